This is an optimization exercise on Yosys and OpenROAD, whose aim is small area, not a production implementation. The RTL was checked by simulation tests, not by an equivalence proof against the original design. The runs stand in the order in which they began. Some may have run side by side, so a run need not build on the results above it, and the first need not be the original design. The series may have gaps, and a smaller design here may also do less where the tests do not look. Power and IR drop assume default switching activity.

**design.v**
```verilog
module bp_top (
  input  logic        clk,
  input  logic        rst,
  input  logic [31:0] if_pc,
  output logic        pred_taken,
  output logic [31:0] pred_next_pc,
  input  logic        upd_valid,
  input  logic [31:0] upd_pc,
  input  logic        upd_taken,
  input  logic [31:0] upd_target,
  input  logic [31:0] upd_pred_next,
  output logic        mispredict,
  output logic [31:0] redirect_pc,
  output logic [15:0] branch_cnt,
  output logic [15:0] mispred_cnt
);
  branch_predictor #(
    .ENTRIES(32),
    .ADDR_W (32),
    .CNT_W  (16)
  ) u_bp (
    .clk          (clk),
    .rst          (rst),
    .if_pc        (if_pc),
    .pred_taken   (pred_taken),
    .pred_next_pc (pred_next_pc),
    .upd_valid    (upd_valid),
    .upd_pc       (upd_pc),
    .upd_taken    (upd_taken),
    .upd_target   (upd_target),
    .upd_pred_next(upd_pred_next),
    .mispredict   (mispredict),
    .redirect_pc  (redirect_pc),
    .branch_cnt   (branch_cnt),
    .mispred_cnt  (mispred_cnt)
  );
endmodule

module branch_predictor #(
  parameter int ENTRIES = 64,
  parameter int ADDR_W  = 32,
  parameter int CNT_W   = 32
) (
  input  logic              clk,
  input  logic              rst,
  input  logic [ADDR_W-1:0] if_pc,
  output logic              pred_taken,
  output logic [ADDR_W-1:0] pred_next_pc,
  input  logic              upd_valid,
  input  logic [ADDR_W-1:0] upd_pc,
  input  logic              upd_taken,
  input  logic [ADDR_W-1:0] upd_target,
  input  logic [ADDR_W-1:0] upd_pred_next,
  output logic              mispredict,
  output logic [ADDR_W-1:0] redirect_pc,
  output logic [CNT_W-1:0]  branch_cnt,
  output logic [CNT_W-1:0]  mispred_cnt
);
  localparam int IDX_W = $clog2(ENTRIES);
  localparam int TAG_W = ADDR_W - IDX_W - 2;
  logic              valid_arr  [ENTRIES];
  logic [TAG_W-1:0]  tag_arr    [ENTRIES];
  logic [ADDR_W-1:0] target_arr [ENTRIES];
  logic [1:0]        ctr_arr    [ENTRIES];
  logic [IDX_W-1:0] if_idx;
  logic [TAG_W-1:0] if_tag;
  logic             if_hit;
  assign if_idx       = if_pc[IDX_W+1:2];
  assign if_tag       = if_pc[ADDR_W-1:IDX_W+2];
  assign if_hit       = valid_arr[if_idx] && (tag_arr[if_idx] == if_tag);
  assign pred_taken   = if_hit && ctr_arr[if_idx][1];
  assign pred_next_pc = pred_taken ? target_arr[if_idx] : if_pc + ADDR_W'(4);
  logic [ADDR_W-1:0] actual_pc;
  assign actual_pc   = upd_taken ? upd_target : upd_pc + ADDR_W'(4);
  assign redirect_pc = actual_pc;
  assign mispredict  = upd_valid && (upd_pred_next != actual_pc);
  logic [IDX_W-1:0] upd_idx;
  logic [TAG_W-1:0] upd_tag;
  logic             upd_hit;
  logic [1:0]       upd_ctr;
  logic [1:0]       ctr_next;
  logic             entry_write;
  assign upd_idx = upd_pc[IDX_W+1:2];
  assign upd_tag = upd_pc[ADDR_W-1:IDX_W+2];
  assign upd_hit = valid_arr[upd_idx] && (tag_arr[upd_idx] == upd_tag);
  assign upd_ctr = ctr_arr[upd_idx];
  assign entry_write = upd_valid && (upd_hit || upd_taken);
  always_comb begin
    ctr_next = upd_ctr;
    if (!upd_hit) begin
      ctr_next = 2'b10;                        
    end else if (upd_taken) begin
      if (upd_ctr != 2'b11) ctr_next = upd_ctr + 2'b01;
    end else begin
      if (upd_ctr != 2'b00) ctr_next = upd_ctr - 2'b01;
    end
  end
  genvar gi;
  generate
    for (gi = 0; gi < ENTRIES; gi++) begin : g_entry
      logic              valid_reg;
      logic [TAG_W-1:0]  tag_reg;
      logic [ADDR_W-1:0] target_reg;
      logic [1:0]        ctr_reg;
      logic              sel;
      assign sel = entry_write && (upd_idx == IDX_W'(gi));
      always_ff @(posedge clk) begin
        if (rst) begin
          valid_reg <= 1'b0;
          ctr_reg   <= 2'b00;
        end else if (sel) begin
          valid_reg <= 1'b1;
          tag_reg   <= upd_tag;                 
          ctr_reg   <= ctr_next;
          if (upd_taken) target_reg <= upd_target;
        end
      end
      assign valid_arr[gi]  = valid_reg;
      assign tag_arr[gi]    = tag_reg;
      assign target_arr[gi] = target_reg;
      assign ctr_arr[gi]    = ctr_reg;
    end
  endgenerate
  logic [CNT_W-1:0] branch_cnt_reg, branch_cnt_next;
  logic [CNT_W-1:0] mispred_cnt_reg, mispred_cnt_next;
  always_comb begin
    branch_cnt_next  = branch_cnt_reg;
    mispred_cnt_next = mispred_cnt_reg;
    if (upd_valid && (branch_cnt_reg != {CNT_W{1'b1}}))
      branch_cnt_next = branch_cnt_reg + CNT_W'(1);
    if (mispredict && (mispred_cnt_reg != {CNT_W{1'b1}}))
      mispred_cnt_next = mispred_cnt_reg + CNT_W'(1);
  end
  always_ff @(posedge clk) begin
    if (rst) begin
      branch_cnt_reg  <= '0;
      mispred_cnt_reg <= '0;
    end else begin
      branch_cnt_reg  <= branch_cnt_next;
      mispred_cnt_reg <= mispred_cnt_next;
    end
  end
  assign branch_cnt  = branch_cnt_reg;
  assign mispred_cnt = mispred_cnt_reg;
endmodule
```
**run.sh**
```bash
#!/bin/bash
# synth_recipe.tcl (not shown) runs the flow's synth.tcl, then flattens the netlist and writes it again
# the make line also repeats each setting of config.mk as NAME=value (left out here)
make -C /OpenROAD-flow-scripts/flow DESIGN_CONFIG=/design/flow/config.mk WORK_HOME=/design/flow/orfs CLKGATE_MAP_FILE= SYNTH_SCRIPT=/design/flow/synth_recipe.tcl finish
```
**config.mk**
```make
export PLATFORM = sky130hd
export DESIGN_NAME = bp_top
export DESIGN_NICKNAME = bp_top
export VERILOG_FILES = /design/flow/design.v
export SDC_FILE = /design/flow/constraint.sdc
export NUM_CORES = 4
export LEC_CHECK = 0
export CAP_MARGIN = 20
export CORE_MARGIN = 2
export CORE_UTILIZATION = 40
export SLEW_MARGIN = 20
```
**constraint.sdc**
```tcl
create_clock -name core_clock -period 14.0 [get_ports {clk}]
set_input_delay 2.8000 -clock core_clock [delete_from_list [all_inputs] [get_ports {clk}]]
set_output_delay 2.8000 -clock core_clock [all_outputs]
set_load 0.01 [all_outputs]
```
==> results of run 1 <==
[final timing paths]
check	start	to	slack (ns)	depth (start not counted)
worst max register to register	u_bp.g_entry[8].tag_reg[18]$_DFFE_PP_	u_bp.g_entry[1].tag_reg[21]$_DFFE_PP_	7.27	13
worst min register to register	u_bp.g_entry[18].ctr_reg[0]$_SDFFE_PP0P_	u_bp.g_entry[18].ctr_reg[0]$_SDFFE_PP0P_	0.46	2
worst max-delay path	if_pc[2]	pred_next_pc[1]	0.86	16
worst min-delay path	u_bp.g_entry[18].ctr_reg[0]$_SDFFE_PP0P_	u_bp.g_entry[18].ctr_reg[0]$_SDFFE_PP0P_	0.46	2
[cell usage in the layout (no fill, tap or decap), types with 28 or more instances in the layout]
cell type / synthesis / final
sky130_fd_sc_hd__edfxtp_1: 1824 / 1824
sky130_fd_sc_hd__a22oi_1: 555 / 555
sky130_fd_sc_hd__buf_4: 14 / 331
sky130_fd_sc_hd__nand2_1: 247 / 246
sky130_fd_sc_hd__clkbuf_16: 0 / 205
sky130_fd_sc_hd__clkdlybuf4s50_1: 0 / 202
sky130_fd_sc_hd__a221oi_1: 193 / 193
sky130_fd_sc_hd__a22o_1: 174 / 174
sky130_fd_sc_hd__mux2i_1: 161 / 161
sky130_fd_sc_hd__nand4_1: 154 / 154
sky130_fd_sc_hd__nand3_1: 140 / 137
sky130_fd_sc_hd__dfxtp_1: 128 / 128
sky130_fd_sc_hd__o21ai_0: 118 / 118
sky130_fd_sc_hd__nor2_1: 176 / 108
sky130_fd_sc_hd__a222oi_1: 90 / 90
sky130_fd_sc_hd__xnor2_1: 83 / 82
sky130_fd_sc_hd__a21oi_1: 68 / 68
sky130_fd_sc_hd__o22ai_1: 67 / 67
sky130_fd_sc_hd__mux2_2: 67 / 67
sky130_fd_sc_hd__inv_1: 66 / 66
sky130_fd_sc_hd__xor2_1: 65 / 65
sky130_fd_sc_hd__nor2_4: 0 / 64
sky130_fd_sc_hd__o211ai_1: 52 / 52
sky130_fd_sc_hd__o32ai_1: 58 / 49
sky130_fd_sc_hd__diode_2: 0 / 43
sky130_fd_sc_hd__nor3_1: 46 / 38
sky130_fd_sc_hd__nor4_1: 37 / 37
sky130_fd_sc_hd__clkinv_2: 0 / 37
sky130_fd_sc_hd__a32oi_1: 35 / 35
sky130_fd_sc_hd__clkbuf_1: 278 / 35
sky130_fd_sc_hd__bufinv_16: 0 / 35
sky130_fd_sc_hd__clkinv_1: 2 / 32
sky130_fd_sc_hd__and3_1: 29 / 28
sky130_fd_sc_hd__o2bb2ai_2: 28 / 28
[power by group]
| group | internal (mW) | switching (mW) |
|---|---|---|
| Sequential | 6.39 | 0.0139 |
| Clock | 3.38 | 2.49 |
| Combinational | 0.284 | 0.819 |
| Total | 10.1 | 3.32 |
[worst max-delay path, delay by kind of cell]
family / cells / cell delay (ns)
AO/OA/AOI/OAI: 4 / 0.88
XOR/XNOR: 1 / 0.12
buffers and inverters: 5 / 2.87
AND/OR/NAND/NOR: 4 / 2.95
multiplexers: 1 / 0.38
adder cells (fa/ha/maj): 1 / 0.29
[cell type report]
| cell class | count | area (sq um) |
|---|---|---|
| Clock inverter | 139 | 1860 |
| Tap cell | 2688 | 3360 |
| Fill cell | 17700 | 107000 |
| Antenna cell | 43 | 108 |
| Multi-Input combinational cell | 3070 | 23900 |
| Clock buffer | 244 | 5320 |
| Sequential cell | 1952 | 57300 |
| Timing Repair Buffer | 578 | 5050 |
| Inverter | 70 | 263 |
[routing by layer]
layer | vias to the layer above | wire (um)
met2 | 6667 | 195000
met3 | 1983 | 61200
met4 | 16 | 45900
li1 | 23800 | -
met1 | 33400 | 157000
met5 | - | 127
[cells in the mapped netlist (37+ instances only)]
master                     instances
sky130_fd_sc_hd__dfxtp_1         128
sky130_fd_sc_hd__xor2_1           65
sky130_fd_sc_hd__mux2_2           67
sky130_fd_sc_hd__buf_1            58
sky130_fd_sc_hd__a221oi_1        193
sky130_fd_sc_hd__nor4_1           37
sky130_fd_sc_hd__nand4_1         154
sky130_fd_sc_hd__nand3_1         140
sky130_fd_sc_hd__nor3_1           46
sky130_fd_sc_hd__o22ai_1          67
sky130_fd_sc_hd__a21oi_1          68
sky130_fd_sc_hd__o21ai_0         118
sky130_fd_sc_hd__a22oi_1         555
sky130_fd_sc_hd__xnor2_1          83
sky130_fd_sc_hd__mux2i_1         161
sky130_fd_sc_hd__nor2_1          176
sky130_fd_sc_hd__buf_2            55
sky130_fd_sc_hd__edfxtp_1       1824
sky130_fd_sc_hd__clkbuf_1        278
sky130_fd_sc_hd__a22o_1          174
sky130_fd_sc_hd__o211ai_1         52
sky130_fd_sc_hd__inv_1            66
sky130_fd_sc_hd__a222oi_1         90
sky130_fd_sc_hd__nand2_1         247
sky130_fd_sc_hd__o32ai_1          58
[metrics by stage]
step / total power, mW / hold WS (ns) / setup WS (ns) / area [sq um]
final: 13.4 / 0.459 / 0.863 / 97100
after global routing: 13.6 / 0.480 / 1.14 / 97100
after CTS: 13.3 / 0.456 / 1.40 / 97000
after detailed placement: 7.57 / 0.446 / 1.42 / 89900
after global placement: 7.57 / 0.440 / 1.43 / 89800
after floorplan: 6.92 / 0.429 / 4.23 / 82100
[cells by family (layout without fill, tap and decap cells)]
logic type / Yosys count / count (layout)
xor gates and xnor gates: 151 / 151
and+or+nand+nor: 1041 / 1041
muxes: 240 / 240
adders and majority gates: 15 / 15
AOI/OAI and AO/OA: 1623 / 1623
buffers and inverters: 495 / 1031
DFF: 1952 / 1952
other: 0 / 43
==> flow_summary.toml, run 1 <==
[outcome]
run_status = "no timing/DRC/antenna violations"

[grt]
use_met3_pct = 14.6
antenna_violations_before_repair = 54
met2_usage_pct = 62.3
vias_in_the_first_global_route = 60500
globalRoute.busiestLayer = "met2"
grt_first_pass_wirelength_um = 592000
global_route.usage.met1_pct = 51.5
grt_util_all_layers_pct = 42.7
grt_start_max_net_pins = 70
gr-total-overflow = 0

[sta]
hold_viol = 0
finalWorstPathRequiredPeriod_ns = 13.14
drv_slew = 0
clock_skew_ns = 0.0423
timing_worst_slew_pin_value_ns = 1.40
tns_ns = 0
final_min_period_over_clock_period_pct = 93.8
rsz_0062_raised_after_global_routing = "no"
timing.max_slew.rel_slack_pct = 6.20
fmax_ghz = 0.0761
setup_viol_count_final = 0

[worst_setup_path]
worstSetupStartpointType = "input pin"
crit_path_top_delay_cell = "sky130_fd_sc_hd__nand3_2"
timing.critical_path.to_type = "output pin"
critical_path.max_fanout = 25
timing.critical_path.slowest_cell_delay_ns = 0.91
crit_type = "input pin to output pin"
timing.critical_path.arrival_ns = 10.34
cp_cell_sequence = "clkdlybuf4s50_1 -> ha_1 -> buf_4 -> nand2b_1 -> nor3_2 -> buf_4 -> a221oi_1 -> o211ai_1 -> a2111oi_0 -> a31oi_1 -> xnor2_1 -> nor3_1 -> nand3_2 -> inv_2 -> mux2_2 -> clkdlybuf4s50_1"
worstPathRequired_ns = 11.20

[synth]
synth.area.mux_share_pct = 3.17
main_combinational_cell_family_by_area_after_synthesis = "compound AO/OA/AOI/OAI gates"
xor_xnor_share_of_the_synthesized_area_pct = 1.66
synth_warnings = 5
ys_types = 100
avg_synthesized_cell_area_sq_um = 14.9
cells_taking_the_most_area_after_synthesis = "sky130_fd_sc_hd__edfxtp_1, sky130_fd_sc_hd__a22oi_1, sky130_fd_sc_hd__dfxtp_1"
yosys_most_used_dff = "sky130_fd_sc_hd__edfxtp_1"
synthSimpleGateAreaFrac_pct = 6.82
number_of_enable_flip_flop_cells_after_synthesis = 1824
asyncSetResetFlopFracSynth_pct = 0
synth.yosys.seq_area_share_pct = 69.8
syn-cell-area_sq_um = 82100
synth_top_area_share_pct = 66.7
postSynthRegisterBits = 1952
syn_inst = 5517
share_of_the_synthesized_area_in_compound_gates_ao_oa_aoi_oai_pct = 15.7
netlist.top_cell.by_area = "sky130_fd_sc_hd__edfxtp_1"
synth.net_count = 5663
synthAdderAreaFrac_pct = 0.225

[placed_design]
numPlacedInstances = 8356
routabilityCongestion = 1.09
port_buffers = 229
dpl.hpwl_um = 288000

[detailed_routing]
drt-initial-drc-count = 14100
number_of_vias_after_detailed_routing = 65800
routed_wl_um = 459000
drc_errors = 0
ant_nets = 0
detailedRoute.firstPassIterationCount = 12
routed_wire_length_per_instance_um = 52.2
via_per_inst = 7.49

[clocking]
clockRootBuffer = "sky130_fd_sc_hd__clkbuf_16"
cts_buffer_depth = 3
htree_num_levels = 4
holdBufCountCts = 0
cts.repair_timing.setup_buffer_count = 0
cts_inserted_buffers = 203
clock_tree_from_tritoncts = "done"
clkTransAtPathRegs_ns = 0.06
clk_latency_ns = 0.91
cts.sink_count = 1952
post_cts_sizing_count = 0

[floorplanning]
die_y_um = 457
design.portCount = 230
dieArea_sq_um = 209000
fp-row-count = 166
initial_core_util_pct = 40.2
core_region_area_sq_um = 204000
die_w_um = 457

[flow_run]
drv_cap = 0

[power_and_ir_drop]
power_density_nw_per_um2 = 138
power.leakage_nw = 30.8
max-vdd-ir-drop_v = 0.000147

[finish]
nNetsFinal = 6021
largest_reg_flops = 1024
post-route-util_pct = 47.5
flow.area_growth_from_synthesis_pct = 18.3
non_filler_instance_count_after_layout = 8784
post_route_cells_drive_above_1_share_pct = 16.5

[min_path]
timing.hold.worst.class = "register to register"
==> run 2: changes to the inputs <==
--- a/design.v
+++ b/design.v
@@ -64,11 +64,9 @@
   logic [1:0]        ctr_arr    [ENTRIES];
   logic [IDX_W-1:0] if_idx;
   logic [TAG_W-1:0] if_tag;
-  logic             if_hit;
   assign if_idx       = if_pc[IDX_W+1:2];
   assign if_tag       = if_pc[ADDR_W-1:IDX_W+2];
-  assign if_hit       = valid_arr[if_idx] && (tag_arr[if_idx] == if_tag);
-  assign pred_taken   = if_hit && ctr_arr[if_idx][1];
+  assign pred_taken   = ctr_arr[if_idx][1] && (tag_arr[if_idx] == if_tag);
   assign pred_next_pc = pred_taken ? target_arr[if_idx] : if_pc + ADDR_W'(4);
   logic [ADDR_W-1:0] actual_pc;
   assign actual_pc   = upd_taken ? upd_target : upd_pc + ADDR_W'(4);
@@ -79,12 +77,14 @@
   logic             upd_hit;
   logic [1:0]       upd_ctr;
   logic [1:0]       ctr_next;
-  logic             entry_write;
-  assign upd_idx = upd_pc[IDX_W+1:2];
-  assign upd_tag = upd_pc[ADDR_W-1:IDX_W+2];
-  assign upd_hit = valid_arr[upd_idx] && (tag_arr[upd_idx] == upd_tag);
-  assign upd_ctr = ctr_arr[upd_idx];
-  assign entry_write = upd_valid && (upd_hit || upd_taken);
+  logic             ctr_write;
+  logic             alloc;
+  assign upd_idx   = upd_pc[IDX_W+1:2];
+  assign upd_tag   = upd_pc[ADDR_W-1:IDX_W+2];
+  assign upd_hit   = valid_arr[upd_idx] && (tag_arr[upd_idx] == upd_tag);
+  assign upd_ctr   = ctr_arr[upd_idx];
+  assign alloc     = upd_valid && upd_taken;
+  assign ctr_write = upd_valid && (upd_hit || upd_taken);
   always_comb begin
     ctr_next = upd_ctr;
     if (!upd_hit) begin
@@ -102,17 +102,21 @@
       logic [TAG_W-1:0]  tag_reg;
       logic [ADDR_W-1:0] target_reg;
       logic [1:0]        ctr_reg;
-      logic              sel;
-      assign sel = entry_write && (upd_idx == IDX_W'(gi));
+      logic              at_idx;
+      assign at_idx = (upd_idx == IDX_W'(gi));
       always_ff @(posedge clk) begin
         if (rst) begin
-          valid_reg <= 1'b0;
-          ctr_reg   <= 2'b00;
-        end else if (sel) begin
-          valid_reg <= 1'b1;
-          tag_reg   <= upd_tag;                 
-          ctr_reg   <= ctr_next;
-          if (upd_taken) target_reg <= upd_target;
+          valid_reg  <= 1'b0;
+          ctr_reg    <= 2'b00;
+          tag_reg    <= '0;
+          target_reg <= '0;
+        end else begin
+          if (alloc && at_idx) begin
+            valid_reg  <= 1'b1;
+            tag_reg    <= upd_tag;
+            target_reg <= upd_target;
+          end
+          if (ctr_write && at_idx) ctr_reg <= ctr_next;
         end
       end
       assign valid_arr[gi]  = valid_reg;
@@ -121,23 +125,16 @@
       assign ctr_arr[gi]    = ctr_reg;
     end
   endgenerate
-  logic [CNT_W-1:0] branch_cnt_reg, branch_cnt_next;
-  logic [CNT_W-1:0] mispred_cnt_reg, mispred_cnt_next;
-  always_comb begin
-    branch_cnt_next  = branch_cnt_reg;
-    mispred_cnt_next = mispred_cnt_reg;
-    if (upd_valid && (branch_cnt_reg != {CNT_W{1'b1}}))
-      branch_cnt_next = branch_cnt_reg + CNT_W'(1);
-    if (mispredict && (mispred_cnt_reg != {CNT_W{1'b1}}))
-      mispred_cnt_next = mispred_cnt_reg + CNT_W'(1);
-  end
+  logic [CNT_W-1:0] branch_cnt_reg, mispred_cnt_reg;
   always_ff @(posedge clk) begin
     if (rst) begin
       branch_cnt_reg  <= '0;
       mispred_cnt_reg <= '0;
     end else begin
-      branch_cnt_reg  <= branch_cnt_next;
-      mispred_cnt_reg <= mispred_cnt_next;
+      if (upd_valid && (branch_cnt_reg != {CNT_W{1'b1}}))
+        branch_cnt_reg <= branch_cnt_reg + CNT_W'(1);
+      if (mispredict && (mispred_cnt_reg != {CNT_W{1'b1}}))
+        mispred_cnt_reg <= mispred_cnt_reg + CNT_W'(1);
     end
   end
   assign branch_cnt  = branch_cnt_reg;
==> flow/run.sh (new file) <==
#!/bin/bash
# Layout flow for bp_top.
#  1. The standard synthesis (standard.sh synth) fixes the registers: their
#     names and cell types.
#  2. gen.py writes the design again as a netlist with the same registers,
#     in which the tag/target write selects and the 32:1 read selects are
#     mapped to cells by hand; custom_synth.tcl maps the rest with yosys/abc.
#     That netlist replaces the standard one (kept as 1_2_yosys_std.v).
#  3. The standard flow runs on from there (floorplan to finish), with the
#     clock tree built without dummy loads and the port buffers made with
#     the smallest buffer cell.
# If step 2 fails, the standard netlist is laid out instead.
set -u -o pipefail
HERE=$(pwd)
FLOWDIR=$HERE/flow
cat >> config.mk <<'EOC'
export CTS_ARGS = -sink_clustering_enable -repair_clock_nets -dont_use_dummy_load
export BUFFER_PORTS_ARGS = -buffer_cell sky130_fd_sc_hd__buf_1
EOC

bash standard.sh synth > standard_synth.log 2>&1 || exit 1

RES=$HERE/orfs/results/${FLOW_PLATFORM:-sky130hd}/bp_top/base
LIB=$FLOW_HOME/platforms/sky130hd/lib/sky130_fd_sc_hd__tt_025C_1v80.lib
YOSYS=$FLOW_HOME/../tools/install/yosys/bin/yosys
[ -x "$YOSYS" ] || YOSYS=$(command -v yosys)

cp $RES/1_2_yosys.v $HERE/1_2_yosys_std.v
if python3 $FLOWDIR/gen.py $HERE/1_2_yosys_std.v $HERE/custom.v > gen.log 2>&1 &&
   LIB=$LIB CUSTOM_V=$HERE/custom.v OUT_V=$HERE/custom_net.v \
   ABC_SCRIPT=$FLOW_HOME/scripts/abc_speed.script \
   $YOSYS -c $FLOWDIR/custom_synth.tcl > custom_synth.log 2>&1 &&
   [ -s $HERE/custom_net.v ]; then
  cp $HERE/custom_net.v $RES/1_2_yosys.v
  rm -f $RES/1_synth.odb
  echo "using the hand-mapped netlist" > netlist_choice.log
else
  echo "hand-mapped netlist failed; using the standard netlist" > netlist_choice.log
fi

bash standard.sh > standard.log 2>&1
==> flow/custom_synth.tcl (new file) <==
# yosys -c custom_synth.tcl ; env: CUSTOM_V, OUT_V, LIB, ABC_SCRIPT
yosys read_liberty -lib $::env(LIB)
yosys read_verilog -sv $::env(CUSTOM_V)
yosys hierarchy -check -top bp_top
yosys synth -top bp_top -flatten -nofsm -noshare
yosys opt -purge
yosys abc -script $::env(ABC_SCRIPT) -liberty $::env(LIB) -dont_use *probe_p_8 -dont_use *probec_p_8 -dont_use *lpflow*
yosys opt_clean -purge
yosys setundef -zero
yosys splitnets
yosys hilomap -singleton -hicell sky130_fd_sc_hd__conb_1 HI -locell sky130_fd_sc_hd__conb_1 LO
yosys insbuf -buf sky130_fd_sc_hd__buf_4 A X
yosys check
yosys stat -liberty $::env(LIB)
yosys write_verilog -noattr -noexpr -nohex -nodec $::env(OUT_V)
==> flow/gen.py (new file) <==
#!/usr/bin/env python3
"""Write bp_top as a netlist whose storage and read paths are mapped by hand.

usage: gen.py STANDARD_NETLIST OUT_V

STANDARD_NETLIST is the standard synthesis of rtl/branch_predictor.sv (ORFS
1_2_yosys.v); the flip-flops here take its instance names and cell types, so
the registers pair one to one with it. The tag/target write path (one o22a
per bit) and the 32:1 read selects (a222oi/a22oi, nand4/nand3, nor3 per bit)
are instantiated as cells; the remaining logic is left as expressions for
yosys/abc to map.
"""
import re
import sys

ENT, TAG_W, ADDR_W, CNT_W = 32, 25, 32, 16
P = 'sky130_fd_sc_hd__'

std, out = sys.argv[1], sys.argv[2]
flops = {}
for m in re.finditer(r'^\s*(' + P + r'\w+)\s+\\u_bp\.(\S+)\s*\(', open(std).read(), re.M):
    cell, name = m.group(1), m.group(2)
    key = name.split('$')[0]
    if 'df' in cell:
        flops[key] = (cell, '\\u_bp.' + name + ' ')


def flop(key, d, q, lines):
    cell, inst = flops.pop(key)
    assert cell == P + 'dfxtp_1', (key, cell)
    lines.append(f'  {cell} {inst}(.CLK(clk), .D({d}), .Q({q}));')


L = []
W = []          # wire declarations
C = []          # cell instances
A = []          # assigns
n = [0]


def net(prefix):
    n[0] += 1
    name = f'{prefix}_{n[0]}'
    W.append(f'  wire {name};')
    return name


def cell(typ, pins):
    n[0] += 1
    conn = ', '.join(f'.{p}({s})' for p, s in pins)
    C.append(f'  {P}{typ} hm_{n[0]} ({conn});')


def rdmux(oh, data, tag):
    """active-low 32:1 AND-OR select of data[i] by one-hot oh[i]."""
    g = []
    for k in range(0, 30, 3):
        y = net(tag + 'g')
        cell('a222oi_1', [('A1', oh[k]), ('A2', data[k]), ('B1', oh[k + 1]), ('B2', data[k + 1]),
                          ('C1', oh[k + 2]), ('C2', data[k + 2]), ('Y', y)])
        g.append(y)
    y = net(tag + 'g')
    cell('a22oi_1', [('A1', oh[30]), ('A2', data[30]), ('B1', oh[31]), ('B2', data[31]), ('Y', y)])
    g.append(y)
    h = []
    for grp in (g[0:4], g[4:8]):
        y = net(tag + 'h')
        cell('nand4_1', [('A', grp[0]), ('B', grp[1]), ('C', grp[2]), ('D', grp[3]), ('Y', y)])
        h.append(y)
    y = net(tag + 'h')
    cell('nand3_1', [('A', g[8]), ('B', g[9]), ('C', g[10]), ('Y', y)])
    h.append(y)
    o = net(tag + 'n')
    cell('nor3_1', [('A', h[0]), ('B', h[1]), ('C', h[2]), ('Y', o)])
    return o


ohi = [f'ohi[{i}]' for i in range(ENT)]
ohu = [f'ohu[{i}]' for i in range(ENT)]

# ---- storage: tag/target with o22a write select --------------------------
for i in range(ENT):
    for b in range(TAG_W):
        q, d = f'tq_{i}[{b}]', f'tqd_{i}[{b}]'
        cell('o22a_1', [('A1', q), ('A2', f'sp[{i}]'), ('B1', f'dt[{b}]'), ('B2', f'spn[{i}]'), ('X', d)])
        flop(f'g_entry[{i}].tag_reg[{b}]', d, q, C)
    for b in range(ADDR_W):
        q, d = f'gq_{i}[{b}]', f'gqd_{i}[{b}]'
        cell('o22a_1', [('A1', q), ('A2', f'sp[{i}]'), ('B1', f'dg[{b}]'), ('B2', f'spn[{i}]'), ('X', d)])
        flop(f'g_entry[{i}].target_reg[{b}]', d, q, C)
    flop(f'g_entry[{i}].valid_reg', f'vd[{i}]', f'vq[{i}]', C)
    flop(f'g_entry[{i}].ctr_reg[0]', f'c0d[{i}]', f'c0q[{i}]', C)
    flop(f'g_entry[{i}].ctr_reg[1]', f'c1d[{i}]', f'c1q[{i}]', C)
for b in range(CNT_W):
    flop(f'branch_cnt_reg[{b}]', f'bcd[{b}]', f'branch_cnt[{b}]', C)
    flop(f'mispred_cnt_reg[{b}]', f'mcd[{b}]', f'mispred_cnt[{b}]', C)
assert not flops, sorted(flops)[:5]

# ---- read selects ---------------------------------------------------------
for b in range(TAG_W):
    A.append(f'  assign it_n[{b}] = {rdmux(ohi, [f"tq_{i}[{b}]" for i in range(ENT)], "it")};')
    A.append(f'  assign ut_n[{b}] = {rdmux(ohu, [f"tq_{i}[{b}]" for i in range(ENT)], "ut")};')
for b in range(ADDR_W):
    A.append(f'  assign ig_n[{b}] = {rdmux(ohi, [f"gq_{i}[{b}]" for i in range(ENT)], "ig")};')
A.append(f'  assign ic1_n = {rdmux(ohi, [f"c1q[{i}]" for i in range(ENT)], "ic")};')
A.append(f'  assign uv_n = {rdmux(ohu, [f"vq[{i}]" for i in range(ENT)], "uv")};')
A.append(f'  assign uc1_n = {rdmux(ohu, [f"c1q[{i}]" for i in range(ENT)], "uc")};')
A.append(f'  assign uc0_n = {rdmux(ohu, [f"c0q[{i}]" for i in range(ENT)], "uc")};')

hdr = '''// generated by gen.py
module bp_top (clk, rst, if_pc, pred_taken, pred_next_pc, upd_valid, upd_pc, upd_taken,
  upd_target, upd_pred_next, mispredict, redirect_pc, branch_cnt, mispred_cnt);
  input clk;
  input rst;
  input [31:0] if_pc;
  output pred_taken;
  output [31:0] pred_next_pc;
  input upd_valid;
  input [31:0] upd_pc;
  input upd_taken;
  input [31:0] upd_target;
  input [31:0] upd_pred_next;
  output mispredict;
  output [31:0] redirect_pc;
  output [15:0] branch_cnt;
  output [15:0] mispred_cnt;
'''
decl = ['  wire [31:0] ohi, ohu, sp, spn, vd, vq, c0d, c0q, c1d, c1q;',
        '  wire [24:0] dt, it_n, ut_n;',
        '  wire [31:0] dg, ig_n;',
        '  wire ic1_n, uv_n, uc1_n, uc0_n;',
        '  wire [15:0] bcd, mcd;']
for i in range(ENT):
    decl.append(f'  wire [24:0] tq_{i}, tqd_{i};')
    decl.append(f'  wire [31:0] gq_{i}, gqd_{i};')

rtl = '''
  // ---- index decode ----
  wire [4:0] if_idx = if_pc[6:2];
  wire [4:0] upd_idx = upd_pc[6:2];
  genvar gi;
  generate
    for (gi = 0; gi < 32; gi = gi + 1) begin : g_dec
      assign ohi[gi] = (if_idx == gi);
      assign ohu[gi] = (upd_idx == gi);
    end
  endgenerate

  // ---- write select (reset folded in: it writes zero to every entry) ----
  wire alloc = upd_valid & upd_taken;
  assign sp  = ({32{alloc}} & ohu) | {32{rst}};
  assign spn = ~sp;
  assign dt  = upd_pc[31:7] & {25{~rst}};
  assign dg  = upd_target & {32{~rst}};

  // ---- lookup ----
  wire [24:0] it = ~it_n;
  wire [31:0] ig = ~ig_n;
  assign pred_taken   = ~ic1_n & (it == if_pc[31:7]);
  assign pred_next_pc = pred_taken ? ig : if_pc + 32'd4;

  // ---- resolve ----
  wire [31:0] actual_pc = upd_taken ? upd_target : upd_pc + 32'd4;
  assign redirect_pc = actual_pc;
  assign mispredict  = upd_valid & (upd_pred_next != actual_pc);

  // ---- update: valid and direction counters ----
  wire [24:0] ut = ~ut_n;
  wire upd_hit = ~uv_n & (ut == upd_pc[31:7]);
  wire [1:0] upd_ctr = {~uc1_n, ~uc0_n};
  wire ctr_write = upd_valid & (upd_hit | upd_taken);
  reg [1:0] ctr_next;
  always @* begin
    ctr_next = upd_ctr;
    if (!upd_hit) ctr_next = 2'b10;
    else if (upd_taken) begin
      if (upd_ctr != 2'b11) ctr_next = upd_ctr + 2'b01;
    end else begin
      if (upd_ctr != 2'b00) ctr_next = upd_ctr - 2'b01;
    end
  end
  wire [31:0] cw = {32{ctr_write}} & ohu;
  assign vd  = {32{~rst}} & (vq | ({32{alloc}} & ohu));
  assign c1d = {32{~rst}} & ((cw & {32{ctr_next[1]}}) | (~cw & c1q));
  assign c0d = {32{~rst}} & ((cw & {32{ctr_next[0]}}) | (~cw & c0q));

  // ---- performance counters ----
  wire bc_inc = upd_valid & ~(&branch_cnt);
  wire mc_inc = mispredict & ~(&mispred_cnt);
  assign bcd = rst ? 16'd0 : branch_cnt + {15'd0, bc_inc};
  assign mcd = rst ? 16'd0 : mispred_cnt + {15'd0, mc_inc};
'''
with open(out, 'w') as f:
    f.write(hdr + '\n'.join(decl) + '\n' + '\n'.join(W) + '\n' + rtl + '\n'.join(A) + '\n' + '\n'.join(C) + '\nendmodule\n')
==> standard.sh (new file) <==
#!/bin/bash
# synth_recipe.tcl (not shown) runs the flow's synth.tcl, then flattens the netlist and writes it again
# the make line also repeats each setting of config.mk as NAME=value (left out here)
make -C /OpenROAD-flow-scripts/flow DESIGN_CONFIG=/design/flow/config.mk WORK_HOME=/design/flow/orfs CLKGATE_MAP_FILE= SYNTH_SCRIPT=/design/flow/synth_recipe.tcl "${@:-finish}"
--- a/config.mk
+++ b/config.mk
@@ -9,3 +9,5 @@
 export CORE_MARGIN = 2
 export CORE_UTILIZATION = 40
 export SLEW_MARGIN = 20
+export CTS_ARGS = -sink_clustering_enable -repair_clock_nets -dont_use_dummy_load
+export BUFFER_PORTS_ARGS = -buffer_cell sky130_fd_sc_hd__buf_1
removed: run.sh
==> flow_summary.toml, run 2 <==
[clocking]
clkTransAtPathRegs_ns = 0.06
cts.repair_timing.setup_buffer_count = 0
htree_num_levels = 4
clockRootBuffer = "sky130_fd_sc_hd__clkbuf_16"
post_cts_sizing_count = 0
cts_inserted_buffers = 197
cts_buffer_depth = 3
holdBufCountCts = 0
clock_tree_from_tritoncts = "done"
clk_latency_ns = 0.86
cts.sink_count = 1952

[worst_setup_path]
timing.critical_path.arrival_ns = 8.94
worstSetupStartpointType = "input pin"
crit_type = "input pin to output pin"
timing.critical_path.to_type = "output pin"
worstPathRequired_ns = 11.20
critical_path.max_fanout = 37

[sta]
finalWorstPathRequiredPeriod_ns = 11.75
timing.max_slew.rel_slack_pct = 14.2
tns_ns = 0
rsz_0062_raised_after_global_routing = "no"
drv_slew = 0
timing.final.ws_setup_ns = 2.26
final_min_period_over_clock_period_pct = 83.9
timing_worst_slew_pin_value_ns = 1.28
clock_skew_ns = 0.0812
setup_viol_count_final = 0
final.hold.worst_slack_ns = 0.470
fmax_ghz = 0.0851
hold_viol = 0

[placed_design]
routabilityCongestion = 0.968
dpl.hpwl_um = 211000
port_buffers = 229
pre_cts_ws_ns = 2.87
place_area_sq_um = 79400

[detailed_routing]
ant_nets = 0
drt-initial-drc-count = 16600
routed_wl_um = 355000
via_per_inst = 7.71
detailedRoute.firstPassIterationCount = 17
routed_wire_length_per_instance_um = 38.5
number_of_vias_after_detailed_routing = 71100
drc_errors = 0

[grt]
grt_util_all_layers_pct = 36.4
antenna_violations_before_repair = 23
grt_first_pass_wirelength_um = 495000
grt_start_max_net_pins = 137
vias_in_the_first_global_route = 66800
gr-total-overflow = 0

[floorplanning]
dieArea_sq_um = 186000
design.portCount = 230
die_y_um = 432
initial_core_util_pct = 40.4
core_region_area_sq_um = 181000
die_w_um = 432
fp-row-count = 156

[finish]
post-route-util_pct = 46.6
final_area_sq_um = 84400
nNetsFinal = 6972
flow.area_growth_from_synthesis_pct = 15.5
post_route_cells_drive_above_1_share_pct = 9.75
largest_reg_flops = 1024
final_common_cell = "sky130_fd_sc_hd__dfxtp_1"
fillCellCount = 16800
multi_input_area_sq_um = 34500
mostFrequentLayoutCells = "sky130_fd_sc_hd__dfxtp_1, sky130_fd_sc_hd__o22a_1, sky130_fd_sc_hd__a222oi_1, sky130_fd_sc_hd__buf_4, sky130_fd_sc_hd__buf_1"
ff_latch_area_sq_um = 39100

[outcome]
run_status = "no timing/DRC/antenna violations"

[synth]
avg_synthesized_cell_area_sq_um = 11.8
synth_warnings = 5
syn_inst = 6222
syn-cell-area_sq_um = 73100
synth.net_count = 6354

[min_path]
timing.hold.worst.class = "register to register"

[flow_run]
drv_cap = 0

[power_and_ir_drop]
power_density_nw_per_um2 = 149
max-vdd-ir-drop_v = 0.000113
power.leakage_nw = 32.1
==> run 2: area by class of cell <==
class,instances,area share (%)
antenna,12,0.0356
clock buffer,197,5.84
inverter,62,0.308
multi-input combinational,4167,40.9
sequential,1952,46.3
tap,2370,3.51
timing repair buffer,460,3.11
==> run 2: layer usage <==
layer  track usage [%]  up-vias  share of wire [%]
met3              11.7     1484                 13
met5             0.442        -              0.057
met1              45.1    35500                 37
met4              26.6       22                8.8
met2              52.7     5647                 41
li1                  -    28500                  -
==> run 2: final timing paths <==
path | from | endpoint | slack, ns | cells past startpoint
max | if_pc[4] | pred_next_pc[31] | 2.26 | 13
min | u_bp.g_entry[2].valid_reg$_SDFFE_PP0P_ | u_bp.g_entry[2].valid_reg$_SDFFE_PP0P_ | 0.47 | 2
max reg2reg | u_bp.g_entry[3].tag_reg[1]$_SDFFE_PP0P_ | u_bp.g_entry[24].ctr_reg[0]$_SDFFE_PP0P_ | 9.33 | 12
min reg2reg | u_bp.g_entry[2].valid_reg$_SDFFE_PP0P_ | u_bp.g_entry[2].valid_reg$_SDFFE_PP0P_ | 0.47 | 2
==> run 2: through the flow <==
stage / power, mW / std cells
6_report: 12.6 / 9220
5_1_grt: 12.9 / 9211
4_1_cts: 12.5 / 9208
3_5_place_dp: 8.05 / 9011
3_3_place_gp: 8.01 / 9011
2_1_floorplan: 7.31 / 6222
==> run 2: worst max-delay path, stage by stage <==
cell and delay, ns:
sky130_fd_sc_hd__buf_1 0.40, sky130_fd_sc_hd__nand2b_1 0.63, sky130_fd_sc_hd__nor2_4 0.93, sky130_fd_sc_hd__buf_4 0.67
sky130_fd_sc_hd__a222oi_1 0.19, sky130_fd_sc_hd__nand4_1 0.53, sky130_fd_sc_hd__nor3_1 0.15, sky130_fd_sc_hd__xor2_1 0.41
sky130_fd_sc_hd__nand2_1 0.09, sky130_fd_sc_hd__or3b_2 0.50, sky130_fd_sc_hd__nor4_4 0.77, sky130_fd_sc_hd__o31a_1 0.63
sky130_fd_sc_hd__buf_1 0.21
==> run 2: where the power goes <==
part           switching [mW]  leakage (nW)  internal [mW]
Combinational            1.01          13.2          0.562
Clock                    2.08          2.43           2.45
Sequential              0.366          16.4           6.09
==> run 3: changes to the inputs <==
--- a/flow/run.sh
+++ b/flow/run.sh
@@ -7,14 +7,15 @@
 #     mapped to cells by hand; custom_synth.tcl maps the rest with yosys/abc.
 #     That netlist replaces the standard one (kept as 1_2_yosys_std.v).
 #  3. The standard flow runs on from there (floorplan to finish), with the
-#     clock tree built without dummy loads and the port buffers made with
+#     clock tree built without dummy loads, from clkbuf_8 leaf buffers on
+#     clusters of at most 16 sinks, and the port buffers made with
 #     the smallest buffer cell.
 # If step 2 fails, the standard netlist is laid out instead.
 set -u -o pipefail
 HERE=$(pwd)
 FLOWDIR=$HERE/flow
 cat >> config.mk <<'EOC'
-export CTS_ARGS = -sink_clustering_enable -repair_clock_nets -dont_use_dummy_load
+export CTS_ARGS = -sink_clustering_enable -repair_clock_nets -dont_use_dummy_load -buf_list sky130_fd_sc_hd__clkbuf_8 -root_buf sky130_fd_sc_hd__clkbuf_16 -sink_clustering_size 16 -sink_clustering_max_diameter 60
 export BUFFER_PORTS_ARGS = -buffer_cell sky130_fd_sc_hd__buf_1
 EOC
 
--- a/config.mk
+++ b/config.mk
@@ -9,5 +9,5 @@
 export CORE_MARGIN = 2
 export CORE_UTILIZATION = 40
 export SLEW_MARGIN = 20
-export CTS_ARGS = -sink_clustering_enable -repair_clock_nets -dont_use_dummy_load
+export CTS_ARGS = -sink_clustering_enable -repair_clock_nets -dont_use_dummy_load -buf_list sky130_fd_sc_hd__clkbuf_8 -root_buf sky130_fd_sc_hd__clkbuf_16 -sink_clustering_size 16 -sink_clustering_max_diameter 60
 export BUFFER_PORTS_ARGS = -buffer_cell sky130_fd_sc_hd__buf_1
==> flow_summary.toml, run 3 <==
[power_and_ir_drop]
swShare_pct = 29.6
power.share.sequential_pct = 59.3
cell_internal_pwr_mw = 7.65
power.switching_mw = 3.22
power.leakage_nw = 30.8
clkPwrFrac_pct = 26.3
power_frac_comb_pct = 14.4
max-vdd-ir-drop_v = 0.000101
total_power_mw = 10.9
power_density_nw_per_um2 = 133

[worst_setup_path]
timing.critical_path.from = "if_pc[2]"
timing.critical_path.slowest_cell_delay_ns = 0.74
rrSetupSlack_ns = 9.55
worstSetupStartpointType = "input pin"
worstPathRequired_ns = 11.20
worstSetupEndpoint = "pred_next_pc[22]"
rr_worst_depth = 12
path_delay_family = "simple AND/OR/NAND/NOR gates"
worstReg2RegEnd = "u_bp.g_entry[1].ctr_reg[0]$_SDFFE_PP0P_"
worstSetupPathDepth = 15
timing.critical_path.to_type = "output pin"
r2r_start = "u_bp.g_entry[3].tag_reg[1]$_SDFFE_PP0P_"
critical_path.max_fanout = 50
cp_cell_sequence = "buf_1 -> or3b_2 -> nor2_4 -> buf_4 -> a222oi_1 -> nand4_1 -> nor3_1 -> xor2_1 -> nand4_1 -> or4_1 -> nor4_2 -> buf_4 -> nor2_1 -> a21oi_1 -> buf_1"
crit_path_top_delay_cell = "sky130_fd_sc_hd__nor2_4"
crit_type = "input pin to output pin"
buffer_and_inverter_count_on_the_worst_path = 4
timing.critical_path.arrival_ns = 8.82

[sta]
tns_ns = 0
final_min_period_over_clock_period_pct = 83.0
timing_worst_slew_pin_value_ns = 1.32
timing.final.ws_setup_ns = 2.38
finalWorstPathRequiredPeriod_ns = 11.62
rsz_0062_raised_after_global_routing = "no"
setup_viol_count_final = 0
drv_slew = 0
hold_viol = 0
fmax_ghz = 0.0860
timing.max_slew.rel_slack_pct = 11.0
clock_skew_ns = 0.153

[placed_design]
pre_cts_ws_ns = 2.87
dpl.hpwl_um = 211000
routabilityCongestion = 0.968
place_area_sq_um = 79400
port_buffers = 229

[synth]
synth.net_count = 6354
avg_synthesized_cell_area_sq_um = 11.8
syn_inst = 6222
synth_warnings = 5
syn-cell-area_sq_um = 73100

[outcome]
run_status = "no timing/DRC/antenna violations"

[clocking]
cts_buffer_depth = 3
clkTransAtPathRegs_ns = 0.03
clk_latency_ns = 0.85
htree_num_levels = 4
cts.repair_timing.setup_buffer_count = 0
holdBufCountCts = 0
cts_inserted_buffers = 157
post_cts_sizing_count = 0
clock_tree_from_tritoncts = "done"
cts.sink_count = 1952
clockRootBuffer = "sky130_fd_sc_hd__clkbuf_16"

[detailed_routing]
detailedRoute.firstPassIterationCount = 22
via_per_inst = 7.71
number_of_vias_after_detailed_routing = 70800
routed_wl_um = 354000
routed_wire_length_per_instance_um = 38.6
drc_errors = 0
drt-initial-drc-count = 16000
ant_nets = 0

[floorplanning]
die_w_um = 432
dieArea_sq_um = 186000
die_y_um = 432
fp-row-count = 156
design.portCount = 230
core_region_area_sq_um = 181000
initial_core_util_pct = 40.4

[grt]
grt_util_all_layers_pct = 36.2
grt_first_pass_wirelength_um = 493000
vias_in_the_first_global_route = 66200
grt_start_max_net_pins = 137
gr-total-overflow = 0
antenna_violations_before_repair = 17

[finish]
nNetsFinal = 6933
flow.area_growth_from_synthesis_pct = 11.7
fillCellCount = 17100
largest_reg_flops = 1024
final_common_cell = "sky130_fd_sc_hd__dfxtp_1"
post-route-util_pct = 45.1
mostFrequentLayoutCells = "sky130_fd_sc_hd__dfxtp_1, sky130_fd_sc_hd__o22a_1, sky130_fd_sc_hd__a222oi_1, sky130_fd_sc_hd__buf_4, sky130_fd_sc_hd__buf_1"
post_route_cells_drive_above_1_share_pct = 9.24
final_area_sq_um = 81700

[min_path]
timing.hold.worst.class = "register to register"

[flow_run]
drv_cap = 0
## run 3: how the worst min path moves through the flow
stage	startpoint	endpoint	slack [ns]	depth (start not counted)
2_1_floorplan	u_bp.g_entry[0].valid_reg$_SDFFE_PP0P_	u_bp.g_entry[0].valid_reg$_SDFFE_PP0P_	0.44	2
3_3_place_gp	u_bp.g_entry[16].valid_reg$_SDFFE_PP0P_	u_bp.g_entry[16].valid_reg$_SDFFE_PP0P_	0.45	2
3_5_place_dp	u_bp.g_entry[28].valid_reg$_SDFFE_PP0P_	u_bp.g_entry[28].valid_reg$_SDFFE_PP0P_	0.46	2
4_1_cts	u_bp.g_entry[15].valid_reg$_SDFFE_PP0P_	u_bp.g_entry[15].valid_reg$_SDFFE_PP0P_	0.47	2
5_1_grt	u_bp.g_entry[15].valid_reg$_SDFFE_PP0P_	u_bp.g_entry[15].valid_reg$_SDFFE_PP0P_	0.49	2
6_report	u_bp.g_entry[15].valid_reg$_SDFFE_PP0P_	u_bp.g_entry[15].valid_reg$_SDFFE_PP0P_	0.47	2
## run 3: layout make-up
cell class              instances  area, sq um  area share, %
inverters                      62          260          0.319
multi-input cells            4167        34500           42.3
diodes                         11         27.5         0.0337
repair buffers                461         2640           3.23
well taps                    2370         2970           3.63
clock buffers                 157         2170           2.66
flip-flops and latches       1952        39100           47.8
## run 3: worst register-to-register path, delay by kind of cell, from the launching register on
kind            cells  cell delay, ns
compound gates      2            0.50
flops               1            0.35
mux                 1            0.19
buf+inv             2            0.77
simple gates        6            2.04
xor+xnor            1            0.38
## run 3: power groups by stage
stage	Clock (mW)	Combinational [mW]	Sequential [mW]
4_1_cts	2.87	1.50	6.42
6_report	2.86	1.57	6.45
5_1_grt	3.07	1.60	6.50
3_3_place_gp	0	1.46	6.55
2_1_floorplan	0	0.866	6.45
3_5_place_dp	0	1.49	6.55
## run 3: per-layer routing
layer	track usage, %	vias up	routed length (um)
li1	-	28400	-
met1	45.2	35300	130000
met2	52.2	5678	146000
met3	11.5	1439	46200
met4	26.7	12	31500
met5	0.104	-	87
## run 3: metrics by stage
stage,hold slack (ns),std cells
after floorplan,0.436,6222
after global placement,0.448,9011
after detailed placement,0.457,9011
after CTS,0.471,9168
after global routing,0.492,9174
final,0.468,9180
==> run 4: changes to the inputs <==
--- a/flow/run.sh
+++ b/flow/run.sh
@@ -4,7 +4,8 @@
 #     names and cell types.
 #  2. gen.py writes the design again as a netlist with the same registers,
 #     in which the tag/target write selects and the 32:1 read selects are
-#     mapped to cells by hand; custom_synth.tcl maps the rest with yosys/abc.
+#     mapped to cells by hand; custom_synth.tcl maps the rest with yosys and
+#     abc (area mapping, abc_area_map.script).
 #     That netlist replaces the standard one (kept as 1_2_yosys_std.v).
 #  3. The standard flow runs on from there (floorplan to finish), with the
 #     clock tree built without dummy loads, from clkbuf_8 leaf buffers on
@@ -29,7 +30,7 @@
 cp $RES/1_2_yosys.v $HERE/1_2_yosys_std.v
 if python3 $FLOWDIR/gen.py $HERE/1_2_yosys_std.v $HERE/custom.v > gen.log 2>&1 &&
    LIB=$LIB CUSTOM_V=$HERE/custom.v OUT_V=$HERE/custom_net.v \
-   ABC_SCRIPT=$FLOW_HOME/scripts/abc_speed.script \
+   ABC_SCRIPT=$FLOWDIR/abc_area_map.script \
    $YOSYS -c $FLOWDIR/custom_synth.tcl > custom_synth.log 2>&1 &&
    [ -s $HERE/custom_net.v ]; then
   cp $HERE/custom_net.v $RES/1_2_yosys.v
==> flow/abc_area_map.script (new file) <==
strash
dch -f
amap
topo
==> flow_summary.toml, run 4 <==
[detailed_routing]
ant_nets = 0
routed_wl_um = 363000
routed_wire_length_per_instance_um = 39.1
via_per_inst = 7.72
drc_errors = 0
number_of_vias_after_detailed_routing = 71600
drt-initial-drc-count = 17000
detailedRoute.firstPassIterationCount = 22

[floorplanning]
fp-row-count = 155
core_region_area_sq_um = 178000
initial_core_util_pct = 40.2
design.portCount = 230
die_y_um = 427
die_w_um = 427
dieArea_sq_um = 182000

[finish]
fillCellCount = 16800
flow.area_growth_from_synthesis_pct = 13.0
mostFrequentLayoutCells = "sky130_fd_sc_hd__dfxtp_1, sky130_fd_sc_hd__o22a_1, sky130_fd_sc_hd__a222oi_1, sky130_fd_sc_hd__nor2_1, sky130_fd_sc_hd__buf_4"
final_common_cell = "sky130_fd_sc_hd__dfxtp_1"
largest_reg_flops = 1024
post_route_cells_drive_above_1_share_pct = 9.52
nNetsFinal = 7036

[power_and_ir_drop]
total_power_mw = 10.8
swShare_pct = 29.6
power.switching_mw = 3.21
power.share.sequential_pct = 59.4
max-vdd-ir-drop_v = 0.000115
power_frac_comb_pct = 14.3
power.leakage_nw = 30.4
cell_internal_pwr_mw = 7.63
power_density_nw_per_um2 = 134
clkPwrFrac_pct = 26.3

[grt]
grt_util_all_layers_pct = 37.9
globalRoute.busiestLayer = "met2"
grt_first_pass_wirelength_um = 498000
gr-total-overflow = 0
global_route.usage.met1_pct = 46.4
met2_usage_pct = 53.5
antenna_violations_before_repair = 20
grt_start_max_net_pins = 59
vias_in_the_first_global_route = 66500
use_met3_pct = 13.3

[sta]
finalWorstPathRequiredPeriod_ns = 12.64
clock_skew_ns = 0.113
hold_viol = 0
setup_viol_count_final = 0
drv_slew = 0
timing.max_slew.rel_slack_pct = 15.1
timing_worst_slew_pin_value_ns = 1.27
rsz_0062_raised_after_global_routing = "no"
fmax_ghz = 0.0791
final_min_period_over_clock_period_pct = 90.3
tns_ns = 0

[worst_setup_path]
critical_path.max_fanout = 30
timing.critical_path.arrival_ns = 9.84
worstSetupStartpointType = "input pin"
worstPathRequired_ns = 11.20
crit_type = "input pin to output pin"
timing.critical_path.to_type = "output pin"

[clocking]
clkTransAtPathRegs_ns = 0.06
clock_tree_from_tritoncts = "done"
cts.repair_timing.setup_buffer_count = 0
clockRootBuffer = "sky130_fd_sc_hd__clkbuf_16"
cts.sink_count = 1952
clk_latency_ns = 0.78
htree_num_levels = 4
post_cts_sizing_count = 0
holdBufCountCts = 0
cts_inserted_buffers = 155
cts_buffer_depth = 3

[synth]
syn_inst = 6217
synth_warnings = 5
avg_synthesized_cell_area_sq_um = 11.5
synth.net_count = 6349
syn-cell-area_sq_um = 71600

[min_path]
timing.hold.worst.class = "register to register"

[outcome]
run_status = "no timing/DRC/antenna violations"

[flow_run]
drv_cap = 0

[placed_design]
port_buffers = 229
dpl.hpwl_um = 222000
routabilityCongestion = 1.00
==> run 4: changes by cell type in the layout (fill, tap and decap cells not counted), sizes merged, moves of 30 or more <==
cell | before | now
a21oi | 102 | 52
buf | 459 | 526
clkinv | 22 | 189
inv | 40 | 2
mux2i | 40 | 0
nand2 | 103 | 73
nor2 | 244 | 469
nor2b | 67 | 32
o22ai | 4 | 92
xnor2 | 77 | 0
xor2 | 72 | 2
==> run 4: critical path, cell delays in order <==
cell and delay [ns]:
sky130_fd_sc_hd__buf_1 0.40, sky130_fd_sc_hd__clkinv_1 0.38, sky130_fd_sc_hd__nor2_1 0.27, sky130_fd_sc_hd__clkinv_1 0.19
sky130_fd_sc_hd__nor2_4 0.11, sky130_fd_sc_hd__buf_4 0.55, sky130_fd_sc_hd__clkinv_1 0.55, sky130_fd_sc_hd__nor2_1 0.21
sky130_fd_sc_hd__buf_4 0.17, sky130_fd_sc_hd__nand2_1 0.07, sky130_fd_sc_hd__nor2_1 0.20, sky130_fd_sc_hd__clkinv_1 0.16
sky130_fd_sc_hd__nor3_1 0.31, sky130_fd_sc_hd__clkinv_1 0.24, sky130_fd_sc_hd__nor4_1 0.23, sky130_fd_sc_hd__buf_4 0.23
sky130_fd_sc_hd__nor2b_1 0.25, sky130_fd_sc_hd__nand2_1 0.13, sky130_fd_sc_hd__nor2_1 0.16, sky130_fd_sc_hd__nor2_1 0.05
sky130_fd_sc_hd__o21ai_0 0.33, sky130_fd_sc_hd__a21oi_1 0.13, sky130_fd_sc_hd__a211oi_1 0.20, sky130_fd_sc_hd__o2111ai_1 0.49
sky130_fd_sc_hd__nor2_1 0.75, sky130_fd_sc_hd__nor2_1 0.08, sky130_fd_sc_hd__buf_1 0.15
==> run 4: area by class of cell <==
cell class	count	area [sq um]	area share (%)
timing repair buffer	530	3170	3.92
antenna	19	47.5	0.0588
clock buffer	155	2140	2.65
sequential	1952	39100	48.3
multi-input combinational	4074	32800	40.5
tap	2355	2950	3.64
inverter	191	757	0.936
==> run 4: stage by stage <==
stage | instances | util (%) | setup WS, ns | cell area [sq um] | hold slack [ns]
final | 9276 | 45.4 | 1.36 | 80900 | 0.477
after global routing | 9266 | 45.4 | 1.04 | 80900 | 0.498
after CTS | 9256 | 45.4 | 1.65 | 80800 | 0.478
after detailed placement | 9101 | 44.1 | 1.66 | 78700 | 0.462
after global placement | 9101 | 44.1 | 1.46 | 78700 | 0.451
after floorplan | 6217 | - | 0.487 | 71600 | 0.440
==> run 4: power by group through the flow <==
stage	registers (mW)	logic (mW)	clock network, mW
2_1_floorplan	6.45	0.852	0
3_3_place_gp	6.53	1.44	0
3_5_place_dp	6.55	1.47	0
4_1_cts	6.42	1.47	2.84
5_1_grt	6.49	1.58	3.04
6_report	6.44	1.55	2.85
==> run 4: metal layers <==
layer / share of wire [%] / vias up
met2: 40 / 6083
met3: 14 / 1631
met4: 9.6 / 10
met5: 0.065 / -
li1: - / 28500
met1: 36 / 35400
==> run 4: final timing paths <==
check                                                              from                                       to  slack (ns)  cells past startpoint
worst max register to register  u_bp.g_entry[6].tag_reg[9]$_SDFFE_PP0P_  u_bp.g_entry[4].ctr_reg[0]$_SDFFE_PP0P_        9.14                     13
worst min-delay path            u_bp.g_entry[22].valid_reg$_SDFFE_PP0P_  u_bp.g_entry[22].valid_reg$_SDFFE_PP0P_        0.48                      2
worst max-delay path                                          upd_pc[5]                               mispredict        1.36                     27
worst min register to register  u_bp.g_entry[22].valid_reg$_SDFFE_PP0P_  u_bp.g_entry[22].valid_reg$_SDFFE_PP0P_        0.48                      2
==> run 5: changes to the inputs <==
--- a/flow/gen.py
+++ b/flow/gen.py
@@ -7,7 +7,8 @@
 1_2_yosys.v); the flip-flops here take its instance names and cell types, so
 the registers pair one to one with it. The tag/target write path (one o22a
 per bit) and the 32:1 read selects (a222oi/a22oi, nand4/nand3, nor3 per bit)
-are instantiated as cells; the remaining logic is left as expressions for
+are instantiated as cells, and so are the final index decode and write
+select gates, with drivers sized for their 30-60 loads; the remaining logic is left as expressions for
 yosys/abc to map.
 """
 import re
@@ -78,6 +79,22 @@
 ohi = [f'ohi[{i}]' for i in range(ENT)]
 ohu = [f'ohu[{i}]' for i in range(ENT)]
 
+# ---- decode and write selects, with drivers sized for their loads -------
+for i in range(ENT):
+    j, k = i % 4, i // 4
+    cell('nand2_1', [('A', f'pi[{j}]'), ('B', f'qi[{k}]'), ('Y', f'ohi_n[{i}]')])
+    cell('inv_6', [('A', f'ohi_n[{i}]'), ('Y', f'ohi[{i}]')])
+    cell('nand2_1', [('A', f'pu[{j}]'), ('B', f'qu[{k}]'), ('Y', f'ohu_n[{i}]')])
+    cell('inv_4', [('A', f'ohu_n[{i}]'), ('Y', f'ohu[{i}]')])
+    # sp = (alloc & at index) | rst ; spn = ~sp
+    cell('o21ai_1', [('A1', f'pa_n[{j}]'), ('A2', f'qu_n[{k}]'), ('B1', 'rstn'), ('Y', f'sp0[{i}]')])
+    cell('inv_6', [('A', f'sp0[{i}]'), ('Y', f'spn[{i}]')])
+    cell('inv_6', [('A', f'spn[{i}]'), ('Y', f'sp[{i}]')])
+for b in range(TAG_W):
+    cell('and2_4', [('A', 'rstn'), ('B', f'upd_pc[{b + 7}]'), ('X', f'dt[{b}]')])
+for b in range(ADDR_W):
+    cell('and2_4', [('A', 'rstn'), ('B', f'upd_target[{b}]'), ('X', f'dg[{b}]')])
+
 # ---- storage: tag/target with o22a write select --------------------------
 for i in range(ENT):
     for b in range(TAG_W):
@@ -125,7 +142,10 @@
   output [15:0] branch_cnt;
   output [15:0] mispred_cnt;
 '''
-decl = ['  wire [31:0] ohi, ohu, sp, spn, vd, vq, c0d, c0q, c1d, c1q;',
+decl = ['  wire [31:0] ohi, ohu, ohi_n, ohu_n, sp0, sp, spn, vd, vq, c0d, c0q, c1d, c1q;',
+        '  wire [3:0] pi, pu, pa_n;',
+        '  wire [7:0] qi, qu, qu_n;',
+        '  wire rstn;',
         '  wire [24:0] dt, it_n, ut_n;',
         '  wire [31:0] dg, ig_n;',
         '  wire ic1_n, uv_n, uc1_n, uc0_n;',
@@ -135,23 +155,22 @@
     decl.append(f'  wire [31:0] gq_{i}, gqd_{i};')
 
 rtl = '''
-  // ---- index decode ----
-  wire [4:0] if_idx = if_pc[6:2];
-  wire [4:0] upd_idx = upd_pc[6:2];
+  // ---- index predecode (the final decode and write-select gates are cells) ----
+  wire alloc = upd_valid & upd_taken;
   genvar gi;
   generate
-    for (gi = 0; gi < 32; gi = gi + 1) begin : g_dec
-      assign ohi[gi] = (if_idx == gi);
-      assign ohu[gi] = (upd_idx == gi);
+    for (gi = 0; gi < 4; gi = gi + 1) begin : g_pre4
+      assign pi[gi]   = (if_pc[3:2] == gi);
+      assign pu[gi]   = (upd_pc[3:2] == gi);
+      assign pa_n[gi] = ~(alloc & (upd_pc[3:2] == gi));
+    end
+    for (gi = 0; gi < 8; gi = gi + 1) begin : g_pre8
+      assign qi[gi]   = (if_pc[6:4] == gi);
+      assign qu[gi]   = (upd_pc[6:4] == gi);
+      assign qu_n[gi] = ~(upd_pc[6:4] == gi);
     end
   endgenerate
-
-  // ---- write select (reset folded in: it writes zero to every entry) ----
-  wire alloc = upd_valid & upd_taken;
-  assign sp  = ({32{alloc}} & ohu) | {32{rst}};
-  assign spn = ~sp;
-  assign dt  = upd_pc[31:7] & {25{~rst}};
-  assign dg  = upd_target & {32{~rst}};
+  assign rstn = ~rst;
 
   // ---- lookup ----
   wire [24:0] it = ~it_n;
==> flow_summary.toml, run 5 <==
[outcome]
run_status = "no timing/DRC/antenna violations"

[detailed_routing]
number_of_vias_after_detailed_routing = 71200
via_per_inst = 7.87
detailedRoute.firstPassIterationCount = 15
drc_errors = 0
routed_wl_um = 359000
ant_nets = 0
drt-initial-drc-count = 17000
routed_wire_length_per_instance_um = 39.7

[sta]
tns_ns = 0
clock_skew_ns = 0.0944
rsz_0062_raised_after_global_routing = "no"
setup_viol_count_final = 0
drv_slew = 0
fmax_ghz = 0.0819
finalWorstPathRequiredPeriod_ns = 12.21
hold_viol = 0
timing_worst_slew_pin_value_ns = 1.15
timing.max_slew.rel_slack_pct = 22.2
final_min_period_over_clock_period_pct = 87.2

[floorplanning]
design.portCount = 230
die_y_um = 430
die_w_um = 430
initial_core_util_pct = 40.2
fp-row-count = 156
core_region_area_sq_um = 181000
dieArea_sq_um = 185000

[grt]
antenna_violations_before_repair = 27
vias_in_the_first_global_route = 66100
grt_start_max_net_pins = 84
grt_first_pass_wirelength_um = 496000
gr-total-overflow = 0
grt_util_all_layers_pct = 36.9

[power_and_ir_drop]
power_density_nw_per_um2 = 136
clkPwrFrac_pct = 26.1
max-vdd-ir-drop_v = 0.000114
power.leakage_nw = 29.5
cell_internal_pwr_mw = 7.57
swShare_pct = 29.7
power.switching_mw = 3.19
power.share.sequential_pct = 59.8
total_power_mw = 10.8
power_frac_comb_pct = 14.1

[clocking]
clockRootBuffer = "sky130_fd_sc_hd__clkbuf_16"
htree_num_levels = 4
post_cts_sizing_count = 0
cts_inserted_buffers = 149
cts.sink_count = 1952
clk_latency_ns = 0.83
clock_tree_from_tritoncts = "done"
clkTransAtPathRegs_ns = 0.07
cts.repair_timing.setup_buffer_count = 0
cts_buffer_depth = 3
holdBufCountCts = 0

[worst_setup_path]
crit_path_top_delay_cell = "sky130_fd_sc_hd__nor3_1"
critical_path.max_fanout = 10
worstPathRequired_ns = 11.20
critical-path-top-cell-by-count = "sky130_fd_sc_hd__nand2_1"
r2r_start = "u_bp.g_entry[3].tag_reg[17]$_SDFFE_PP0P_"
worstReg2RegEnd = "u_bp.g_entry[11].ctr_reg[0]$_SDFFE_PP0P_"
timing.critical_path.to_type = "output pin"
rrSetupSlack_ns = 8.69
rr_worst_depth = 14
worstSetupEndpoint = "pred_next_pc[30]"
worstSetupStartpointType = "input pin"
timing.critical_path.arrival_ns = 9.41
timing.critical_path.from = "if_pc[2]"
crit_type = "input pin to output pin"
timing.critical_path.slowest_cell_delay_ns = 0.65

[synth]
avg_synthesized_cell_area_sq_um = 11.7
synth_warnings = 5
syn-cell-area_sq_um = 72700
syn_inst = 6211
synth.net_count = 6343

[min_path]
min_from = "u_bp.g_entry[31].valid_reg$_SDFFE_PP0P_"
timing.hold.worst.class = "register to register"

[placed_design]
place_area_sq_um = 77100
routabilityCongestion = 0.991
dpl.hpwl_um = 199000
port_buffers = 229

[finish]
largest_reg_flops = 1024
final_area_sq_um = 79200
nNetsFinal = 6791
post_route_cells_drive_above_1_share_pct = 6.17
final_common_cell = "sky130_fd_sc_hd__dfxtp_1"
flow.area_growth_from_synthesis_pct = 8.93
mostFrequentLayoutCells = "sky130_fd_sc_hd__dfxtp_1, sky130_fd_sc_hd__o22a_1, sky130_fd_sc_hd__a222oi_1, sky130_fd_sc_hd__buf_1, sky130_fd_sc_hd__nor2_1"

[flow_run]
drv_cap = 0
run 5: changes by cell type in the layout (fill, tap and decap cells not counted), moves of 34 or more:
cell                      previous run  this run
sky130_fd_sc_hd__nand2_1            72       136
sky130_fd_sc_hd__nor2_1            343       220
sky130_fd_sc_hd__o21ai_1             0        34
sky130_fd_sc_hd__buf_4             296        68
sky130_fd_sc_hd__inv_6               0        96
sky130_fd_sc_hd__nor2_4             93         1
sky130_fd_sc_hd__and2_4              0        57
run 5: stage by stage:
stage / instances / util [%] / setup WS [ns] / hold WS [ns]
after floorplan: 6211 / - / 1.80 / 0.436
after global placement: 8877 / 42.6 / 2.34 / 0.447
after detailed placement: 8877 / 42.6 / 2.25 / 0.455
after CTS: 9026 / 43.8 / 2.23 / 0.477
after global routing: 9037 / 43.8 / 1.21 / 0.493
final: 9048 / 43.8 / 1.79 / 0.475
run 5: area by class of cell:
cell class / count / area (sq um)
well taps: 2370 / 2970
diodes: 21 / 52.6
clock buffers: 149 / 2060
inverters: 256 / 1520
multi-input cells: 4003 / 32100
fillers: 17300 / 102000
flip-flops and latches: 1952 / 39100
repair buffers: 297 / 1380
run 5: how the worst min path moves through the flow:
stage | end | depth (start not counted)
2_1_floorplan | u_bp.g_entry[0].valid_reg$_SDFFE_PP0P_ | 2
4_1_cts | u_bp.g_entry[17].valid_reg$_SDFFE_PP0P_ | 2
5_1_grt | u_bp.g_entry[5].valid_reg$_SDFFE_PP0P_ | 2
3_5_place_dp | u_bp.g_entry[11].valid_reg$_SDFFE_PP0P_ | 2
3_3_place_gp | u_bp.g_entry[7].valid_reg$_SDFFE_PP0P_ | 2
6_report | u_bp.g_entry[31].valid_reg$_SDFFE_PP0P_ | 2
run 5: worst max-delay path: cells and delay by family:
| family | cells | cell delay [ns] |
|---|---|---|
| AO/OA/AOI/OAI | 2 | 0.63 |
| AND/OR/NAND/NOR | 24 | 5.20 |
| buffers and inverters | 4 | 0.74 |
run 5: layer usage:
metal  part of all wire (%)  GRT usage (%)
met1                     36           45.4
met2                     41           52.6
met3                     14           12.7
met4                    9.2           28.4
met5                  0.036              0
run 5: power by group through the flow:
stage | logic [mW] | registers, mW | clock network (mW)
floorplan | 0.855 | 6.45 | 0
global placement | 1.40 | 6.53 | 0
detailed placement | 1.43 | 6.54 | 0
CTS | 1.43 | 6.41 | 2.80
global route | 1.54 | 6.49 | 3.02
finish | 1.52 | 6.43 | 2.81
==> run 6: changes to the inputs <==
--- a/config.mk
+++ b/config.mk
@@ -7,7 +7,8 @@
 export LEC_CHECK = 0
 export CAP_MARGIN = 20
 export CORE_MARGIN = 2
-export CORE_UTILIZATION = 40
+export CORE_UTILIZATION = 60
+export PLACE_DENSITY = 0.7
 export SLEW_MARGIN = 20
 export CTS_ARGS = -sink_clustering_enable -repair_clock_nets -dont_use_dummy_load -buf_list sky130_fd_sc_hd__clkbuf_8 -root_buf sky130_fd_sc_hd__clkbuf_16 -sink_clustering_size 16 -sink_clustering_max_diameter 60
 export BUFFER_PORTS_ARGS = -buffer_cell sky130_fd_sc_hd__buf_1
==> flow_summary.toml, run 6 <==
[detailed_routing]
ant_nets = 0
detailedRoute.firstPassIterationCount = 14
via_per_inst = 8.64
number_of_vias_after_detailed_routing = 71500
drc_errors = 0
routed_wl_um = 336000
routed_wire_length_per_instance_um = 40.6
drt-initial-drc-count = 17700

[synth]
synth_warnings = 5
avg_synthesized_cell_area_sq_um = 11.7
syn_inst = 6211
syn-cell-area_sq_um = 72700
synth.net_count = 6343

[worst_setup_path]
timing.critical_path.from = "if_pc[2]"
r2r_start = "u_bp.g_entry[9].tag_reg[13]$_SDFFE_PP0P_"
crit_type = "input pin to output pin"
worstPathRequired_ns = 11.20
timing.critical_path.arrival_ns = 10.11
buffer_and_inverter_count_on_the_worst_path = 3
timing.critical_path.to_type = "output pin"
cp_cell_sequence = "buf_1 -> clkinv_1 -> nor2_1 -> nand2_1 -> nor2_1 -> nand2_1 -> nor3_1 -> nand2_1 -> nor2_1 -> nand2_1 -> nor2_1 -> nand2_1 -> nor2_1 -> nand2_1 -> nor3_1 -> and3_1 -> nand2_1 -> nor2_1 -> nand2_1 -> nor2_1 -> o21ai_0 -> o22ai_1 -> buf_1"
critical_path.max_fanout = 10
path_delay_family = "simple AND/OR/NAND/NOR gates"
worstSetupStartpointType = "input pin"
timing.critical_path.slowest_cell_delay_ns = 0.98
crit_path_top_delay_cell = "sky130_fd_sc_hd__o22ai_1"
critical-path-top-cell-by-count = "sky130_fd_sc_hd__nand2_1"

[power_and_ir_drop]
max-vdd-ir-drop_v = 0.000120
power_density_nw_per_um2 = 137
cell_internal_pwr_mw = 7.55
power.share.sequential_pct = 60.1
swShare_pct = 29.3
power_frac_comb_pct = 14.4
power.switching_mw = 3.13
clkPwrFrac_pct = 25.5
power.leakage_nw = 29.5

[grt]
gr-total-overflow = 0
antenna_violations_before_repair = 18
grt_first_pass_wirelength_um = 464000
grt_util_all_layers_pct = 51.1
vias_in_the_first_global_route = 65700
grt_start_max_net_pins = 94

[sta]
tns_ns = 0
drv_slew = 0
final_min_period_over_clock_period_pct = 92.2
finalWorstPathRequiredPeriod_ns = 12.91
rsz_0062_raised_after_global_routing = "no"
clock_skew_ns = 0.0610
setup_viol_count_final = 0
timing_worst_slew_pin_value_ns = 1.36
fmax_ghz = 0.0775
timing.max_slew.rel_slack_pct = 8.47
hold_viol = 0

[floorplanning]
dieArea_sq_um = 124000
die_y_um = 352
initial_core_util_pct = 60.5
fp-row-count = 127
core_region_area_sq_um = 120000
design.portCount = 230
die_w_um = 352

[clocking]
cts.sink_count = 1952
clk_latency_ns = 0.77
clock_tree_from_tritoncts = "done"
clockRootBuffer = "sky130_fd_sc_hd__clkbuf_16"
cts_buffer_depth = 3
holdBufCountCts = 0
post_cts_sizing_count = 0
cts.repair_timing.setup_buffer_count = 0
cts_inserted_buffers = 145
htree_num_levels = 4
clkTransAtPathRegs_ns = 0.09

[outcome]
run_status = "no timing/DRC/antenna violations"

[finish]
post_route_cells_drive_above_1_share_pct = 6.21
mostFrequentLayoutCells = "sky130_fd_sc_hd__dfxtp_1, sky130_fd_sc_hd__o22a_1, sky130_fd_sc_hd__a222oi_1, sky130_fd_sc_hd__buf_1, sky130_fd_sc_hd__nor2_1"
non_filler_instance_count_after_layout = 8279
fillCellCount = 9931
largest_reg_flops = 1024
final_common_cell = "sky130_fd_sc_hd__dfxtp_1"
flow.area_growth_from_synthesis_pct = 7.61
nNetsFinal = 6789

[placed_design]
dpl.hpwl_um = 188000
numPlacedInstances = 8121
routabilityCongestion = 1.03
port_buffers = 229

[min_path]
timing.hold.worst.class = "register to register"
min_from = "u_bp.g_entry[3].valid_reg$_SDFFE_PP0P_"

[flow_run]
drv_cap = 0
[run 6: stage by stage]
step | hold WS (ns) | utilization (%) | power [mW] | cell area (sq um) | setup WS, ns
3_3_place_gp | 0.448 | 63.4 | 7.90 | 76100 | 1.59
3_5_place_dp | 0.459 | 63.4 | 7.95 | 76200 | 1.82
6_report | 0.484 | 65.1 | 10.7 | 78200 | 1.09
4_1_cts | 0.480 | 65.1 | 10.5 | 78200 | 1.82
2_1_floorplan | 0.436 | - | 7.30 | 72700 | 1.80
5_1_grt | 0.497 | 65.1 | 10.9 | 78200 | 0.844
[run 6: final timing paths]
kind	to	slack [ns]	depth (start not counted)
setup / recovery	pred_next_pc[24]	1.09	23
hold reg to reg	u_bp.g_entry[3].valid_reg$_SDFFE_PP0P_	0.48	2
setup reg to reg	u_bp.g_entry[31].ctr_reg[1]$_SDFFE_PP0P_	8.15	12
hold / removal	u_bp.g_entry[3].valid_reg$_SDFFE_PP0P_	0.48	2
[run 6: power groups by stage]
stage               registers, mW  clock network (mW)  logic, mW
floorplan                    6.45                   0      0.855
global placement             6.50                   0       1.39
detailed placement           6.53                   0       1.42
CTS                          6.40                2.70       1.43
global route                 6.47                2.89       1.54
finish                       6.42                2.72       1.54
[run 6: area by class of cell]
type                       instances  area (sq um)  share of cell area [%]
antenna                           12          30.0                  0.0384
sequential                      1952         39100                    49.9
timing repair buffer             299          1410                    1.81
tap                             1612          2020                    2.58
multi-input combinational       4003         32200                    41.1
inverter                         256          1520                    1.95
clock buffer                     145          2010                    2.57
[run 6: per-layer routing]
layer | GRT usage, % | wire, um
met5 | 2.04 | 383
met4 | 36.8 | 29500
met3 | 24.8 | 62300
met2 | 67.7 | 127000
met1 | 63.8 | 116000
[run 6: tightest hold or removal path, stage by stage (launching register included)]
cell	delay [ns]
sky130_fd_sc_hd__dfxtp_1	0.34
sky130_fd_sc_hd__a31oi_1	0.04
sky130_fd_sc_hd__nor2_1	0.07
==> run 7: changes to the inputs <==
--- a/flow/run.sh
+++ b/flow/run.sh
@@ -9,14 +9,14 @@
 #     That netlist replaces the standard one (kept as 1_2_yosys_std.v).
 #  3. The standard flow runs on from there (floorplan to finish), with the
 #     clock tree built without dummy loads, from clkbuf_8 leaf buffers on
-#     clusters of at most 16 sinks, and the port buffers made with
+#     clusters of at most 18 sinks, and the port buffers made with
 #     the smallest buffer cell.
 # If step 2 fails, the standard netlist is laid out instead.
 set -u -o pipefail
 HERE=$(pwd)
 FLOWDIR=$HERE/flow
 cat >> config.mk <<'EOC'
-export CTS_ARGS = -sink_clustering_enable -repair_clock_nets -dont_use_dummy_load -buf_list sky130_fd_sc_hd__clkbuf_8 -root_buf sky130_fd_sc_hd__clkbuf_16 -sink_clustering_size 16 -sink_clustering_max_diameter 60
+export CTS_ARGS = -sink_clustering_enable -repair_clock_nets -dont_use_dummy_load -buf_list sky130_fd_sc_hd__clkbuf_8 -root_buf sky130_fd_sc_hd__clkbuf_16 -sink_clustering_size 18 -sink_clustering_max_diameter 60
 export BUFFER_PORTS_ARGS = -buffer_cell sky130_fd_sc_hd__buf_1
 EOC
 
==> config.mk (replaced) <==
export PLATFORM = sky130hd
export DESIGN_NAME = bp_top
export DESIGN_NICKNAME = bp_top
export VERILOG_FILES = /design/flow/design.v
export SDC_FILE = /design/flow/constraint.sdc
export NUM_CORES = 4
export LEC_CHECK = 0
export CAP_MARGIN = 20
export CORE_MARGIN = 2
export CORE_UTILIZATION = 40
export GPL_TIMING_DRIVEN = 0
export SLEW_MARGIN = 20
export CTS_ARGS = -sink_clustering_enable -repair_clock_nets -dont_use_dummy_load -buf_list sky130_fd_sc_hd__clkbuf_8 -root_buf sky130_fd_sc_hd__clkbuf_16 -sink_clustering_size 18 -sink_clustering_max_diameter 60
export BUFFER_PORTS_ARGS = -buffer_cell sky130_fd_sc_hd__buf_1
==> flow_summary.toml, run 7 <==
[outcome]
run_status = "no timing/DRC/antenna violations"

[clocking]
cts.repair_timing.setup_buffer_count = 0
cts.sink_count = 1952
clockRootBuffer = "sky130_fd_sc_hd__clkbuf_16"
clk_latency_ns = 0.84
cts_buffer_depth = 3
holdBufCountCts = 0
post_cts_sizing_count = 0
clock_tree_from_tritoncts = "done"
htree_num_levels = 4
clkTransAtPathRegs_ns = 0.08
cts_inserted_buffers = 138

[detailed_routing]
number_of_vias_after_detailed_routing = 71300
routed_wl_um = 361000
drt-initial-drc-count = 16800
via_per_inst = 7.92
drc_errors = 0
routed_wire_length_per_instance_um = 40.1
detailedRoute.firstPassIterationCount = 13
ant_nets = 0

[finish]
fillCellCount = 17300
largest_reg_flops = 1024
final_common_cell = "sky130_fd_sc_hd__dfxtp_1"
post_route_cells_drive_above_1_share_pct = 5.62
flow.area_growth_from_synthesis_pct = 8.66
final_area_sq_um = 79000
nNetsFinal = 6737
post-route-util_pct = 43.7
mostFrequentLayoutCells = "sky130_fd_sc_hd__dfxtp_1, sky130_fd_sc_hd__o22a_1, sky130_fd_sc_hd__a222oi_1, sky130_fd_sc_hd__buf_1, sky130_fd_sc_hd__nor2_1"

[grt]
grt_util_all_layers_pct = 37.0
gr-total-overflow = 0
vias_in_the_first_global_route = 66100
grt_start_max_net_pins = 59
grt_first_pass_wirelength_um = 495000
antenna_violations_before_repair = 30

[power_and_ir_drop]
total_power_mw = 10.7
power.leakage_nw = 29.3
power_density_nw_per_um2 = 135
max-vdd-ir-drop_v = 0.000107

[floorplanning]
die_y_um = 430
initial_core_util_pct = 40.2
fp-row-count = 156
core_region_area_sq_um = 181000
die_w_um = 430
design.portCount = 230
dieArea_sq_um = 185000

[placed_design]
pre_cts_ws_ns = 1.47
port_buffers = 229
routabilityCongestion = 0.937
place_area_sq_um = 77000
dpl.hpwl_um = 177000

[min_path]
hold_depth = 2
timing.hold.worst.class = "register to register"

[sta]
fmax_ghz = 0.0772
timing.max_slew.rel_slack_pct = 8.57
clock_skew_ns = 0.0830
final_min_period_over_clock_period_pct = 92.5
setup_viol_count_final = 0
finalWorstPathRequiredPeriod_ns = 12.95
timing.final.ws_setup_ns = 1.05
rsz_0062_raised_after_global_routing = "no"
timing_worst_slew_pin_value_ns = 1.36
tns_ns = 0
hold_viol = 0
drv_slew = 0

[worst_setup_path]
rr_worst_depth = 15
timing.critical_path.to_type = "output pin"
worstSetupStartpointType = "input pin"
critical_path.max_fanout = 12
worstPathRequired_ns = 11.20
timing.critical_path.arrival_ns = 10.15
crit_type = "input pin to output pin"

[synth]
synth.net_count = 6343
synth_warnings = 5
syn-cell-area_sq_um = 72700
avg_synthesized_cell_area_sq_um = 11.7
syn_inst = 6211

[flow_run]
drv_cap = 0
-- run 7: final cells by class --
class | count | area, sq um | share of cell area [%]
Sequential cell | 1952 | 39100 | 49.5
Multi-Input combinational cell | 4003 | 32200 | 40.8
Tap cell | 2370 | 2970 | 3.75
Clock buffer | 138 | 1910 | 2.42
Inverter | 256 | 1530 | 1.93
Timing Repair Buffer | 254 | 1240 | 1.57
Antenna cell | 30 | 75.1 | 0.0950
-- run 7: metrics by stage --
stage                     cells  hold slack (ns)
after CTS                  8970            0.479
final                      9003            0.477
after global placement     8810            0.447
after global routing       8985            0.500
after detailed placement   8832            0.455
after floorplan            6211            0.436
-- run 7: final timing paths --
kind | from | end | slack (ns)
worst min-delay path | u_bp.g_entry[20].valid_reg$_SDFFE_PP0P_ | u_bp.g_entry[20].valid_reg$_SDFFE_PP0P_ | 0.48
worst max-delay path | upd_pc[2] | mispredict | 1.05
worst min register to register | u_bp.g_entry[20].valid_reg$_SDFFE_PP0P_ | u_bp.g_entry[20].valid_reg$_SDFFE_PP0P_ | 0.48
worst max register to register | u_bp.g_entry[3].tag_reg[11]$_SDFFE_PP0P_ | u_bp.g_entry[22].ctr_reg[1]$_SDFFE_PP0P_ | 8.77
-- run 7: worst max-delay path: stages --
cell                        delay [ns]
sky130_fd_sc_hd__buf_1            0.30
sky130_fd_sc_hd__clkinv_1         0.16
sky130_fd_sc_hd__nor2_1           0.65
sky130_fd_sc_hd__nand2_1          0.14
sky130_fd_sc_hd__nor2_1           0.31
sky130_fd_sc_hd__and3_1           0.26
sky130_fd_sc_hd__nand2_1          0.09
sky130_fd_sc_hd__nor2_1           0.38
sky130_fd_sc_hd__clkinv_1         0.23
sky130_fd_sc_hd__nor3_1           0.36
sky130_fd_sc_hd__clkinv_1         0.25
sky130_fd_sc_hd__nor4_1           0.60
sky130_fd_sc_hd__clkinv_1         0.24
sky130_fd_sc_hd__a221oi_1         0.68
sky130_fd_sc_hd__a21oi_1          0.19
sky130_fd_sc_hd__a2111oi_0        0.70
sky130_fd_sc_hd__nand3_1          0.23
sky130_fd_sc_hd__a2111oi_0        0.50
sky130_fd_sc_hd__nand2_1          0.10
sky130_fd_sc_hd__or3b_1           0.57
sky130_fd_sc_hd__nor2b_1          0.23
sky130_fd_sc_hd__buf_1            0.17
-- run 7: where the power goes --
group / switching [mW] / internal, mW / leakage, nW
combinational: 1.02 / 0.532 / 11.9
clock: 1.82 / 0.896 / 0.998
sequential: 0.326 / 6.08 / 16.4
-- run 7: per-layer routing --
| layer | part of all wire [%] | GRT usage [%] | vias up | routed length [um] |
|---|---|---|---|---|
| met3 | 15 | 13.5 | 1527 | 52800 |
| met2 | 40 | 51.1 | 6134 | 145000 |
| met4 | 8.1 | 26.5 | 22 | 29100 |
| met1 | 37 | 47.1 | 35600 | 134000 |
| li1 | - | - | 28000 | - |
| met5 | 0.082 | 0.807 | - | 296 |

==> afterwards: timing with drivers on the ports <==
No port has a modelled driver above. Below, the same layouts with a new extraction and two added sets of constraints.
Step 1 sets driving cells, clkbuf_16 on the clock port and buf_2 on the other inputs (assumed; they add their load-dependent delay and slew).
Step 2 moves the port delays by t, midway between the first and last clock arrival at a register: inputs arrive t later, outputs are due t later. That takes back most of the time a late clock gives input paths.
Slacks: no drivers / after step 1 / after step 2; pairs: no drivers / after step 1.
run | t, ns | slack for setup (ns) | pins driven straight from the clock port
run 1 | 0.990 | 0.863 / 0.839 / 0.839 | 1
run 2 | 0.902 | 2.255 / 2.229 / 2.229 | 1
run 3 | 0.869 | 2.378 / 2.352 / 2.352 | 1
run 4 | 0.841 | 1.365 / 1.330 / 1.330 | 1
run 5 | 0.889 | 1.790 / 1.758 / 1.758 | 1
run 6 | 0.841 | 1.092 / 1.063 / 1.063 | 1
run 7 | 0.869 | 1.051 / 1.029 / 1.029 | 1
After both steps setup and hold are still met in every run listed. The setup slack of run 4, which loses most, moves by -0.035 ns with the drivers and by -0.035 ns with both steps.
